This is an optimization exercise on Yosys and OpenROAD, whose aim is small area, not a production implementation. Function was checked by simulation only, so behaviour that the tests miss may differ from the original. Order is by start time. A run may have started before the one above it ended, and the first run may already hold edits. Not every run is shown, and edits may drop behaviour that the tests do not exercise. Power figures rest on the tool's default switching activity, not on a simulated workload.

--- flow/run.sh ---
#!/bin/bash
# synth_recipe.tcl (not shown) runs the flow's synth.tcl, then flattens the netlist and writes it again
# the make line also repeats each setting of config.mk as NAME=value (left out here)
make -C /OpenROAD-flow-scripts/flow DESIGN_CONFIG=/design/flow/config.mk WORK_HOME=/design/flow/orfs CLKGATE_MAP_FILE= SYNTH_SCRIPT=/design/flow/synth_recipe.tcl finish
--- flow/config.mk ---
export PLATFORM = sky130hd
export DESIGN_NAME = radio_frontend_top
export DESIGN_NICKNAME = radio_frontend_top
export VERILOG_FILES = /design/flow/design.v
export SDC_FILE = /design/flow/constraint.sdc
export NUM_CORES = 4
export LEC_CHECK = 0
export CAP_MARGIN = 20
export CORE_MARGIN = 2
export CORE_UTILIZATION = 40
export SLEW_MARGIN = 20
--- flow/constraint.sdc ---
create_clock -name core_clock -period 5.0 [get_ports {radio_clk}]
set_input_delay 1.0000 -clock core_clock [delete_from_list [all_inputs] [get_ports {radio_clk}]]
set_output_delay 1.0000 -clock core_clock [all_outputs]
set_load 0.01 [all_outputs]
--- flow/design.v ---
package radio_pkg;
   localparam int SAMPLE_W = 32;                   
   localparam int IQ_W     = SAMPLE_W / 2;         
   localparam int SET_W    = 41;                   
   localparam int FE_W     = 3;                    
   localparam int ATR_W    = 160;                  
   localparam logic [IQ_W-1:0] IQ_MIN = {1'b1, {(IQ_W-1){1'b0}}};
   localparam logic [IQ_W-1:0] IQ_MAX = {1'b0, {(IQ_W-1){1'b1}}};
   localparam logic [7:0] SR_DB_BASE        = 8'd160;
   localparam logic [7:0] SR_GPIO_IDLE      = SR_DB_BASE + 8'd0;
   localparam logic [7:0] SR_GPIO_RX        = SR_DB_BASE + 8'd1;
   localparam logic [7:0] SR_GPIO_TX        = SR_DB_BASE + 8'd2;
   localparam logic [7:0] SR_GPIO_FDX       = SR_DB_BASE + 8'd3;
   localparam logic [7:0] SR_GPIO_DDR       = SR_DB_BASE + 8'd4;
   localparam logic [7:0] SR_MISC_OUT       = SR_DB_BASE + 8'd5;
   localparam logic [7:0] SR_TX_FE_BASE     = 8'd208;
   localparam logic [7:0] SR_RX_FE_BASE     = 8'd224;
   localparam logic [7:0] SR_FE_CHAN_OFFSET = 8'd16;    
   localparam logic [7:0] RB_DB_BASE  = 8'd16;
   localparam logic [7:0] RB_GPIO_IN  = RB_DB_BASE + 8'd0;
   localparam logic [7:0] RB_MISC_IN  = RB_DB_BASE + 8'd1;
   localparam logic [7:0] RB_MISC_OUT = RB_DB_BASE + 8'd2;
endpackage
import radio_pkg::*;
module radio_frontend_top
(
   input  logic          radio_clk,
   input  logic          i_reset,
   input  logic [40:0]   i_set,        
   input  logic          i_rb_stb,
   input  logic [7:0]    i_rb_addr,
   input  logic          i_run_rx,
   input  logic          i_run_tx,
   input  logic          i_rx_stb,
   input  logic [31:0]   i_rx_data,    
   input  logic          i_tx_stb,
   input  logic [31:0]   i_tx_data,
   input  logic [31:0]   i_db_gpio_in,
   input  logic [31:0]   i_misc_in,
   output logic          o_rb_valid,
   output logic [31:0]   o_rb_data,
   output logic [1:0]    o_rx_stb,
   output logic [63:0]   o_rx_data,
   output logic [0:0]    o_tx_stb,
   output logic [31:0]   o_tx_data,
   output logic [31:0]   o_db_gpio_out,
   output logic [31:0]   o_db_gpio_ddr,
   output logic [2:0]    o_radio_led,
   output logic [31:0]   o_misc_out
);
   wire        set_stb  = i_set[40];
   wire [7:0]  set_addr = i_set[39:32];
   wire [31:0] set_data = i_set[31:0];
   wire hit_db = (set_addr[7:3] == 5'b10100) & ~(set_addr[2] & set_addr[1]);
   wire hit_fe = (set_addr[7:6] == 2'b11) & (set_addr[3:0] == 4'd0) & (set_addr[5:4] != 2'd0);
   logic [31:0] pend_data;
   logic [2:0]  pend_idx;     
   logic        pend_db, pend_fe;
   always_ff @(posedge radio_clk)
   begin
      pend_data <= set_data;
      pend_idx  <= {set_addr[2],
                    set_addr[1] | (set_addr[6] & set_addr[5]),
                    set_addr[0] | (set_addr[6] & set_addr[4])};
      if (i_reset)
      begin
         pend_db <= 1'b0;
         pend_fe <= 1'b0;
      end
      else
      begin
         pend_db <= set_stb & hit_db;
         pend_fe <= set_stb & hit_fe;
      end
   end
   wire [31:0] wdata = i_reset ? 32'd0 : pend_data;
   wire we_idle = pend_db & (pend_idx == 3'd0);
   wire we_rx   = pend_db & (pend_idx == 3'd1);
   wire we_tx   = pend_db & (pend_idx == 3'd2);
   wire we_fdx  = pend_db & (pend_idx == 3'd3);
   wire we_ddr  = pend_db & (pend_idx == 3'd4);
   wire we_misc = pend_db & (pend_idx == 3'd5);
   wire we_txfe = pend_fe & (pend_idx[1:0] == 2'd1);
   wire we_rx0  = pend_fe & (pend_idx[1:0] == 2'd2);
   wire we_rx1  = pend_fe & (pend_idx[1:0] == 2'd3);
   logic [31:0] atr_idle, atr_rx, atr_tx, atr_fdx, ddr, misc;
   logic [2:0]  fe_tx, fe_rx0, fe_rx1;
   always_ff @(posedge radio_clk)
   begin
      if (i_reset | we_idle) atr_idle <= wdata;
      if (i_reset | we_rx)   atr_rx   <= wdata;
      if (i_reset | we_tx)   atr_tx   <= wdata;
      if (i_reset | we_fdx)  atr_fdx  <= wdata;
      if (i_reset | we_ddr)  ddr      <= wdata;
      if (i_reset | we_misc) misc     <= wdata;
      if (i_reset | we_txfe) fe_tx    <= wdata[2:0];
      if (i_reset | we_rx0)  fe_rx0   <= wdata[2:0];
      if (i_reset | we_rx1)  fe_rx1   <= wdata[2:0];
   end
   logic run_rx_r, run_tx_r;
   always_ff @(posedge radio_clk)
   begin
      if (i_reset)
      begin
         run_rx_r <= 1'b0;
         run_tx_r <= 1'b0;
      end
      else
      begin
         run_rx_r <= i_run_rx;
         run_tx_r <= i_run_tx;
      end
   end
   always_comb
   begin
      case ({run_tx_r, run_rx_r})
         2'b00:   o_db_gpio_out = atr_idle;
         2'b01:   o_db_gpio_out = atr_rx;
         2'b10:   o_db_gpio_out = atr_tx;
         default: o_db_gpio_out = atr_fdx;
      endcase
   end
   assign o_db_gpio_ddr = ddr;
   assign o_misc_out    = misc;
   assign o_radio_led   = {run_rx_r & ~run_tx_r, run_tx_r, run_rx_r};
   logic [31:0] gpio_s, misc_s;
   wire [31:0] misc_now = we_misc ? pend_data : misc;
   always_ff @(posedge radio_clk)
   begin
      gpio_s <= i_db_gpio_in;
      misc_s <= i_misc_in;
      o_rb_valid <= i_rb_stb & ~i_reset;
      case (i_rb_addr)
         RB_GPIO_IN:  o_rb_data <= gpio_s;
         RB_MISC_IN:  o_rb_data <= misc_s;
         RB_MISC_OUT: o_rb_data <= misc_now;
         default:     o_rb_data <= '0;
      endcase
   end
   function automatic logic [15:0] cneg(input logic [15:0] x, input logic n);
      if (!n)
         cneg = x;
      else if (x == IQ_MIN)
         cneg = IQ_MAX;
      else
         cneg = -x;
   endfunction
   function automatic logic [31:0] correct(input logic [31:0] w, input logic [2:0] c);
      logic [15:0] si, sq;
      si = c[2] ? w[15:0] : w[31:16];
      sq = c[2] ? w[31:16] : w[15:0];
      correct = {cneg(si, c[1]), cneg(sq, c[0])};
   endfunction
   logic [31:0] rx_r, tx_r;
   logic        rx_stb_r, tx_stb_r;
   always_ff @(posedge radio_clk)
   begin
      rx_r <= i_rx_data;
      tx_r <= i_tx_data;
      rx_stb_r <= i_rx_stb & ~i_reset;
      tx_stb_r <= i_tx_stb & ~i_reset;
   end
   assign o_rx_stb  = {2{rx_stb_r}};
   assign o_tx_stb  = tx_stb_r;
   assign o_rx_data = {correct(rx_r, fe_rx1), correct(rx_r, fe_rx0)};
   assign o_tx_data = correct(tx_r, fe_tx);
endmodule
==> qor_table.md, run 1 <==
| Parameter | Reported |
|---|---|
| Worst hold path class | flop to flop |
| Number of nets in the final layout | 1962 |
| Post-DP HPWL | 36500 µm |
| Number of levels in the clock H-tree | 2 |
| Pin count of the biggest net entering global routing | 76 |
| Portion of total power attributed to combinational logic | 15.0% |
| Period Utilization, post-route | 93.9% |
| Max FO, Critical Path | 75 |
| Endpoints failing hold | 0 |
| DRT Pass-1 Iters | 5 |
| PwrDens | 364 nW/µm² |
| Library cell with the highest instance count after synthesis | sky130_fd_sc_hd__dfxtp_1 |
| Number of antenna diodes | 0 |
| Vias after detailed routing | 12424 |
| Number of buffers on the longest clock path | 3 |
| Slew of the pin with the lowest slew margin | 1020 ps |
| Net switching fraction of the power | 24.7% |
| Leading register cell type out of synthesis | sky130_fd_sc_hd__dfxtp_1 |
| Cell class contributing the biggest share of worst-path delay | buffers and inverters |
| Share of synthesized area occupied by flip-flops and latches | 59.2% |
| Worst skew pair latency | 590 ps |
| Mapped Area | 17000 µm² |
| Share of final-layout standard cells stronger than drive strength 1 | 10.7% |
| Cells taking the most area after synthesis | sky130_fd_sc_hd__edfxtp_1 (35%), sky130_fd_sc_hd__dfxtp_1 (24%), sky130_fd_sc_hd__mux2i_1 (6.9%) |
| Area added between synthesis and finish | 36.4% |
| Leakage power | 0.00884 µW |
| CTS tree | done |
| Internal cell power | 6360 µW |
| Fraction of registers with async set or reset after synthesis | 0% |
| Max rail drop VDD | 265 µV |
| Worst Setup Path Type | flop to output pin |
| First element of the critical path | fe_rx1[2]$_DFFE_PP_ |
| Synthesized net count | 1570 |
| CP Buf/Inv Count | 2 |
| Worst slew margin relative to its limit | 32.0% |
| Cell type with the highest occurrence count on the critical path | sky130_fd_sc_hd__mux2i_1 |
| Max-cap viol count | 0 |
| Share of power burned in the clock network | 39.7% |
| Violation count after the first detailed-route iteration | 811 |
| Setup crit end | o_rx_data[46] |
| Number of global-route vias before repair | 12200 |
| Y dimension of the die | 210 µm |
| Post-Layout Cell Count | 2347 |
| Total chip power | 8450 µW |
| Grt ovf | 0 |
| Critical path endpoint category | output pin |
| Peak per-stage delay on the critical path | 570 ps |
| Net Switching | 2090 µW |
| CTS clock-pin slew for the worst setup and hold paths | 60 ps |
| Run status | timing/DRC/antenna clean |
| Reg-to-reg critical path endpoint | misc[10]$_DFFE_PP_ |
| DR WL/cell | 21.8 µm |
| Worst path setup slack after routing | 304 ps |
| Synth top cells by count | sky130_fd_sc_hd__dfxtp_1 (202), sky130_fd_sc_hd__edfxtp_1 (201), sky130_fd_sc_hd__mux2i_1 (117) |
| Root buffer selected by CTS | sky130_fd_sc_hd__clkbuf_16 |
| Minimum period implied by the final worst setup slack | 4700 ps |
| Critical path data arrival time | 3700 ps |
| Worst R2R Start | pend_idx[1]$_DFF_P_ |
| Post-route ant nets | 0 |
| Die area | 44200 µm² |
| Via density per instance | 5.29 |
| Drt total wl | 51200 µm |
| Number of synthesized flops with an enable pin | 201 |
| Sequential Power Share | 45.2% |
| Starting utilization of the core area | 40.6% |
| Final RePlAce weighted congestion | 0.897 |
| Setup TNS | 0 ps |
| Post-Synthesis Cells | 1380 |
| Nature of the critical path startpoint | flop |
| Clk sink count | 403 |
| DRC | 0 |
| Post-Route Skew | 28.8 ps |
| Worst slack, placed | 750 ps |
| Logic depth of the worst setup path including buffers | 9 |
| I/O pin total | 415 |
| Floorplan row count | 75 |
| Cell chain of the critical path | buf_12 -> mux2i_1 -> ha_1 -> nor3b_1 -> nand4_1 -> a21oi_1 -> nor2_1 -> mux2i_1 -> clkdlybuf4s50_1 |
| Proportion of netlist area held by the largest area contributor | 35.4% |
| IO Port Bufs | 414 |
| Inserted Clock Buffers | 44 |
| Setup slack on the worst flop-to-flop path | 2700 ps |
| Final slew viol count | 0 |
| Max Clock Freq | 213 MHz |
| Final-report setup violation count | 0 |
| Total routing usage reported by global routing | 22.7% |
| Syn Area/Cell | 12.3 µm² |
| Number of storage elements in the synthesis netlist | 403 |
| Slowest library cell on the worst path | sky130_fd_sc_hd__clkdlybuf4s50_1 |
| Initial antenna violation count | 1 |
| Area of the core | 41900 µm² |
| Synthesis Warnings | 1 |
| RSZ-0062 raised after global routing | false |
| Post-synth cell types | 75 |
| First-pass GRT wire length | 76100 µm |
| Number of cells in the design after placement | 2255 |
| Cell depth of the worst flop-to-flop path | 4 |
| Cell taking the most area after synthesis | sky130_fd_sc_hd__edfxtp_1 |
| Horizontal die dimension | 210 µm |
| Worst endpoint required time | 4000 ps |
==> power by group through the flow <==
stage | clock network (µW) | registers [µW] | logic [µW]
floorplan | 0 | 3810 | 616
global placement | 0 | 3890 | 1260
detailed placement | 0 | 3890 | 1260
CTS | 3440 | 3830 | 1270
global route | 3570 | 3840 | 1370
finish | 3360 | 3820 | 1270
==> stage by stage <==
step           util (%)  instance area [µm²]  hold slack (ps)
2_1_floorplan         -                17000              420
3_3_place_gp       51.5                21600              427
3_5_place_dp       51.5                21600              434
4_1_cts            55.2                23100              444
5_1_grt            55.4                23200              453
6_report           55.4                23200              446
==> registers in the layout (all words and copies together), names as in the netlist <==
| name | cells |
|---|---|
| atr_fdx | 32 |
| atr_idle | 32 |
| atr_rx | 32 |
| atr_tx | 32 |
| ddr | 32 |
| gpio_s | 32 |
| misc | 32 |
| misc_s | 32 |
| o_rb_data | 32 |
| pend_data | 32 |
| rx_r | 32 |
| tx_r | 32 |
| fe_rx0 | 3 |
| fe_rx1 | 3 |
| fe_tx | 3 |
| pend_idx | 3 |
| o_rb_valid | 1 |
| pend_db | 1 |
| pend_fe | 1 |
| run_rx_r | 1 |
| run_tx_r | 1 |
| rx_stb_r | 1 |
| tx_stb_r | 1 |
==> what timing repair did <==
item                       CTS  global route
setup buffers                0            10
setup endpoints to repair    0            21
hold buffers                 0             0
gates resized for setup      0             1
==> per-layer routing <==
metal | vias to the layer above | global-route usage [%] | part of all wire (%)
met5 | - | 0 | 0.018
met4 | 2 | 5.87 | 2.1
met3 | 64 | 6.51 | 8.1
met2 | 455 | 36.2 | 46
met1 | 5984 | 30.4 | 44
li1 | 5919 | - | -
==> how the worst min path moves through the flow <==
stage | from | to | slack (ps) | cells past startpoint
detailed placement | misc_s[5]$_DFF_P_ | o_rb_data[5]$_DFF_P_ | 430 | 1
finish | misc_s[16]$_DFF_P_ | o_rb_data[16]$_DFF_P_ | 450 | 1
floorplan | misc_s[17]$_DFF_P_ | o_rb_data[17]$_DFF_P_ | 420 | 1
CTS | misc_s[15]$_DFF_P_ | o_rb_data[15]$_DFF_P_ | 440 | 1
global placement | misc_s[17]$_DFF_P_ | o_rb_data[17]$_DFF_P_ | 430 | 1
global route | misc_s[15]$_DFF_P_ | o_rb_data[15]$_DFF_P_ | 450 | 1
==> cell families after synthesis <==
logic type / count (synthesis) / share of synthesized area, %
adder cells (fa/ha/maj): 6 / 0.441
AND/OR/NAND/NOR: 389 / 12.2
flip-flops: 403 / 59.2
AO/OA/AOI/OAI: 236 / 9.44
buffers and inverters: 110 / 2.78
XOR/XNOR: 61 / 3.14
multiplexers: 175 / 12.8
==> layout make-up <==
class | instances | area (µm²)
Fill cell | 3592 | 18700
Multi-Input combinational cell | 867 | 6510
Tap cell | 539 | 674
Sequential cell | 403 | 10100
Timing Repair Buffer | 447 | 4400
Inverter | 9 | 33.8
Clock buffer | 60 | 1260
Clock inverter | 22 | 272
==> placed cells by master (no fill, tap or decap), drive strengths merged, types with 26 or more instances in the layout <==
cell type,netlist,final
clkdlybuf4s50,0,412
xnor2,52,52
edfxtp,201,201
nand2,101,101
nor2b,43,43
mux2,26,26
a21oi,56,56
mux4,32,32
dfxtp,202,202
buf,39,35
nor3,39,39
mux2i,117,117
nor2,76,76
clkbuf,62,60
o21ai,53,53
a22o,32,32
==> run 2: changes to the inputs <==
==> flow/flow/run.sh (new file) <==
#!/bin/bash
# Standard layout, with the port buffers made from the smallest plain buffer
# (buf_1) instead of the delay buffer buffer_ports picks by default.
set -euo pipefail
export BUFFER_PORTS_ARGS="-buffer_cell sky130_fd_sc_hd__buf_1"
bash standard.sh > standard_flow.log 2>&1
==> flow/standard.sh (new file) <==
#!/bin/bash
# synth_recipe.tcl (not shown) runs the flow's synth.tcl, then flattens the netlist and writes it again
# the make line also repeats each setting of config.mk as NAME=value (left out here)
make -C /OpenROAD-flow-scripts/flow DESIGN_CONFIG=/design/flow/config.mk WORK_HOME=/design/flow/orfs CLKGATE_MAP_FILE= SYNTH_SCRIPT=/design/flow/synth_recipe.tcl "${@:-finish}"
removed: flow/run.sh
==> run 2 against run 1 <==
Against the previous run: first-iteration DRC count up 16%; sequential power about the same; cell count down 0.72%; flip-flop and latch count unchanged; via count down 0.60%; synthesized cell count unchanged; critical path type unchanged.
==> qor_table.md, run 2 <==
| Parameter | Reported |
|---|---|
| Worst slack, placed | 1150 ps |
| Max FO, Critical Path | 75 |
| Max rail drop VDD | 304 µV |
| Starting utilization of the core area | 40.6% |
| Number of synthesized flops with an enable pin | 201 |
| Leading cell type in the layout, fill and taps excluded | sky130_fd_sc_hd__buf_1 |
| Number of global-route vias before repair | 12326 |
| Post-synth cell types | 75 |
| Run status | timing/DRC/antenna clean |
| IO Port Bufs | 414 |
| Root buffer selected by CTS | sky130_fd_sc_hd__clkbuf_16 |
| Number of nets in the final layout | 1948 |
| Setup TNS | 0 ps |
| Worst Setup Path Type | flop to output pin |
| Grt ovf | 0 |
| Max Clock Freq | 226 MHz |
| Worst path setup slack after routing | 568 ps |
| Worst R2R Start | pend_idx[1]$_DFF_P_ |
| Drt total wl | 47700 µm |
| Worst endpoint required time | 4000 ps |
| Syn Area/Cell | 12.3 µm² |
| Number of buffers on the longest clock path | 3 |
| Die area | 44200 µm² |
| DRT Pass-1 Iters | 7 |
| Final slew viol count | 0 |
| RSZ-0062 raised after global routing | false |
| Share of synthesized area occupied by flip-flops and latches | 59.2% |
| Endpoints failing hold | 0 |
| Slew of the pin with the lowest slew margin | 999 ps |
| Cells taking the most area after synthesis | sky130_fd_sc_hd__edfxtp_1 (35%), sky130_fd_sc_hd__dfxtp_1 (24%), sky130_fd_sc_hd__mux2i_1 (6.9%) |
| Synthesis Warnings | 1 |
| Max-cap viol count | 0 |
| Leading register cell type out of synthesis | sky130_fd_sc_hd__dfxtp_1 |
| Post-Route Skew | 8.40 ps |
| Initial antenna violation count | 0 |
| Top library cells by usage in the layout, fill and taps aside | sky130_fd_sc_hd__buf_1 (412), sky130_fd_sc_hd__edfxtp_1 (201), sky130_fd_sc_hd__dfxtp_1 (200) |
| I/O pin total | 415 |
| Post_cts resized | 0 |
| Cell depth of the worst flop-to-flop path | 4 |
| Vias after detailed routing | 12350 |
| Reg-to-reg critical path endpoint | misc[9]$_DFFE_PP_ |
| Share of final-layout standard cells stronger than drive strength 1 | 9.39% |
| Total routing usage reported by global routing | 21.3% |
| Inserted Clock Buffers | 43 |
| Hold bufs inserted after CTS | 0 |
| Final-report setup violation count | 0 |
| DRC | 0 |
| PwrDens | 384 nW/µm² |
| Proportion of netlist area held by the largest area contributor | 35.4% |
| Setup slack on the worst flop-to-flop path | 2660 ps |
| Floorplan row count | 75 |
| Minimum period implied by the final worst setup slack | 4430 ps |
| Synthesized net count | 1570 |
| Worst skew pair latency | 560 ps |
| Number of storage elements in the synthesis netlist | 403 |
| Synth top cells by count | sky130_fd_sc_hd__dfxtp_1 (202), sky130_fd_sc_hd__edfxtp_1 (201), sky130_fd_sc_hd__mux2i_1 (117) |
| Nature of the critical path startpoint | flop |
| Violation count after the first detailed-route iteration | 937 |
| Leakage power | 0.00761 µW |
| Horizontal die dimension | 210 µm |
| Critical path endpoint category | output pin |
| Y dimension of the die | 210 µm |
| Critical path data arrival time | 3430 ps |
| Fraction of registers with async set or reset after synthesis | 0% |
| Area added between synthesis and finish | 19.9% |
| Worst slew margin relative to its limit | 33.4% |
| Post-Synthesis Cells | 1380 |
| CTS clock-pin slew for the worst setup and hold paths | 60 ps |
| DR WL/cell | 20.5 µm |
| First-pass GRT wire length | 72600 µm |
| Number of levels in the clock H-tree | 2 |
| Final RePlAce weighted congestion | 0.928 |
| Post-route ant nets | 0 |
| Cell taking the most area after synthesis | sky130_fd_sc_hd__edfxtp_1 |
| Pin count of the biggest net entering global routing | 76 |
| Setup crit end | o_rx_data[49] |
| Clk sink count | 403 |
| Library cell with the highest instance count after synthesis | sky130_fd_sc_hd__dfxtp_1 |
| Period Utilization, post-route | 88.6% |
| Via density per instance | 5.30 |
| Setup repair bufs after CTS | 0 |
| First element of the critical path | fe_rx1[2]$_DFFE_PP_ |
| CTS tree | done |
| Post-DP HPWL | 33800 µm |
| Mapped Area | 17000 µm² |
| Worst hold path class | flop to flop |
| Startpoint of the most critical hold path | misc_s[15]$_DFF_P_ |
| Area of the core | 41900 µm² |
## run 2: through the flow
step | instances | area, µm² | utilization [%] | hold slack, ps | power [µW]
after detailed placement | 2252 | 19000 | 45.4 | 433 | 4820
after floorplan | 1380 | 17000 | - | 420 | 4430
after global placement | 2252 | 19000 | 45.4 | 426 | 4810
final | 2330 | 20400 | 48.7 | 445 | 7840
after global routing | 2329 | 20400 | 48.7 | 454 | 8150
after CTS | 2329 | 20400 | 48.7 | 442 | 7920
## run 2: power by group
| part | internal, µW | leakage (µW) | switching, µW |
|---|---|---|---|
| logic | 377 | 0.00323 | 553 |
| clock network | 1820 | 0.000664 | 1270 |
| registers | 3660 | 0.00372 | 155 |
## run 2: kinds of logic (layout without fill, tap and decap cells)
kind of cell               after synthesis  after routing  share of synthesized area (%)
adders and majority gates                6              6                          0.441
xor gates and xnor gates                61             61                           3.14
AOI/OAI and AO/OA                      236            236                           9.44
muxes                                  175            175                           12.8
and+or+nand+nor                        389            389                           12.2
buffers and inverters                  110            520                           2.78
DFF                                    403            403                           59.2
other                                    0              1                              0
## run 2: worst max-delay path: stages, from the launching register on
cell	delay, ps
sky130_fd_sc_hd__edfxtp_1	470
sky130_fd_sc_hd__buf_12	350
sky130_fd_sc_hd__nor3b_1	310
sky130_fd_sc_hd__o22ai_1	180
sky130_fd_sc_hd__nor4_2	490
sky130_fd_sc_hd__nand3_1	510
sky130_fd_sc_hd__a21bo_2	380
sky130_fd_sc_hd__buf_1	140
## run 2: final cells by class
type                    instances  area (µm²)
fillers                      3901       21500
flip-flops and latches        403       10100
multi-input cells             867        6510
repair buffers                434        1740
clock buffers                  64        1240
well taps                     539         674
clock inverters                13         133
inverters                       9        33.8
diodes                          1        2.50
## run 2: worst min path at each step
stage,depth (start not counted),end
2_1_floorplan,1,o_rb_data[17]$_DFF_P_
3_3_place_gp,1,o_rb_data[17]$_DFF_P_
3_5_place_dp,1,o_rb_data[7]$_DFF_P_
4_1_cts,1,o_rb_data[15]$_DFF_P_
5_1_grt,1,o_rb_data[15]$_DFF_P_
6_report,1,o_rb_data[15]$_DFF_P_
## run 2: layer usage
layer	vias to the layer above	routed length (µm)	global-route usage [%]
li1	5898	-	-
met1	5926	20700	28.4
met2	447	22100	34.2
met3	79	3780	5.27
met4	0	1170	6.60
met5	-	0	0
==> run 3: changes to the inputs <==
==> flow/flow/run.sh (replaced) <==
#!/bin/bash
# Standard layout with two changes:
#  - port buffers made from the smallest plain buffer (buf_1) instead of the
#    delay buffer buffer_ports picks by default;
#  - clock tree built from clkbuf_8 with larger sink clusters and no dummy
#    loads, instead of clkbuf_16 everywhere.
set -euo pipefail
export BUFFER_PORTS_ARGS="-buffer_cell sky130_fd_sc_hd__buf_1"
export CTS_ARGS="-sink_clustering_enable -repair_clock_nets -dont_use_dummy_load -buf_list sky130_fd_sc_hd__clkbuf_8 -sink_clustering_size 20 -sink_clustering_max_diameter 60"
bash standard.sh > standard_flow.log 2>&1
==> run 3 against run 2 <==
Against the previous run: still clean on timing, DRC and antenna; combinational power about the same; first-iteration DRC count decreased by 3.0%; synthesized cell count unchanged; sequential share of layout area increased by 2.3 points; setup slack improved by 16 ps; critical path type unchanged; critical endpoint unchanged; largest power group unchanged; highest routed layer unchanged.
==> qor_table.md, run 3 <==
| Parameter | Reported |
|---|---|
| Post-synth cell types | 75 |
| Synthesized net count | 1570 |
| Worst Setup Path Type | flop to output pin |
| Via density per instance | 5.38 |
| Critical path endpoint category | output pin |
| Share of synthesized area occupied by flip-flops and latches | 59.2% |
| Critical path data arrival time | 3420 ps |
| Max FO, Critical Path | 75 |
| Met1 track demand over resource in global routing | 28.1% |
| Proportion of netlist area held by the largest area contributor | 35.4% |
| Post-Route Skew | 95.3 ps |
| First-pass GRT wire length | 71800 µm |
| IO Port Bufs | 414 |
| Cell depth of the worst flop-to-flop path | 4 |
| DRT Pass-1 Iters | 7 |
| Endpoints failing hold | 0 |
| Worst slew margin relative to its limit | 32.8% |
| Floorplan row count | 75 |
| Leading register cell type out of synthesis | sky130_fd_sc_hd__dfxtp_1 |
| Violation count after the first detailed-route iteration | 909 |
| Max rail drop VDD | 284 µV |
| Number of global-route vias before repair | 12235 |
| Area added between synthesis and finish | 14.6% |
| Cells taking the most area after synthesis | sky130_fd_sc_hd__edfxtp_1 (35%), sky130_fd_sc_hd__dfxtp_1 (24%), sky130_fd_sc_hd__mux2i_1 (6.9%) |
| Root buffer selected by CTS | sky130_fd_sc_hd__clkbuf_8 |
| Worst hold path class | flop to flop |
| Worst skew pair latency | 620 ps |
| Setup TNS | 0 ps |
| Number of nets in the final layout | 1939 |
| Cell taking the most area after synthesis | sky130_fd_sc_hd__edfxtp_1 |
| Library cell with the highest instance count after synthesis | sky130_fd_sc_hd__dfxtp_1 |
| Setup slack on the worst flop-to-flop path | 2690 ps |
| Post-route ant nets | 0 |
| Run status | timing/DRC/antenna clean |
| DR WL/cell | 20.7 µm |
| Pin count of the biggest net entering global routing | 76 |
| I/O pin total | 415 |
| Number of levels in the clock H-tree | 2 |
| Net switching fraction of the power | 26.9% |
| Grt ovf | 0 |
| Sequential Power Share | 60.0% |
| Fraction of registers with async set or reset after synthesis | 0% |
| Final slew viol count | 0 |
| Reg-to-reg critical path endpoint | misc[9]$_DFFE_PP_ |
| Synthesis Warnings | 1 |
| Setup repair bufs after CTS | 0 |
| Clk sink count | 403 |
| Leakage power | 0.00719 µW |
| Share of final-layout standard cells stronger than drive strength 1 | 8.19% |
| Post-Layout Cell Count | 2287 |
| Area of the core | 41900 µm² |
| Post-Synthesis Cells | 1380 |
| Syn Area/Cell | 12.3 µm² |
| Filler instances | 3999 |
| Internal cell power | 4650 µW |
| Worst R2R Start | pend_idx[1]$_DFF_P_ |
| Post-DP HPWL | 33800 µm |
| CTS clock-pin slew for the worst setup and hold paths | 110 ps |
| Leading cell type in the layout, fill and taps excluded | sky130_fd_sc_hd__buf_1 |
| Number of cells in the design after placement | 2252 |
| DRC | 0 |
| Horizontal die dimension | 210 µm |
| Mapped Area | 17000 µm² |
| Final-report setup violation count | 0 |
| Total routing usage reported by global routing | 21.1% |
| Y dimension of the die | 210 µm |
| Post_cts resized | 0 |
| Number of buffers on the longest clock path | 3 |
| Vias after detailed routing | 12294 |
| Nature of the critical path startpoint | flop |
| Minimum period implied by the final worst setup slack | 4420 ps |
| Max-cap viol count | 0 |
| First element of the critical path | fe_rx1[2]$_DFFE_PP_ |
| Worst Hold Endpoint | o_rb_data[15]$_DFF_P_ |
| Synth top cells by count | sky130_fd_sc_hd__dfxtp_1 (202), sky130_fd_sc_hd__edfxtp_1 (201), sky130_fd_sc_hd__mux2i_1 (117) |
| RSZ-0062 raised after global routing | false |
| Slew of the pin with the lowest slew margin | 1010 ps |
| Max Clock Freq | 226 MHz |
| Worst endpoint required time | 4000 ps |
| Final RePlAce weighted congestion | 0.928 |
| Slowest library cell on the worst path | sky130_fd_sc_hd__nand3_1 |
| Period Utilization, post-route | 88.3% |
| CTS tree | done |
| Busiest layer in global routing | met2 |
| GR met3 Demand/Resource | 5.30% |
| Top library cells by usage in the layout, fill and taps aside | sky130_fd_sc_hd__buf_1 (412), sky130_fd_sc_hd__edfxtp_1 (201), sky130_fd_sc_hd__dfxtp_1 (200) |
| Met2 routing resource usage after global routing | 34.2% |
| PwrDens | 325 nW/µm² |
| Initial antenna violation count | 0 |
| Cell depth of the worst hold path | 1 |
| Hold bufs inserted after CTS | 0 |
| Inserted Clock Buffers | 34 |
| Starting utilization of the core area | 40.6% |
| Number of synthesized flops with an enable pin | 201 |
| Cell chain of the critical path | buf_12 -> nor3b_1 -> o22ai_1 -> nor4_2 -> nand3_1 -> a21bo_2 -> buf_1 |
| Die area | 44200 µm² |
| Portion of total power attributed to combinational logic | 14.6% |
| Drt total wl | 47400 µm |
| Peak per-stage delay on the critical path | 510 ps |
| Share of power burned in the clock network | 25.3% |
| Number of storage elements in the synthesis netlist | 403 |
| Startpoint of the most critical hold path | misc_s[15]$_DFF_P_ |
| Net Switching | 1710 µW |
## run 3: power groups by stage
stage / clock network (µW) / logic [µW] / registers [µW]
CTS: 1680 / 940 / 3810
detailed placement: 0 / 936 / 3890
global route: 1790 / 1020 / 3840
global placement: 0 / 932 / 3880
floorplan: 0 / 616 / 3810
finish: 1610 / 930 / 3810
## run 3: per-stage QoR
| stage | power, µW | util [%] | hold WS, ps | setup WS (ps) | instance area [µm²] |
|---|---|---|---|---|---|
| finish | 6350 | 46.5 | 447 | 584 | 19500 |
| CTS | 6440 | 46.5 | 403 | 539 | 19500 |
| global placement | 4810 | 45.4 | 426 | 1150 | 19000 |
| floorplan | 4430 | - | 420 | 1150 | 17000 |
| detailed placement | 4820 | 45.4 | 433 | 1150 | 19000 |
| global route | 6650 | 46.5 | 411 | 276 | 19500 |
## run 3: layout make-up
class	instances	area (µm²)	area share, %
Antenna cell	1	2.50	0.0128
Inverter	9	33.8	0.173
Sequential cell	403	10100	51.7
Timing Repair Buffer	434	1740	8.94
Tap cell	539	674	3.46
Clock buffer	34	468	2.40
Multi-Input combinational cell	867	6510	33.4
## run 3: worst max-delay path: cells and delay by family, from the launching register on
family	cells	cell delay, ps
buffers and inverters	2	490
AND/OR/NAND/NOR	3	1300
AO/OA/AOI/OAI	2	570
flip-flops	1	470
## run 3: logic make-up (layout without fill, tap and decap cells)
family          after synthesis  after routing  synth area share [%]
xor+xnor                     61             61                  3.14
simple gates                389            389                  12.2
buf+inv                     110            477                  2.78
fa+ha+maj                     6              6                 0.441
mux                         175            175                  12.8
flops                       403            403                  59.2
compound gates              236            236                  9.44
other cells                   0              1                     0
## run 3: how the worst max path moves through the flow
stage                         end  slack (ps)
finish              o_rx_data[49]         580
global route        o_tx_data[11]         280
CTS                 o_tx_data[15]         540
detailed placement  o_tx_data[15]        1150
global placement    o_tx_data[15]        1150
floorplan           o_tx_data[10]        1150
## run 3: layer usage
layer | vias up | part of all wire, % | routed length [µm]
met5 | - | 0 | 0
met3 | 59 | 8.1 | 3860
met4 | 0 | 2.0 | 961
met1 | 5947 | 43 | 20400
met2 | 457 | 47 | 22200
li1 | 5831 | - | -
==> run 4: changes to the inputs <==
==> flow/flow/run.sh (replaced) <==
#!/bin/bash
# Layout flow: the standard flow, with three changes.
#  1. After the standard synthesis, its combinational gates are re-mapped for
#     area (Yosys + ABC deepsyn/amap, a few seeds, smallest kept). Register
#     cells are left exactly as the standard synthesis made them. Each
#     candidate must pass a Yosys equivalence proof against the standard
#     netlist, else the standard netlist is kept.
#  2. Port buffers use buf_1 instead of the delay buffer buffer_ports picks.
#  3. The clock tree uses clkbuf_8 with larger sink clusters, no dummy loads.
# Each tool writes its full output to its own log file in this folder.
set -euo pipefail
LIB=$FLOW_HOME/platforms/sky130hd/lib/sky130_fd_sc_hd__tt_025C_1v80.lib
RES=orfs/results/sky130hd/radio_frontend_top/base
export BUFFER_PORTS_ARGS="-buffer_cell sky130_fd_sc_hd__buf_1"
export CTS_ARGS="-sink_clustering_enable -repair_clock_nets -dont_use_dummy_load -buf_list sky130_fd_sc_hd__clkbuf_8 -sink_clustering_size 16 -sink_clustering_max_diameter 60"

bash standard.sh synth > log_standard_synth.log 2>&1

mkdir -p models resyn
python3 flow/mkmodels.py $LIB models/comb.v models/seq.v > log_mkmodels.log 2>&1
cp $RES/1_2_yosys.v resyn/in.v
DU=$(sed 's/^/-dont_use /' flow/dont_use.txt | tr '\n' ' ')

best=""; best_area=""
pids=()
for seed in 1 2 3 4; do
  mkdir -p resyn/s$seed
  sed "s/SEED/$seed/" flow/area.abc > resyn/s$seed/area.abc
  echo "abc -script resyn/s$seed/area.abc -liberty $LIB $DU" > resyn/s$seed/abc.ys
  sed -e "s#resyn/abc.ys#resyn/s$seed/abc.ys#" \
      -e "s#resyn/stat.txt#resyn/s$seed/stat.txt#" -e "s#resyn/out.v#resyn/s$seed/out.v#" \
      -e "s#LIBFILE#$LIB#" flow/resyn.ys > resyn/s$seed/resyn.ys
  ( yosys -s resyn/s$seed/resyn.ys > log_resyn_s$seed.log 2>&1 || true ) &
  pids+=($!)
done
wait "${pids[@]}" || true

python3 flow/tagq.py resyn/in.v resyn/in_tagged.v > log_tagq_in.log 2>&1
for seed in 1 2 3 4; do
  f=resyn/s$seed/out.v
  [[ -s $f ]] || continue
  python3 flow/tagq.py $f resyn/s$seed/tagged.v > log_tagq_s$seed.log 2>&1
  sed -e "s#GOLD#resyn/in_tagged.v#" -e "s#GATE#resyn/s$seed/tagged.v#" flow/eq.ys > resyn/s$seed/eq.ys
  if yosys -s resyn/s$seed/eq.ys > log_eq_s$seed.log 2>&1; then
    a=$(grep "Chip area" resyn/s$seed/stat.txt | awk '{print $NF}')
    echo "seed $seed: area $a, equivalent" >> log_resyn_summary.log
    if [[ -z "$best" ]] || awk "BEGIN{exit !($a < $best_area)}"; then best=$f; best_area=$a; fi
  else
    echo "seed $seed: NOT equivalent, dropped" >> log_resyn_summary.log
  fi
done

if [[ -n "$best" ]]; then
  echo "using $best ($best_area)" >> log_resyn_summary.log
  cp resyn/in.v $RES/1_2_yosys.standard.v
  cp $best $RES/1_2_yosys.v
  rm -f $RES/1_synth.odb $RES/1_synth.sdc
else
  echo "keeping the standard netlist" >> log_resyn_summary.log
fi

bash standard.sh > log_standard_flow.log 2>&1
==> flow/flow/area.abc (new file) <==
strash
&get -n
&deepsyn -T 60 -S SEED
&put
dch -f
amap
topo
==> flow/flow/dont_use.txt (new file) <==
sky130_fd_sc_hd__lpflow_bleeder_1
sky130_fd_sc_hd__lpflow_clkbufkapwr_1
sky130_fd_sc_hd__lpflow_clkbufkapwr_16
sky130_fd_sc_hd__lpflow_clkbufkapwr_2
sky130_fd_sc_hd__lpflow_clkbufkapwr_4
sky130_fd_sc_hd__lpflow_clkbufkapwr_8
sky130_fd_sc_hd__lpflow_clkinvkapwr_1
sky130_fd_sc_hd__lpflow_clkinvkapwr_16
sky130_fd_sc_hd__lpflow_clkinvkapwr_2
sky130_fd_sc_hd__lpflow_clkinvkapwr_4
sky130_fd_sc_hd__lpflow_clkinvkapwr_8
sky130_fd_sc_hd__lpflow_decapkapwr_12
sky130_fd_sc_hd__lpflow_decapkapwr_3
sky130_fd_sc_hd__lpflow_decapkapwr_4
sky130_fd_sc_hd__lpflow_decapkapwr_6
sky130_fd_sc_hd__lpflow_decapkapwr_8
sky130_fd_sc_hd__lpflow_inputiso0n_1
sky130_fd_sc_hd__lpflow_inputiso0p_1
sky130_fd_sc_hd__lpflow_inputiso1n_1
sky130_fd_sc_hd__lpflow_inputiso1p_1
sky130_fd_sc_hd__lpflow_inputisolatch_1
sky130_fd_sc_hd__lpflow_isobufsrc_1
sky130_fd_sc_hd__lpflow_isobufsrc_16
sky130_fd_sc_hd__lpflow_isobufsrc_2
sky130_fd_sc_hd__lpflow_isobufsrc_4
sky130_fd_sc_hd__lpflow_isobufsrc_8
sky130_fd_sc_hd__lpflow_isobufsrckapwr_16
sky130_fd_sc_hd__lpflow_lsbuf_lh_hl_isowell_tap_1
sky130_fd_sc_hd__lpflow_lsbuf_lh_hl_isowell_tap_2
sky130_fd_sc_hd__lpflow_lsbuf_lh_hl_isowell_tap_4
sky130_fd_sc_hd__lpflow_lsbuf_lh_isowell_4
sky130_fd_sc_hd__lpflow_lsbuf_lh_isowell_tap_1
sky130_fd_sc_hd__lpflow_lsbuf_lh_isowell_tap_2
sky130_fd_sc_hd__lpflow_lsbuf_lh_isowell_tap_4
sky130_fd_sc_hd__probe_p_8
sky130_fd_sc_hd__probec_p_8
==> flow/flow/eq.ys (new file) <==
# Prove the re-mapped netlist equals the standard one, register for register
# (registers matched by cell name through the __q wires tagq.py adds).
read_verilog flow/flops.v
read_verilog models/comb.v
read_verilog GOLD
rename radio_frontend_top gold
read_verilog GATE
rename radio_frontend_top gate
hierarchy -check
rename -hide gold/w:* gold/i:* %d gold/o:* %d gold/w:*__q %d
rename -hide gate/w:* gate/i:* %d gate/o:* %d gate/w:*__q %d
proc
flatten
rename -hide w:*.*
opt_clean
equiv_make gold gate equiv
hierarchy -top equiv
equiv_simple
equiv_induct
equiv_status -assert
==> flow/flow/flops.v (new file) <==
module sky130_fd_sc_hd__dfxtp_1(input CLK, input D, output reg Q); always @(posedge CLK) Q <= D; endmodule
module sky130_fd_sc_hd__edfxtp_1(input CLK, input D, input DE, output reg Q); always @(posedge CLK) if (DE) Q <= D; endmodule
module sky130_fd_sc_hd__conb_1(output HI, output LO); assign HI = 1'b1; assign LO = 1'b0; endmodule
==> flow/flow/mkmodels.py (new file) <==
# Write Verilog models of the platform's combinational cells (one output with a
# function) so Yosys can flatten a mapped netlist's gates back into logic.
import re, sys
lib = open(sys.argv[1]).read()
out = open(sys.argv[2], 'w')
seq = open(sys.argv[3], 'w')
for m in re.finditer(r'\n\s*cell \("(\w+)"\)\s*\{', lib):
    name = m.group(1)
    # body: up to next top-level cell
    start = m.end()
    nxt = re.search(r'\n\s*cell \("', lib[start:])
    body = lib[start: start + nxt.start()] if nxt else lib[start:]
    pins = re.findall(r'\n\s*pin \("(\w+)"\)\s*\{(.*?)\n\s{8}\}', body, re.S)
    ins, outs = [], []
    for p, pb in pins:
        d = re.search(r'direction\s*:\s*"?(\w+)"?', pb)
        if not d: continue
        if d.group(1) == 'input': ins.append(p)
        elif d.group(1) == 'output':
            f = re.search(r'function\s*:\s*"([^"]*)"', pb)
            outs.append((p, f.group(1) if f else None))
    is_seq = re.search(r'\n\s*(ff|latch|statetable)\s*\(', body)
    if is_seq or not outs or any(f is None or 'VPWR' in f for _, f in outs) or not ins:
        ins = list(dict.fromkeys(ins)); outs = list(dict((o,f) for o,f in outs).items())
        ports = ins + [o for o, _ in outs]
        seq.write('(* blackbox *)\nmodule %s(%s);\n' % (name, ', '.join(ports)))
        for i in ins: seq.write('  input %s;\n' % i)
        for o, _ in outs: seq.write('  output %s;\n' % o)
        seq.write('endmodule\n')
        continue
    out.write('module %s(%s);\n' % (name, ', '.join(ins + [o for o, _ in outs])))
    for i in ins: out.write('  input %s;\n' % i)
    for o, f in outs:
        e = f.replace('!', '~')
        e = re.sub(r'\)\s*\(', ') & (', e)
        out.write('  output %s;\n  assign %s = %s;\n' % (o, o, e))
    out.write('endmodule\n')
==> flow/flow/resyn.ys (new file) <==
# Re-map the combinational gates of the standard synthesis for area.
# Register cells are blackboxes here, so they keep their names and cell types.
read_verilog -lib models/seq.v
read_verilog models/comb.v
read_verilog resyn/in.v
hierarchy -top radio_frontend_top
flatten
rename -hide w:*.*
opt_clean -purge
opt -full
techmap
opt -fast
script resyn/abc.ys
opt_clean -purge
setundef -zero
splitnets
opt_clean -purge
hilomap -singleton -hicell sky130_fd_sc_hd__conb_1 HI -locell sky130_fd_sc_hd__conb_1 LO
insbuf -buf sky130_fd_sc_hd__buf_4 A X
opt_clean -purge
tee -o resyn/stat.txt stat -liberty LIBFILE
write_verilog -noattr -nohex -nodec resyn/out.v
==> flow/flow/tagq.py (new file) <==
# Copy a mapped netlist, adding for each register cell a wire named after the
# cell ("<cell>__q") tied to its Q net, so two netlists can be matched register
# by register whatever their nets are called.
import re, sys
src = open(sys.argv[1]).read()
inst = re.compile(r'\n(\s*)(sky130_fd_sc_hd__\w*df\w*)\s+(\\\S+|\w+)\s*\((.*?)\);', re.S)
adds = []
for m in inst.finditer(src):
    name = m.group(3).lstrip('\\')
    q = re.search(r'\.Q\((.*?)\)\s*(,|$)', m.group(4), re.S)
    if not q:
        continue
    adds.append('  wire \\%s__q ;\n  assign \\%s__q  = %s ;\n' % (name, name, q.group(1).strip()))
i = src.rindex('endmodule')
open(sys.argv[2], 'w').write(src[:i] + ''.join(adds) + src[i:])
print(len(adds), 'registers tagged')
==> run 4 against run 3 <==
Against the previous run: still clean; sequential share of layout area up 3.2 points; first-iteration DRC count fell by 3.3%; clock-buffer cell count up 1; sequential power fell by 2%; routed wire length shrank 2.0%; final area fell by 5.8%; global-route usage rose by 2.5 points; cell count down 2.4%; critical path type unchanged; largest power group unchanged.
==> qor_table.md, run 4 <==
| Parameter | Reported |
|---|---|
| Y dimension of the die | 195 µm |
| Synthesized net count | 1417 |
| Slew of the pin with the lowest slew margin | 1150 ps |
| Worst R2R Start | pend_idx[1]$_DFF_P_ |
| Area added between synthesis and finish | 26.5% |
| First-pass GRT wire length | 67900 µm |
| Vias after detailed routing | 11967 |
| Cell class contributing the biggest share of worst-path delay | simple AND/OR/NAND/NOR gates |
| Logic depth of the worst setup path including buffers | 18 |
| Filler instances | 3259 |
| Worst slack, placed | 16.7 ps |
| Number of nets in the final layout | 1954 |
| Period Utilization, post-route | 98.8% |
| Post-DP HPWL | 31600 µm |
| Pin count of the biggest net entering global routing | 39 |
| Max rail drop VDD | 286 µV |
| Inserted Clock Buffers | 35 |
| Max-cap viol count | 0 |
| Number of global-route vias before repair | 11554 |
| CTS clock-pin slew for the worst setup and hold paths | 100 ps |
| Synthesis Warnings | 1 |
| Run status | timing/DRC/antenna clean |
| DRT Pass-1 Iters | 5 |
| Drt total wl | 46500 µm |
| Leading cell type in the layout, fill and taps excluded | sky130_fd_sc_hd__buf_1 |
| Cell chain of the critical path | nor3_4 -> inv_2 -> nor2_4 -> inv_4 -> nor2_4 -> nand2_2 -> nor2_4 -> nand2_2 -> or3_4 -> or3_4 -> or3_4 -> or3_4 -> o21ai_4 -> buf_8 -> o22ai_4 -> nor2_2 -> a21oi_2 -> buf_2 |
| Top library cells by usage in the layout, fill and taps aside | sky130_fd_sc_hd__buf_1 (382), sky130_fd_sc_hd__edfxtp_1 (201), sky130_fd_sc_hd__dfxtp_1 (197) |
| Placed instance area | 17100 µm² |
| Floorplan row count | 69 |
| Peak per-stage delay on the critical path | 380 ps |
| Cell depth of the worst flop-to-flop path | 6 |
| Total routing usage reported by global routing | 23.6% |
| Max Clock Freq | 203 MHz |
| DR WL/cell | 20.8 µm |
| Syn Area/Cell | 11.8 µm² |
| CP Buf/Inv Count | 4 |
| Die area | 37900 µm² |
| Worst path setup slack after routing | 61.9 ps |
| Worst skew pair latency | 590 ps |
| Post-Route Skew | 59.3 ps |
| Setup TNS | 0 ps |
| Starting utilization of the core area | 40.8% |
| Worst slew margin relative to its limit | 22.6% |
| Final slew viol count | 0 |
| Share of final-layout standard cells stronger than drive strength 1 | 14.2% |
| Post-Synthesis Cells | 1233 |
| Area of all placed cells without fillers | 18400 µm² |
| Critical path endpoint category | output pin |
| Worst Setup Path Type | flop to output pin |
| Cell type with the highest occurrence count on the critical path | sky130_fd_sc_hd__or3_4 |
| Setup crit end | o_rx_data[62] |
| DRC | 0 |
| Number of buffers on the longest clock path | 3 |
| I/O pin total | 415 |
| Worst endpoint required time | 4000 ps |
| Grt ovf | 0 |
| Final-report setup violation count | 0 |
| Max FO, Critical Path | 7 |
| Slowest library cell on the worst path | sky130_fd_sc_hd__or3_4 |
| First element of the critical path | rx_r[17]$_DFF_P_ |
| Worst hold path class | flop to flop |
| Root buffer selected by CTS | sky130_fd_sc_hd__clkbuf_8 |
| Clk sink count | 403 |
| Mapped Area | 14500 µm² |
| Endpoints failing hold | 0 |
| Reg-to-reg critical path endpoint | o_rb_data[25]$_DFF_P_ |
| RSZ-0062 raised after global routing | true |
| Setup slack on the worst flop-to-flop path | 2770 ps |
| Startpoint of the most critical hold path | misc_s[9]$_DFF_P_ |
| Via density per instance | 5.36 |
| Minimum period implied by the final worst setup slack | 4940 ps |
| CTS tree | done |
| IO Port Bufs | 414 |
| Area of the core | 35700 µm² |
| Violation count after the first detailed-route iteration | 879 |
| Post-route ant nets | 0 |
| Share of the core filled with cells | 51.6% |
| Nature of the critical path startpoint | flop |
| Total chip power | 6170 µW |
| Horizontal die dimension | 195 µm |
| Critical path data arrival time | 3940 ps |
| Initial antenna violation count | 3 |
| PwrDens | 335 nW/µm² |
| Leakage power | 0.00662 µW |
| Final RePlAce weighted congestion | 0.906 |
| Number of levels in the clock H-tree | 2 |
==> run 4: area by class of cell <==
class | instances | area, µm² | area share (%)
inverter | 86 | 338 | 1.84
multi-input combinational | 740 | 4590 | 25.0
tap | 461 | 577 | 3.14
timing repair buffer | 504 | 2310 | 12.6
clock buffer | 35 | 482 | 2.62
sequential | 403 | 10100 | 54.8
antenna | 3 | 7.51 | 0.0408
==> run 4: metal layers <==
layer	up-vias	GRT usage, %	wire length, µm
met5	-	0	0
met4	0	9.86	1580
met3	108	8.73	4660
met2	531	36.8	21100
met1	5630	29.7	19100
li1	5698	-	-
==> run 4: what timing repair did <==
| item | 4_1_cts | 5_1_grt |
|---|---|---|
| hold buffers | 0 | 0 |
| setup buffers | 22 | 16 |
| pin swaps | 26 | 27 |
| endpoints found under the setup margin | 58 | 83 |
| resized for setup | 79 | 97 |
==> run 4: worst min path at each step <==
stage / endpoint / slack (ps) / cells after the start
2_1_floorplan: o_rb_data[4]$_DFF_P_ / 420 / 2
3_3_place_gp: o_rb_data[9]$_DFF_P_ / 440 / 1
3_5_place_dp: o_rb_data[15]$_DFF_P_ / 440 / 1
4_1_cts: gpio_s[26]$_DFF_P_ / 400 / 1
5_1_grt: pend_data[16]$_DFF_P_ / 410 / 1
6_report: o_rb_data[9]$_DFF_P_ / 450 / 1
==> run 4: power by group <==
part | internal [µW] | switching (µW)
Sequential | 3640 | 89.3
Combinational | 277 | 515
Clock | 628 | 1020
Total | 4550 | 1620
==> run 4: through the flow <==
step                instances  hold slack [ps]
detailed placement       2156              442
CTS                      2213              403
global route             2232              414
global placement         2156              436
floorplan                1233              424
finish                   2232              448
==> run 5: changes to the inputs <==
--- a/flow/design.v
+++ b/flow/design.v
@@ -124,6 +124,6 @@
    assign o_misc_out    = misc;
    assign o_radio_led   = {run_rx_r & ~run_tx_r, run_tx_r, run_rx_r};
-   logic [31:0] gpio_s, misc_s;
-   wire [31:0] misc_now = we_misc ? pend_data : misc;
+   logic [31:0] gpio_s, misc_s, rb_in;
+   logic        rb_misc;
    always_ff @(posedge radio_clk)
    begin
@@ -131,24 +131,25 @@
       misc_s <= i_misc_in;
       o_rb_valid <= i_rb_stb & ~i_reset;
-      case (i_rb_addr)
-         RB_GPIO_IN:  o_rb_data <= gpio_s;
-         RB_MISC_IN:  o_rb_data <= misc_s;
-         RB_MISC_OUT: o_rb_data <= misc_now;
-         default:     o_rb_data <= '0;
-      endcase
+      rb_misc <= i_rb_addr == RB_MISC_OUT;
+      rb_in <= ({32{i_rb_addr == RB_GPIO_IN}} & gpio_s) |
+               ({32{i_rb_addr == RB_MISC_IN}} & misc_s);
    end
-   function automatic logic [15:0] cneg(input logic [15:0] x, input logic n);
-      if (!n)
-         cneg = x;
-      else if (x == IQ_MIN)
-         cneg = IQ_MAX;
-      else
-         cneg = -x;
+   assign o_rb_data = rb_in | ({32{rb_misc}} & misc);
+   function automatic logic [15:0] flips(input logic [15:0] x);
+      logic [15:0] p;
+      p[0] = 1'b0;
+      for (int i = 1; i < 16; i++)
+         p[i] = p[i-1] | x[i-1];
+      flips = p | {16{x[15] & ~p[15]}};
    endfunction
-   function automatic logic [31:0] correct(input logic [31:0] w, input logic [2:0] c);
-      logic [15:0] si, sq;
-      si = c[2] ? w[15:0] : w[31:16];
-      sq = c[2] ? w[31:16] : w[15:0];
-      correct = {cneg(si, c[1]), cneg(sq, c[0])};
+   function automatic logic [31:0] correct(input logic [31:0] w, input logic [15:0] fi,
+                                           input logic [15:0] fq, input logic [2:0] c);
+      logic ni, nq;
+      logic [15:0] a, b;
+      ni = c[2] ? c[0] : c[1];
+      nq = c[2] ? c[1] : c[0];
+      a = w[31:16] ^ (fi & {16{ni}});
+      b = w[15:0]  ^ (fq & {16{nq}});
+      correct = c[2] ? {b, a} : {a, b};
    endfunction
    logic [31:0] rx_r, tx_r;
@@ -161,7 +162,9 @@
       tx_stb_r <= i_tx_stb & ~i_reset;
    end
+   wire [15:0] rx_fi = flips(rx_r[31:16]);
+   wire [15:0] rx_fq = flips(rx_r[15:0]);
    assign o_rx_stb  = {2{rx_stb_r}};
    assign o_tx_stb  = tx_stb_r;
-   assign o_rx_data = {correct(rx_r, fe_rx1), correct(rx_r, fe_rx0)};
-   assign o_tx_data = correct(tx_r, fe_tx);
+   assign o_rx_data = {correct(rx_r, rx_fi, rx_fq, fe_rx1), correct(rx_r, rx_fi, rx_fq, fe_rx0)};
+   assign o_tx_data = correct(tx_r, flips(tx_r[31:16]), flips(tx_r[15:0]), fe_tx);
 endmodule
==> run 5 against run 4 <==
Against the previous run: critical path depth increased by 4; power increased by 4.5%; sequential power increased by 2%; cell count increased by 4.1%; clock skew decreased by 4.7 ps; sequential share of layout area about the same; critical endpoint is now o_rx_data[26]; flip-flop and latch count increased by 1.
==> qor_table.md, run 5 <==
| Parameter | Reported |
|---|---|
| Run status | timing/DRC/antenna clean |
| Reg-to-reg critical path endpoint | misc[6]$_DFFE_PP_ |
| DRT Pass-1 Iters | 5 |
| Worst Setup Path Type | flop to output pin |
| DR WL/cell | 21.1 µm |
| Peak per-stage delay on the critical path | 350 ps |
| Top library cells by usage in the layout, fill and taps aside | sky130_fd_sc_hd__buf_1 (407), sky130_fd_sc_hd__edfxtp_1 (201), sky130_fd_sc_hd__dfxtp_1 (198) |
| Critical path data arrival time | 3800 ps |
| Minimum period implied by the final worst setup slack | 4800 ps |
| Worst skew pair latency | 570 ps |
| Sequential cell area in the final layout | 10100 µm² |
| Max FO, Critical Path | 6 |
| Vias after detailed routing | 12509 |
| Via density per instance | 5.38 |
| Max-cap viol count | 0 |
| Area of combinational cells with multiple inputs | 4400 µm² |
| Slew of the pin with the lowest slew margin | 1010 ps |
| Area of all placed cells without fillers | 18400 µm² |
| Root buffer selected by CTS | sky130_fd_sc_hd__clkbuf_8 |
| Initial antenna violation count | 4 |
| Filler instances | 3505 |
| Syn Area/Cell | 11.3 µm² |
| PwrDens | 350 nW/µm² |
| Critical path endpoint category | output pin |
| Violation count after the first detailed-route iteration | 908 |
| I/O pin total | 415 |
| IO Port Bufs | 414 |
| Starting utilization of the core area | 40.7% |
| CP Buf/Inv Count | 5 |
| Final-report setup violation count | 0 |
| Number of levels in the clock H-tree | 2 |
| Worst hold path class | flop to flop |
| Worst hold margin | 435 ps |
| Cell type with the highest occurrence count on the critical path | sky130_fd_sc_hd__nand2_2 |
| Cell depth of the worst flop-to-flop path | 4 |
| Y dimension of the die | 197 µm |
| First-pass GRT wire length | 71500 µm |
| RSZ-0062 raised after global routing | true |
| Logic depth of the worst setup path including buffers | 22 |
| Nature of the critical path startpoint | flop |
| Max rail drop VDD | 241 µV |
| Post-route ant nets | 0 |
| Cell class contributing the biggest share of worst-path delay | simple AND/OR/NAND/NOR gates |
| Floorplan row count | 70 |
| Inserted Clock Buffers | 36 |
| Post-Synthesis Cells | 1323 |
| Pin count of the biggest net entering global routing | 39 |
| Share of final-layout standard cells stronger than drive strength 1 | 10.6% |
| Drt total wl | 48900 µm |
| Placed instance area | 17500 µm² |
| Number of nets in the final layout | 2038 |
| Max Clock Freq | 208 MHz |
| Number of global-route vias before repair | 12019 |
| Cell chain of the critical path | clkinv_2 -> nand2_1 -> nor2_2 -> nand2_2 -> nor2_4 -> nand2_2 -> nor3_4 -> nand2_2 -> nor2_4 -> inv_2 -> nor3_2 -> nand2_1 -> nor2_2 -> nand2_1 -> clkinv_1 -> nand2_2 -> buf_4 -> a31oi_1 -> o32a_1 -> o21ai_0 -> o21ai_0 -> buf_1 |
| First element of the critical path | rx_r[0]$_DFF_P_ |
| Synthesis Warnings | 1 |
| Post-Route Skew | 54.6 ps |
| Post-DP HPWL | 34600 µm |
| Clk sink count | 404 |
| Grt ovf | 0 |
| CTS clock-pin slew for the worst setup and hold paths | 100 ps |
| Leading cell type in the layout, fill and taps excluded | sky130_fd_sc_hd__buf_1 |
| Worst R2R Start | pend_idx[0]$_DFF_P_ |
| Period Utilization, post-route | 96.1% |
| Setup crit end | o_rx_data[26] |
| DRC | 0 |
| Mapped Area | 14900 µm² |
| Final slew viol count | 0 |
| Horizontal die dimension | 197 µm |
| Hold bufs inserted after CTS | 0 |
| Total routing usage reported by global routing | 24.6% |
| Number of buffers on the longest clock path | 3 |
| Endpoints failing hold | 0 |
| Leakage power | 0.00670 µW |
| Slowest library cell on the worst path | sky130_fd_sc_hd__dfxtp_2 |
| Setup slack on the worst flop-to-flop path | 3050 ps |
| Worst endpoint required time | 4000 ps |
| CTS tree | done |
| Area added between synthesis and finish | 23.7% |
| Worst slew margin relative to its limit | 32.7% |
| Area of the core | 36600 µm² |
| Cell depth of the worst hold path | 2 |
| Final RePlAce weighted congestion | 0.966 |
| Synthesized net count | 1507 |
| Die area | 38800 µm² |
## run 5: worst min path at each step
stage          slack (ps)                  to          startpoint
3_5_place_dp          430    rb_in[3]$_DFF_P_   misc_s[3]$_DFF_P_
5_1_grt               450  misc_s[30]$_DFF_P_       i_misc_in[30]
2_1_floorplan         420    rb_in[0]$_DFF_P_   misc_s[0]$_DFF_P_
3_3_place_gp          430   rb_in[26]$_DFF_P_  misc_s[26]$_DFF_P_
6_report              440    rb_in[1]$_DFF_P_   gpio_s[1]$_DFF_P_
4_1_cts               440  misc_s[30]$_DFF_P_       i_misc_in[30]
## run 5: stage by stage
| stage | utilization [%] | cells | setup TNS (ps) | total power (µW) | setup slack [ps] |
|---|---|---|---|---|---|
| 2_1_floorplan | - | 1323 | 0 | 4340 | 623 |
| 3_3_place_gp | 47.8 | 2264 | 0 | 4810 | 177 |
| 3_5_place_dp | 47.8 | 2264 | 0 | 4810 | 124 |
| 4_1_cts | 49.5 | 2305 | -90.0 | 6480 | -68.6 |
| 5_1_grt | 50.3 | 2321 | -445 | 6700 | -85.8 |
| 6_report | 50.3 | 2323 | 0 | 6440 | 197 |
## run 5: worst min-delay path, cell delays in order, from the launching register on
cell	delay (ps)
sky130_fd_sc_hd__dfxtp_1	310
sky130_fd_sc_hd__clkinv_1	30
sky130_fd_sc_hd__o22ai_1	60
## run 5: area by class of cell
type / count / area share, %
diodes: 3 / 0.0408
multi-input cells: 752 / 23.9
flip-flops and latches: 404 / 54.9
well taps: 468 / 3.18
clock buffers: 36 / 2.69
repair buffers: 497 / 12.0
inverters: 163 / 3.36
## run 5: where the power goes
group          total, µW  internal [µW]  switching, µW
registers           3810           3690            113
clock network       1670            646           1030
logic                964            327            637
## run 5: per-layer routing
layer / GRT usage, % / wire (µm) / vias to the layer above
li1: - / - / 5868
met5: 0 / 13 / -
met4: 9.86 / 1780 / 2
met3: 6.52 / 4500 / 125
met1: 30.1 / 19500 / 5889
met2: 41.4 / 23100 / 625
## run 5: timing repair
item | CTS | global route
resized for setup | 30 | 65
pin swaps | 9 | 25
setup buffers | 5 | 15
setup endpoints to repair | 59 | 72
==> run 6: changes to the inputs <==
--- a/flow/design.v
+++ b/flow/design.v
@@ -81,9 +81,15 @@
    wire we_ddr  = pend_db & (pend_idx == 3'd4);
    wire we_misc = pend_db & (pend_idx == 3'd5);
-   wire we_txfe = pend_fe & (pend_idx[1:0] == 2'd1);
    wire we_rx0  = pend_fe & (pend_idx[1:0] == 2'd2);
    wire we_rx1  = pend_fe & (pend_idx[1:0] == 2'd3);
    logic [31:0] atr_idle, atr_rx, atr_tx, atr_fdx, ddr, misc;
    logic [2:0]  fe_tx, fe_rx0, fe_rx1;
+   always_ff @(posedge radio_clk)
+   begin
+      if (i_reset)
+         fe_tx <= 3'd0;
+      else if (set_stb & (set_addr == SR_TX_FE_BASE))
+         fe_tx <= set_data[2:0];
+   end
    always_ff @(posedge radio_clk)
    begin
@@ -94,5 +100,4 @@
       if (i_reset | we_ddr)  ddr      <= wdata;
       if (i_reset | we_misc) misc     <= wdata;
-      if (i_reset | we_txfe) fe_tx    <= wdata[2:0];
       if (i_reset | we_rx0)  fe_rx0   <= wdata[2:0];
       if (i_reset | we_rx1)  fe_rx1   <= wdata[2:0];
@@ -158,5 +163,5 @@
    begin
       rx_r <= i_rx_data;
-      tx_r <= i_tx_data;
+      tx_r <= correct(i_tx_data, flips(i_tx_data[31:16]), flips(i_tx_data[15:0]), fe_tx);
       rx_stb_r <= i_rx_stb & ~i_reset;
       tx_stb_r <= i_tx_stb & ~i_reset;
@@ -167,4 +172,4 @@
    assign o_tx_stb  = tx_stb_r;
    assign o_rx_data = {correct(rx_r, rx_fi, rx_fq, fe_rx1), correct(rx_r, rx_fi, rx_fq, fe_rx0)};
-   assign o_tx_data = correct(tx_r, flips(tx_r[31:16]), flips(tx_r[15:0]), fe_tx);
+   assign o_tx_data = tx_r;
 endmodule
==> flow/flow/run.sh (replaced) <==
#!/bin/bash
set -euo pipefail
LIB=$FLOW_HOME/platforms/sky130hd/lib/sky130_fd_sc_hd__tt_025C_1v80.lib
RES=orfs/results/sky130hd/radio_frontend_top/base
CONE_DELAY=${CONE_DELAY:-1600}
SEEDS=${SEEDS:-1 2 3 4}
export BUFFER_PORTS_ARGS="-buffer_cell sky130_fd_sc_hd__buf_1"
export CTS_ARGS="-sink_clustering_enable -repair_clock_nets -dont_use_dummy_load -buf_list sky130_fd_sc_hd__clkbuf_8 -sink_clustering_size 16 -sink_clustering_max_diameter 60"

bash standard.sh synth > log_standard_synth.log 2>&1

mkdir -p models alt
python3 flow/mkmodels.py $LIB models/comb.v models/seq.v > log_mkmodels.log 2>&1
cp $RES/1_2_yosys.v alt/standard.v
python3 flow/tagq.py alt/standard.v alt/standard_tagged.v > log_tagq_standard.log 2>&1

# alt_synth.tcl: synth_recipe.tcl with the ABC hook sourced first
{ echo "source $PWD/flow/abc_hook.tcl"; cat synth_recipe.tcl; } > alt/alt_synth.tcl

pids=()
for seed in $SEEDS; do
  sed "s/SEED/$seed/" flow/area.abc > alt/area_s$seed.abc
  sed -e "s/SEED/$seed/" -e "s/DELAY/$CONE_DELAY/" flow/cone.abc > alt/cone_s$seed.abc
  sed -e "s#WORK_HOME=\([^ ]*\)/orfs #WORK_HOME=\1/orfs_alt$seed #" \
      -e "s#SYNTH_SCRIPT=[^ ]*#SYNTH_SCRIPT=$PWD/alt/alt_synth.tcl#" standard.sh > alt/synth_s$seed.sh
  ( ALT_ABC_SCRIPT=$PWD/alt/area_s$seed.abc ALT_CONE_SCRIPT=$PWD/alt/cone_s$seed.abc \
      bash alt/synth_s$seed.sh synth > log_alt_synth_s$seed.log 2>&1 || true ) &
  pids+=($!)
done
wait "${pids[@]}" || true

best=""; best_area=""
for seed in $SEEDS; do
  f=orfs_alt$seed/results/sky130hd/radio_frontend_top/base/1_2_yosys.v
  st=orfs_alt$seed/reports/sky130hd/radio_frontend_top/base/synth_stat.txt
  [[ -s $f && -s $st ]] || { echo "seed $seed: no netlist" >> log_alt_summary.log; continue; }
  if ! python3 flow/regs.py alt/standard.v $f > log_regs_s$seed.log 2>&1; then
    echo "seed $seed: registers differ, dropped" >> log_alt_summary.log; continue
  fi
  python3 flow/tagq.py $f alt/tagged_s$seed.v > log_tagq_s$seed.log 2>&1
  sed -e "s#GOLD#alt/standard_tagged.v#" -e "s#GATE#alt/tagged_s$seed.v#" flow/eq.ys > alt/eq_s$seed.ys
  if yosys -s alt/eq_s$seed.ys > log_eq_s$seed.log 2>&1; then
    a=$(grep "Chip area" $st | head -1 | awk '{print $NF}')
    echo "seed $seed: area $a, same registers, equivalent" >> log_alt_summary.log
    if [[ -z "$best" ]] || awk "BEGIN{exit !($a < $best_area)}"; then best=$f; best_area=$a; fi
  else
    echo "seed $seed: NOT equivalent, dropped" >> log_alt_summary.log
  fi
done

if [[ -n "$best" ]]; then
  echo "using $best ($best_area)" >> log_alt_summary.log
  cp alt/standard.v $RES/1_2_yosys.standard.v
  cp $best $RES/1_2_yosys.v
  rm -f $RES/1_synth.odb $RES/1_synth.sdc
else
  echo "keeping the standard netlist" >> log_alt_summary.log
fi

bash standard.sh > log_standard_flow.log 2>&1
==> flow/flow/abc_hook.tcl (new file) <==
# Sourced by alt_synth.tcl (synth_recipe.tcl with this file sourced first):
# the standard synthesis, with the script of its one ABC mapping step
# replaced. Registers are mapped before ABC runs, so they come out the same.
# With ALT_CONE_SCRIPT set, the input cone of o_rx_data (combinational after
# its registers) is mapped first with that script.
proc abc {args} {
  set i [lsearch -exact $args -script]
  if { $i < 0 } {
    yosys abc {*}$args
    return
  }
  if { [info exists ::env(ALT_CONE_SCRIPT)] && $::env(ALT_CONE_SCRIPT) ne "" } {
    set cone_args $args
    lset cone_args [expr { $i + 1 }] $::env(ALT_CONE_SCRIPT)
    yosys select -set rx_cone o:o_rx_data %cie*
    yosys abc {*}$cone_args @rx_cone
    yosys select -clear
  }
  lset args [expr { $i + 1 }] $::env(ALT_ABC_SCRIPT)
  yosys abc {*}$args
}
==> flow/flow/cone.abc (new file) <==
strash
&get -n
&deepsyn -T 20 -S SEED
&put
dch -f
map -D DELAY
topo
==> flow/flow/regs.py (new file) <==
# Exit 0 if two mapped netlists have the same register cells: names and types
# (drive strength aside).
import re, sys
def regs(f):
    src = open(f).read()
    r = {}
    for m in re.finditer(r'\n\s*sky130_fd_sc_hd__(\w*df\w*?)_\d+\s+(\\\S+|\w+)\s*\(', src):
        r[m.group(2)] = m.group(1)
    return r
a, b = regs(sys.argv[1]), regs(sys.argv[2])
print(len(a), 'and', len(b), 'registers')
sys.exit(0 if a == b and a else 1)
removed: flow/flow/resyn.ys
==> run 6 against run 5 <==
Against the previous run: sequential power fell by 1%; routed wire length fell by 23%; sequential share of layout area rose by 4.2 points; clock-buffer cell count fell by 1; still clean; setup slack improved by 350 ps; critical path depth rose by 3.
==> qor_table.md, run 6 <==
| Parameter | Reported |
|---|---|
| Run status | timing/DRC/antenna clean |
| Post-Synthesis Cells | 1205 |
| Period Utilization, post-route | 89.0% |
| Worst endpoint required time | 5430 ps |
| Leading cell type in the layout, fill and taps excluded | sky130_fd_sc_hd__buf_1 |
| Share of power burned in the clock network | 26.3% |
| Post-Route Skew | 52.8 ps |
| PwrDens | 360 nW/µm² |
| Hold bufs inserted after CTS | 0 |
| Final RePlAce weighted congestion | 0.881 |
| Minimum period implied by the final worst setup slack | 4450 ps |
| Placed instance area | 16500 µm² |
| Met1 track demand over resource in global routing | 25.6% |
| Number of nets in the final layout | 1861 |
| Post-DP HPWL | 25700 µm |
| Vias after detailed routing | 10686 |
| Busiest layer in global routing | met2 |
| Y dimension of the die | 192 µm |
| Synthesized net count | 1389 |
| Starting utilization of the core area | 40.9% |
| Net Switching | 1570 µW |
| Top library cells by usage in the layout, fill and taps aside | sky130_fd_sc_hd__buf_1 (413), sky130_fd_sc_hd__dfxtp_1 (204), sky130_fd_sc_hd__edfxtp_1 (198) |
| Final-report setup violation count | 0 |
| Post-route ant nets | 0 |
| Number of buffers on the longest clock path | 3 |
| CTS tree | done |
| Max rail drop VDD | 226 µV |
| Nature of the critical path startpoint | input port |
| GR met3 Demand/Resource | 4.11% |
| Setup TNS | 0 ps |
| First-pass GRT wire length | 55300 µm |
| Number of levels in the clock H-tree | 2 |
| Endpoints failing hold | 0 |
| Syn Area/Cell | 11.8 µm² |
| Sequential Power Share | 61.4% |
| Share of the core filled with cells | 49.1% |
| Net switching fraction of the power | 25.6% |
| IO Port Bufs | 414 |
| Synthesis Warnings | 1 |
| Max FO, Critical Path | 3 |
| Portion of total power attributed to combinational logic | 12.3% |
| Worst skew pair latency | 550 ps |
| Via density per instance | 5.02 |
| Floorplan row count | 68 |
| Worst hold path class | flop to flop |
| Mapped Area | 14200 µm² |
| Drt total wl | 37600 µm |
| Horizontal die dimension | 192 µm |
| Worst slew margin relative to its limit | 41.1% |
| RSZ-0062 raised after global routing | false |
| Area of all placed cells without fillers | 17100 µm² |
| Worst Setup Path Type | input port to flop |
| Pin count of the biggest net entering global routing | 39 |
| Die area | 37000 µm² |
| Clk sink count | 404 |
| Max-cap viol count | 0 |
| Root buffer selected by CTS | sky130_fd_sc_hd__clkbuf_8 |
| Grt ovf | 0 |
| Critical path data arrival time | 4880 ps |
| DRC | 0 |
| Met2 routing resource usage after global routing | 32.3% |
| Max Clock Freq | 225 MHz |
| Final slew viol count | 0 |
| Worst path setup slack after routing | 548 ps |
| Violation count after the first detailed-route iteration | 434 |
| DRT Pass-1 Iters | 5 |
| Number of antenna diodes | 0 |
| DR WL/cell | 17.6 µm |
| Total routing usage reported by global routing | 19.6% |
| Area of the core | 34700 µm² |
| CTS clock-pin slew for the worst setup and hold paths | 90 ps |
| Worst slack, placed | 130 ps |
| Area added between synthesis and finish | 20.1% |
| I/O pin total | 415 |
| Critical path endpoint category | flop |
| Initial antenna violation count | 0 |
| Share of final-layout standard cells stronger than drive strength 1 | 4.48% |
| Leakage power | 0.00630 µW |
| Inserted Clock Buffers | 35 |
| Slew of the pin with the lowest slew margin | 883 ps |
| Number of global-route vias before repair | 10174 |
| Internal cell power | 4560 µW |
| Total chip power | 6130 µW |
## run 6: power by group through the flow
| stage | Combinational (µW) | Clock, µW | Sequential, µW |
|---|---|---|---|
| 2_1_floorplan | 378 | 0 | 3860 |
| 3_3_place_gp | 741 | 0 | 3850 |
| 3_5_place_dp | 749 | 0 | 3850 |
| 4_1_cts | 752 | 1680 | 3780 |
| 5_1_grt | 843 | 1790 | 3790 |
| 6_report | 755 | 1610 | 3770 |
## run 6: area by class of cell
class	instances	area, µm²
fillers	3235	17700
multi-input cells	678	3720
flip-flops and latches	404	10100
repair buffers	439	1760
clock buffers	35	482
well taps	455	569
inverters	119	448
## run 6: timing repair
action                                  4_1_cts  5_1_grt
setup buffers                                 0        0
gates resized for setup                       0        2
hold endpoints to repair                      0        0
endpoints found under the setup margin        0       12
## run 6: path summary, 6_finish.rpt
check | startpoint | to | slack [ps] | depth (start not counted)
hold / removal | gpio_s[18]$_DFF_P_ | rb_in[18]$_DFF_P_ | 440 | 2
hold reg to reg | gpio_s[18]$_DFF_P_ | rb_in[18]$_DFF_P_ | 440 | 2
setup reg to reg | fe_tx[2]$_SDFFE_PP0P_ | tx_r[30]$_DFF_P_ | 740 | 26
setup / recovery | i_tx_data[18] | tx_r[30]$_DFF_P_ | 550 | 25
## run 6: through the flow
step | cells | hold slack, ps
5_1_grt | 2130 | 457
4_1_cts | 2128 | 445
3_3_place_gp | 2093 | 425
6_report | 2130 | 444
3_5_place_dp | 2093 | 431
2_1_floorplan | 1205 | 424
## run 6: worst max-delay path, stage by stage
cell and delay [ps]:
sky130_fd_sc_hd__buf_1 100, sky130_fd_sc_hd__nor4_1 560, sky130_fd_sc_hd__and3_1 280, sky130_fd_sc_hd__and3_1 240, sky130_fd_sc_hd__nor3_1 80, sky130_fd_sc_hd__nor2_1 120
sky130_fd_sc_hd__nor2_1 70, sky130_fd_sc_hd__nor2_1 120, sky130_fd_sc_hd__nor2_1 70, sky130_fd_sc_hd__nor2_1 120, sky130_fd_sc_hd__nor2_1 70, sky130_fd_sc_hd__nor2_1 150
sky130_fd_sc_hd__o21ai_0 170, sky130_fd_sc_hd__a21oi_1 280, sky130_fd_sc_hd__nor2_1 90, sky130_fd_sc_hd__nor2_1 130, sky130_fd_sc_hd__nor2_1 70, sky130_fd_sc_hd__nor2_1 140
sky130_fd_sc_hd__o21ai_0 150, sky130_fd_sc_hd__a21oi_1 220, sky130_fd_sc_hd__nor2_1 80, sky130_fd_sc_hd__nor2_1 140, sky130_fd_sc_hd__o21ai_0 130, sky130_fd_sc_hd__a21oi_1 210
sky130_fd_sc_hd__o22ai_1 100
## run 6: metal layers
layer / wire, µm / share of wire (%) / vias up
li1: - / - / 5237
met1: 16300 / 43 / 5020
met2: 17600 / 47 / 356
met3: 2470 / 6.6 / 73
met4: 1190 / 3.2 / 0
met5: 0 / 0 / -
==> run 7: changes to the inputs <==
--- a/flow/design.v
+++ b/flow/design.v
@@ -129,5 +129,5 @@
    assign o_misc_out    = misc;
    assign o_radio_led   = {run_rx_r & ~run_tx_r, run_tx_r, run_rx_r};
-   logic [31:0] gpio_s, misc_s, rb_in;
+   logic [31:0] gpio_s, misc_s, rb_in_n;
    logic        rb_misc;
    always_ff @(posedge radio_clk)
@@ -137,8 +137,8 @@
       o_rb_valid <= i_rb_stb & ~i_reset;
       rb_misc <= i_rb_addr == RB_MISC_OUT;
-      rb_in <= ({32{i_rb_addr == RB_GPIO_IN}} & gpio_s) |
-               ({32{i_rb_addr == RB_MISC_IN}} & misc_s);
+      rb_in_n <= ~(({32{i_rb_addr == RB_GPIO_IN}} & gpio_s) |
+                   ({32{i_rb_addr == RB_MISC_IN}} & misc_s));
    end
-   assign o_rb_data = rb_in | ({32{rb_misc}} & misc);
+   assign o_rb_data = ~rb_in_n | ({32{rb_misc}} & misc);
    function automatic logic [15:0] flips(input logic [15:0] x);
       logic [15:0] p;
==> run 7 against run 6 <==
Against the previous run: worst hold slack worse by 80 ps; sequential power about the same; core utilization shrank 0.25 points; global-route usage up 0.82 points; clock skew fell by 6.2 ps; final area fell by 1.0%; combinational power hardly changed; sequential share of layout area is 0.59 points higher; critical path type is now flop to output pin.
==> qor_table.md, run 7 <==
| Parameter | Reported |
|---|---|
| Drt total wl | 38300 µm |
| Synthesis Warnings | 1 |
| RSZ-0062 raised after global routing | false |
| Number of nets in the final layout | 1827 |
| Cell chain of the critical path | clkinv_1 -> nand3_1 -> nor3_1 -> nand4_1 -> nor2_1 -> nor4_1 -> nand3_1 -> nor2_1 -> nand2_1 -> nor2_1 -> nand3_1 -> clkinv_1 -> nand2_1 -> nand2_1 -> nand2_1 -> nand3_1 -> o21ai_0 -> buf_1 |
| Minimum period implied by the final worst setup slack | 4560 ps |
| Area added between synthesis and finish | 20.3% |
| Critical path data arrival time | 3560 ps |
| Nature of the critical path startpoint | flop |
| I/O pin total | 415 |
| Initial antenna violation count | 1 |
| First element of the critical path | rx_r[11]$_DFF_P_ |
| Inserted Clock Buffers | 34 |
| Clk sink count | 404 |
| Endpoints failing hold | 0 |
| Post-route ant nets | 0 |
| CTS tree | done |
| Share of the core filled with cells | 48.9% |
| Violation count after the first detailed-route iteration | 595 |
| Total routing usage reported by global routing | 20.4% |
| Number of levels in the clock H-tree | 2 |
| Post-DP HPWL | 26600 µm |
| Worst R2R Start | fe_tx[2]$_SDFFE_PP0P_ |
| Top library cells by usage in the layout, fill and taps aside | sky130_fd_sc_hd__buf_1 (413), sky130_fd_sc_hd__dfxtp_1 (206), sky130_fd_sc_hd__edfxtp_1 (198) |
| Final-report setup violation count | 0 |
| Leakage power | 0.00591 µW |
| Worst Setup Path Type | flop to output pin |
| Post-Layout Cell Count | 2099 |
| First-pass GRT wire length | 56600 µm |
| Placed instance area | 16400 µm² |
| Final slew viol count | 0 |
| Via density per instance | 5.04 |
| Final RePlAce weighted congestion | 0.906 |
| Run status | timing/DRC/antenna clean |
| Cell depth of the worst hold path | 1 |
| Synthesized net count | 1357 |
| Period Utilization, post-route | 91.2% |
| DRC | 0 |
| Vias after detailed routing | 10584 |
| Starting utilization of the core area | 40.6% |
| Critical path endpoint category | output pin |
| Setup TNS | 0 ps |
| Worst skew pair latency | 600 ps |
| Share of final-layout standard cells stronger than drive strength 1 | 4.39% |
| Area of all placed cells without fillers | 16900 µm² |
| Worst slew margin relative to its limit | 30.5% |
| Post-Route Skew | 46.5 ps |
| Worst path setup slack after routing | 440 ps |
| Die area | 36600 µm² |
| Post-Synthesis Cells | 1173 |
| Max Clock Freq | 219 MHz |
| Horizontal die dimension | 191 µm |
| Root buffer selected by CTS | sky130_fd_sc_hd__clkbuf_8 |
| Y dimension of the die | 191 µm |
| Peak per-stage delay on the critical path | 470 ps |
| Pin count of the biggest net entering global routing | 39 |
| Max-cap viol count | 0 |
| Setup slack on the worst flop-to-flop path | 670 ps |
| Max FO, Critical Path | 5 |
| Hold bufs inserted after CTS | 0 |
| Grt ovf | 0 |
| Mapped Area | 14000 µm² |
| Slew of the pin with the lowest slew margin | 1040 ps |
| Slowest library cell on the worst path | sky130_fd_sc_hd__nor4_1 |
| Leading cell type in the layout, fill and taps excluded | sky130_fd_sc_hd__buf_1 |
| Syn Area/Cell | 12.0 µm² |
| DR WL/cell | 18.2 µm |
| Floorplan row count | 68 |
| CTS clock-pin slew for the worst setup and hold paths | 100 ps |
| Startpoint of the most critical hold path | gpio_s[14]$_DFF_P_ |
| Area of the core | 34500 µm² |
| Cell depth of the worst flop-to-flop path | 25 |
| Worst slack, placed | 245 ps |
| IO Port Bufs | 414 |
| Number of cells in the design after placement | 2061 |
| Number of global-route vias before repair | 10208 |
| Worst endpoint required time | 4000 ps |
| Max rail drop VDD | 251 µV |
| PwrDens | 362 nW/µm² |
| Worst hold path class | flop to flop |
| Number of buffers on the longest clock path | 3 |
| DRT Pass-1 Iters | 5 |
run 7: worst paths after layout:
path / endpoint
max: o_rx_data[29]
min: rb_in_n[14]$_DFF_P_
max reg2reg: tx_r[14]$_DFF_P_
min reg2reg: rb_in_n[14]$_DFF_P_
run 7: metrics by stage:
step	power [µW]	hold WS [ps]
after detailed placement	4600	398
after global routing	6420	408
after global placement	4590	391
after floorplan	4240	390
final	6120	364
after CTS	6200	368
run 7: power breakdown:
part           switching, µW  internal, µW
registers               79.8          3690
logic                    515           242
clock network            984           612
total                   1580          4540
run 7: cell type report:
type | instances | area, µm²
fillers | 3268 | 17700
flip-flops and latches | 404 | 10100
multi-input cells | 677 | 3690
repair buffers | 438 | 1740
well taps | 455 | 569
clock buffers | 34 | 468
inverters | 88 | 332
diodes | 3 | 7.51
run 7: per-layer routing:
metal / vias to the layer above / wire length (µm) / part of all wire, % / global-route usage, %
met3: 83 / 2530 / 6.6 / 5.12
met5: - / 0 / 0 / 0
li1: 5161 / - / - / -
met2: 349 / 18800 / 49 / 34.7
met4: 0 / 1250 / 3.3 / 8.31
met1: 4991 / 15700 / 41 / 24.8
run 7: worst max-delay path: cells and delay by family, from the launching register on:
family | cells | cell delay [ps]
buffers and inverters | 3 | 380
AOI/OAI and AO/OA | 1 | 100
and+or+nand+nor | 14 | 2100
DFF | 1 | 380
run 7: timing repair:
item,4_1_cts,5_1_grt
endpoints found under the setup margin,0,2
setup buffers,0,0
resized for setup,0,1
==> run 8: changes to the inputs <==
--- a/flow/design.v
+++ b/flow/design.v
@@ -74,5 +74,4 @@
       end
    end
-   wire [31:0] wdata = i_reset ? 32'd0 : pend_data;
    wire we_idle = pend_db & (pend_idx == 3'd0);
    wire we_rx   = pend_db & (pend_idx == 3'd1);
@@ -83,6 +82,26 @@
    wire we_rx0  = pend_fe & (pend_idx[1:0] == 2'd2);
    wire we_rx1  = pend_fe & (pend_idx[1:0] == 2'd3);
+   function automatic logic [31:0] upd(input logic [31:0] q, input logic we);
+      logic hold, write;
+      hold  = ~i_reset & ~we;
+      write = ~i_reset & we;
+      upd = ({32{hold}} & q) | ({32{write}} & pend_data);
+   endfunction
    logic [31:0] atr_idle, atr_rx, atr_tx, atr_fdx, ddr, misc;
    logic [2:0]  fe_tx, fe_rx0, fe_rx1;
+   logic [31:0] fe_rx0_n, fe_rx1_n;
+   assign fe_rx0_n = upd({29'd0, fe_rx0}, we_rx0);
+   assign fe_rx1_n = upd({29'd0, fe_rx1}, we_rx1);
+   always_ff @(posedge radio_clk)
+   begin
+      atr_idle <= upd(atr_idle, we_idle);
+      atr_rx   <= upd(atr_rx,   we_rx);
+      atr_tx   <= upd(atr_tx,   we_tx);
+      atr_fdx  <= upd(atr_fdx,  we_fdx);
+      ddr      <= upd(ddr,      we_ddr);
+      misc     <= upd(misc,     we_misc);
+      fe_rx0   <= fe_rx0_n[2:0];
+      fe_rx1   <= fe_rx1_n[2:0];
+   end
    always_ff @(posedge radio_clk)
    begin
@@ -91,15 +110,4 @@
       else if (set_stb & (set_addr == SR_TX_FE_BASE))
          fe_tx <= set_data[2:0];
-   end
-   always_ff @(posedge radio_clk)
-   begin
-      if (i_reset | we_idle) atr_idle <= wdata;
-      if (i_reset | we_rx)   atr_rx   <= wdata;
-      if (i_reset | we_tx)   atr_tx   <= wdata;
-      if (i_reset | we_fdx)  atr_fdx  <= wdata;
-      if (i_reset | we_ddr)  ddr      <= wdata;
-      if (i_reset | we_misc) misc     <= wdata;
-      if (i_reset | we_rx0)  fe_rx0   <= wdata[2:0];
-      if (i_reset | we_rx1)  fe_rx1   <= wdata[2:0];
    end
    logic run_rx_r, run_tx_r;
--- a/flow/flow/run.sh
+++ b/flow/flow/run.sh
@@ -4,5 +4,5 @@
 RES=orfs/results/sky130hd/radio_frontend_top/base
 CONE_DELAY=${CONE_DELAY:-1600}
-SEEDS=${SEEDS:-1 2 3 4}
+SEEDS=${SEEDS:-1 2 3 4 5 6 7 8}
 export BUFFER_PORTS_ARGS="-buffer_cell sky130_fd_sc_hd__buf_1"
 export CTS_ARGS="-sink_clustering_enable -repair_clock_nets -dont_use_dummy_load -buf_list sky130_fd_sc_hd__clkbuf_8 -sink_clustering_size 16 -sink_clustering_max_diameter 60"
@@ -27,6 +27,8 @@
       bash alt/synth_s$seed.sh synth > log_alt_synth_s$seed.log 2>&1 || true ) &
   pids+=($!)
+  # at most NUM_CORES syntheses at a time
+  if (( ${#pids[@]} >= ${NUM_CORES:-4} )); then wait "${pids[@]}" || true; pids=(); fi
 done
-wait "${pids[@]}" || true
+if (( ${#pids[@]} )); then wait "${pids[@]}" || true; fi
 
 best=""; best_area=""
==> flow/flow/area.abc (replaced) <==
strash
&get -n
&deepsyn -T 60 -S SEED
&dch -f
&nf -R 1000
&put
topo
==> run 8 against run 7 <==
Against the previous run: setup slack better by 160 ps; flip-flop and latch count unchanged; critical path depth down 2; sequential power decreased by 11%; combinational power is 52% lower; clock power is essentially flat; first-iteration DRC count grew 11%; clock-buffer cell count grew 1; via count up 12%; synthesized cell count increased by 14%; global-route usage is 2.0 points higher; synthesized area is 2.7% lower.
==> qor_table.md, run 8 <==
| Parameter | Reported |
|---|---|
| Nature of the critical path startpoint | flop |
| Number of nets in the final layout | 1984 |
| Worst endpoint required time | 4000 ps |
| Share of the core filled with cells | 49.0% |
| Final-report setup violation count | 0 |
| DRC | 0 |
| Mapped Area | 13700 µm² |
| Max rail drop VDD | 257 µV |
| Die area | 35700 µm² |
| Minimum period implied by the final worst setup slack | 4400 ps |
| IO Port Bufs | 414 |
| Drt total wl | 41300 µm |
| Post-Route Skew | 58.9 ps |
| Slew of the pin with the lowest slew margin | 1060 ps |
| CTS clock-pin slew for the worst setup and hold paths | 80 ps |
| Area added between synthesis and finish | 20.5% |
| Worst path setup slack after routing | 603 ps |
| Run status | timing/DRC/antenna clean |
| Synthesis Warnings | 1 |
| First-pass GRT wire length | 63600 µm |
| Inserted Clock Buffers | 35 |
| Post-DP HPWL | 27400 µm |
| Worst hold path class | flop to flop |
| Area of combinational cells with multiple inputs | 5530 µm² |
| Setup slack on the worst flop-to-flop path | 1730 ps |
| Period Utilization, post-route | 87.9% |
| Pin count of the biggest net entering global routing | 69 |
| Worst slew margin relative to its limit | 29.1% |
| Reg-to-reg critical path endpoint | tx_r[12]$_DFF_P_ |
| Initial antenna violation count | 0 |
| Horizontal die dimension | 189 µm |
| Worst Setup Path Type | flop to output pin |
| DR WL/cell | 18.4 µm |
| Root buffer selected by CTS | sky130_fd_sc_hd__clkbuf_8 |
| Worst slack, placed | 1180 ps |
| Max Clock Freq | 227 MHz |
| Setup repair bufs after CTS | 0 |
| Max FO, Critical Path | 5 |
| Y dimension of the die | 189 µm |
| Top library cells by usage in the layout, fill and taps aside | sky130_fd_sc_hd__buf_1 (414), sky130_fd_sc_hd__dfxtp_1 (402), sky130_fd_sc_hd__a22o_1 (201) |
| Max-cap viol count | 0 |
| Slowest library cell on the worst path | sky130_fd_sc_hd__dfxtp_1 |
| Post_cts resized | 0 |
| Sequential cell area in the final layout | 8090 µm² |
| I/O pin total | 415 |
| Starting utilization of the core area | 40.6% |
| Critical path endpoint category | output pin |
| Via density per instance | 5.28 |
| Violation count after the first detailed-route iteration | 660 |
| Peak per-stage delay on the critical path | 390 ps |
| Number of levels in the clock H-tree | 2 |
| Final slew viol count | 0 |
| Leakage power | 0.00627 µW |
| Worst skew pair latency | 570 ps |
| Syn Area/Cell | 10.2 µm² |
| Startpoint of the most critical hold path | misc_s[23]$_DFF_P_ |
| Clk sink count | 404 |
| Number of global-route vias before repair | 11522 |
| Filler instances | 3224 |
| DRT Pass-1 Iters | 5 |
| CTS tree | done |
| Worst R2R Start | fe_tx[2]$_SDFFE_PP0P_ |
| Final RePlAce weighted congestion | 0.871 |
| Number of buffers on the longest clock path | 3 |
| Hold bufs inserted after CTS | 0 |
| Grt ovf | 0 |
| Critical path data arrival time | 3400 ps |
| PwrDens | 325 nW/µm² |
| Leading cell type in the layout, fill and taps excluded | sky130_fd_sc_hd__buf_1 |
| Worst Hold Endpoint | rb_in_n[23]$_DFF_P_ |
| Post-route ant nets | 0 |
| Endpoints failing hold | 0 |
| Cell depth of the worst flop-to-flop path | 12 |
| Floorplan row count | 67 |
| Cell type with the highest occurrence count on the critical path | sky130_fd_sc_hd__nor2_1 |
| Vias after detailed routing | 11872 |
| Share of final-layout standard cells stronger than drive strength 1 | 4.23% |
| Setup TNS | 0 ps |
| Cell chain of the critical path | clkinv_1 -> nand4_1 -> nor2_1 -> a21o_2 -> nor2_1 -> nand2_1 -> nor2_1 -> nand4_1 -> nor2_1 -> nand2_1 -> or2_2 -> nand2_1 -> a21oi_1 -> a21oi_1 -> mux2i_1 -> buf_1 |
| Area of the core | 33600 µm² |
| Synthesized net count | 1521 |
| RSZ-0062 raised after global routing | false |
| Total routing usage reported by global routing | 22.4% |
| Cell depth of the worst hold path | 1 |
| Post-Synthesis Cells | 1337 |
| Total chip power | 5340 µW |
-- run 8: through the flow --
step / area [µm²] / instances / hold slack [ps]
2_1_floorplan: 13700 / 1337 / 394
3_3_place_gp: 16000 / 2211 / 396
3_5_place_dp: 16000 / 2211 / 401
4_1_cts: 16500 / 2246 / 413
5_1_grt: 16500 / 2246 / 424
6_report: 16500 / 2247 / 412
-- run 8: critical path: cells and delay by family (launching register included) --
kind	cells	cell delay [ps]
simple gates	10	1710
buf+inv	2	300
mux	1	90
flops	1	390
compound gates	3	400
-- run 8: routing by layer --
layer	up-vias	track usage (%)	wire, µm
met5	-	0	0
met4	0	7.00	944
met3	71	4.40	2670
met2	392	36.9	19100
met1	5635	29.7	18600
li1	5774	-	-
-- run 8: worst max path at each step --
stage | slack (ps) | cells past startpoint | to | from
after detailed placement | 1180 | 16 | o_rx_data[29] | rx_r[6]$_DFF_P_
after floorplan | -550 | 4 | atr_rx[0]$_DFF_P_ | i_reset
after global placement | 1280 | 16 | o_rx_data[29] | rx_r[6]$_DFF_P_
after global routing | 210 | 16 | o_rx_data[30] | rx_r[28]$_DFF_P_
after CTS | 570 | 16 | o_rx_data[29] | rx_r[6]$_DFF_P_
final | 600 | 16 | o_rx_data[29] | rx_r[6]$_DFF_P_
-- run 8: final cells by class --
cell class                      instances  share of cell area, %
Timing Repair Buffer                  430                   10.2
Antenna cell                            1                 0.0152
Multi-Input combinational cell        897                   33.6
Inverter                               32                  0.730
Tap cell                              448                   3.41
Clock buffer                           35                   2.93
Sequential cell                       404                   49.1
-- run 8: where the power goes --
group          leakage [µW]  total [µW]  switching [µW]  internal, µW
combinational       0.00270         365             237           128
sequential          0.00332        3350            58.9          3290
clock              0.000252        1630            1000           630
==> run 9: changes to the inputs <==
--- a/flow/config.mk
+++ b/flow/config.mk
@@ -8,4 +8,4 @@
 export CAP_MARGIN = 20
 export CORE_MARGIN = 2
-export CORE_UTILIZATION = 40
+export CORE_UTILIZATION = 60
 export SLEW_MARGIN = 20
==> run 9 against run 8 <==
Against the previous run: cell count is 7.6% lower; highest routed layer unchanged; combinational power about the same; register-to-register slack about the same.
==> qor_table.md, run 9 <==
| Parameter | Reported |
|---|---|
| Number of buffers on the longest clock path | 3 |
| I/O pin total | 415 |
| Horizontal die dimension | 155 µm |
| Slowest library cell on the worst path | sky130_fd_sc_hd__dfxtp_1 |
| DRC | 0 |
| Clk sink count | 404 |
| IO Port Bufs | 414 |
| Cell chain of the critical path | nor3_1 -> nand3_1 -> nor2_1 -> a21o_2 -> nor2_1 -> nand2_1 -> nor2_1 -> nand4_1 -> nor2_1 -> nand2_1 -> or2_2 -> nand2_1 -> a21oi_1 -> a21oi_1 -> mux2i_1 -> buf_1 |
| Violation count after the first detailed-route iteration | 844 |
| Critical path endpoint category | output pin |
| Number of levels in the clock H-tree | 1 |
| Synthesis Warnings | 1 |
| Final RePlAce weighted congestion | 0.931 |
| Area added between synthesis and finish | 18.3% |
| Pin count of the biggest net entering global routing | 69 |
| CP Buf/Inv Count | 1 |
| Max rail drop VDD | 307 µV |
| Max-cap viol count | 0 |
| Top library cells by usage in the layout, fill and taps aside | sky130_fd_sc_hd__buf_1 (414), sky130_fd_sc_hd__dfxtp_1 (403), sky130_fd_sc_hd__a22o_1 (201) |
| RSZ-0062 raised after global routing | false |
| Mapped Area | 13700 µm² |
| DR WL/cell | 18.4 µm |
| Peak per-stage delay on the critical path | 420 ps |
| Max Clock Freq | 223 MHz |
| Worst hold path class | flop to flop |
| Share of final-layout standard cells stronger than drive strength 1 | 3.69% |
| Startpoint of the most critical hold path | misc_s[1]$_DFF_P_ |
| Worst hold margin | 404 ps |
| Via density per instance | 5.79 |
| Slew of the pin with the lowest slew margin | 1010 ps |
| Area of combinational cells with multiple inputs | 5530 µm² |
| Post-Layout Cell Count | 2076 |
| Post-route ant nets | 0 |
| First-pass GRT wire length | 59200 µm |
| Synthesized net count | 1521 |
| First element of the critical path | rx_r[13]$_DFF_P_ |
| Worst path setup slack after routing | 509 ps |
| Worst slew margin relative to its limit | 32.8% |
| Die area | 24000 µm² |
| Critical path data arrival time | 3490 ps |
| Hold bufs inserted after CTS | 0 |
| CTS tree | done |
| Area of the core | 22500 µm² |
| Y dimension of the die | 155 µm |
| Drt total wl | 38300 µm |
| Floorplan row count | 55 |
| Post-DP HPWL | 25600 µm |
| Cell type with the highest occurrence count on the critical path | sky130_fd_sc_hd__nor2_1 |
| Worst Setup Path Type | flop to output pin |
| DRT Pass-1 Iters | 6 |
| Leading cell type in the layout, fill and taps excluded | sky130_fd_sc_hd__buf_1 |
| Worst skew pair latency | 600 ps |
| Total chip power | 5190 µW |
| CTS clock-pin slew for the worst setup and hold paths | 100 ps |
| Max FO, Critical Path | 6 |
| Cell class contributing the biggest share of worst-path delay | simple AND/OR/NAND/NOR gates |
| Number of global-route vias before repair | 11472 |
| Grt ovf | 0 |
| Worst endpoint required time | 4000 ps |
| Post_cts resized | 0 |
| Final slew viol count | 0 |
| Worst slack, placed | 1190 ps |
| Endpoints failing hold | 0 |
| Worst R2R Start | fe_tx[2]$_SDFFE_PP0P_ |
| Setup repair bufs after CTS | 0 |
| Starting utilization of the core area | 60.7% |
| Post-Synthesis Cells | 1337 |
| Period Utilization, post-route | 89.8% |
| Number of cells in the design after placement | 2046 |
| Leakage power | 0.00622 µW |
| Vias after detailed routing | 12027 |
| Filler instances | 1797 |
| Minimum period implied by the final worst setup slack | 4490 ps |
| Number of antenna diodes | 0 |
| Number of nets in the final layout | 1977 |
| Run status | timing/DRC/antenna clean |
| PwrDens | 321 nW/µm² |
| Nature of the critical path startpoint | flop |
| Syn Area/Cell | 10.2 µm² |
| Initial antenna violation count | 0 |
| Final-report setup violation count | 0 |
| Sequential cell area in the final layout | 8090 µm² |
| Post-Route Skew | 36.0 ps |
| Root buffer selected by CTS | sky130_fd_sc_hd__clkbuf_8 |
| Inserted Clock Buffers | 30 |
| Total routing usage reported by global routing | 30.4% |
-- run 9: final timing paths --
| check | endpoint | slack, ps | cells past startpoint |
|---|---|---|---|
| min reg2reg | rb_in_n[1]$_DFF_P_ | 400 | 1 |
| max | o_rx_data[61] | 510 | 16 |
| min | rb_in_n[1]$_DFF_P_ | 400 | 1 |
| max reg2reg | tx_r[12]$_DFF_P_ | 1740 | 12 |
-- run 9: cell type report --
class,instances,share of cell area (%)
Sequential cell,404,50.0
Tap cell,285,2.21
Clock buffer,30,2.55
Timing Repair Buffer,428,10.3
Multi-Input combinational cell,897,34.2
Inverter,32,0.743
-- run 9: power breakdown --
part	internal, µW	total, µW	leakage [µW]	switching (µW)
Combinational	129	362	0.00269	233
Sequential	3290	3350	0.00332	57.5
Clock	535	1480	0.000216	949
Total	3950	5190	0.00622	1240
-- run 9: routing by layer --
metal | track usage, % | share of wire, % | vias to the layer above
met4 | 12.7 | 4.3 | 0
met1 | 39.9 | 42 | 5650
met3 | 7.05 | 8.1 | 109
met2 | 48.8 | 45 | 510
li1 | - | - | 5758
met5 | 0 | 0 | -
-- run 9: stage by stage --
step | util (%) | area (µm²) | TNS, ps
after CTS | 71.8 | 16200 | 0
final | 71.8 | 16200 | 0
after floorplan | - | 13700 | -53040
after global placement | 70.0 | 15800 | 0
after detailed placement | 70.0 | 15800 | 0
after global routing | 71.8 | 16200 | 0

==> what the ideal ports hide <==
How much do the figures lean on ideal ports? The routed layouts below were timed once more, with nothing changed but the port constraints.
Step 1 sets driving cells, clkbuf_16 on the clock port and buf_2 on the other inputs (assumed; they add their load-dependent delay and slew).
Step 2 times the ports against the registers' clock, not the clock port: input delays grow and output delays shrink by t, the midpoint of the rising clock arrivals with the driver on.
Slacks: no drivers / after step 1 / after step 2; pairs: no drivers / after step 1.
| run | shift t [ns] | setup WS [ns] | slew at the worst register clock pin (ns) | worst slew at a driven data input, ns | cell pins on the clock port's net |
|---|---|---|---|---|---|
| run 1 | 0.631 | 0.304 / 0.248 / 0.879 | 0.06 / 0.06 | 0.10 | 1 |
| run 2 | 0.607 | 0.568 / 0.514 / 1.121 | 0.06 / 0.06 | 0.08 | 1 |
| run 3 | 0.623 | 0.584 / 0.534 / 1.157 | 0.12 / 0.12 | 0.09 | 1 |
| run 4 | 0.631 | 0.062 / 0.011 / 0.642 | 0.10 / 0.10 | 0.12 | 1 |
| run 5 | 0.605 | 0.197 / 0.150 / 0.755 | 0.10 / 0.10 | 0.10 | 1 |
| run 6 | 0.583 | 0.548 / 0.527 / -0.007 | 0.10 / 0.10 | 0.09 | 1 |
| run 7 | 0.629 | 0.440 / 0.391 / 0.178 | 0.10 / 0.10 | 0.12 | 1 |
| run 8 | 0.576 | 0.603 / 0.558 / 1.133 | 0.10 / 0.10 | 0.08 | 1 |
| run 9 | 0.627 | 0.509 / 0.466 / 1.093 | 0.10 / 0.10 | 0.07 | 1 |
With both steps, setup timing fails in run 6, where it was met with ideal ports. For run 6, which loses most, drivers alone change the setup slack by -0.021 ns; drivers and shift together by -0.555 ns.
